This is an optimization exercise on Yosys and OpenROAD, whose aim is small area, not a production implementation. RTL that was checked went through simulation tests only; none was proved equivalent to the original. The runs stand in the order in which they began. Some may have run side by side, so a run need not build on the results above it, and the first need not be the original design. Not every run is shown, and edits may drop behaviour that the tests do not exercise. Only the layout flow was run in run 1; the RTL was not checked for function there.

File: flow/run.sh
#!/bin/bash
# synth_recipe.tcl (not shown) runs the flow's synth.tcl, then flattens the netlist and writes it again
# the make line also repeats each setting of config.mk as NAME=value (left out here)
make -C /OpenROAD-flow-scripts/flow DESIGN_CONFIG=/design/flow/config.mk WORK_HOME=/design/flow/orfs CLKGATE_MAP_FILE= SYNTH_SCRIPT=/design/flow/synth_recipe.tcl finish
File: flow/config.mk
export PLATFORM = sky130hd
export DESIGN_NAME = perm_result_buf
export DESIGN_NICKNAME = perm_result_buf
export VERILOG_FILES = /design/flow/design.v
export SDC_FILE = /design/flow/constraint.sdc
export NUM_CORES = 4
export LEC_CHECK = 0
export CAP_MARGIN = 20
export CORE_MARGIN = 2
export CORE_UTILIZATION = 40
export SLEW_MARGIN = 20
File: flow/constraint.sdc
create_clock -name core_clock -period 6.0 [get_ports {clk}]
set_input_delay 1.2000 -clock core_clock [delete_from_list [all_inputs] [get_ports {clk}]]
set_output_delay 1.2000 -clock core_clock [all_outputs]
set_load 0.01 [all_outputs]
File: flow/design.v
module perm_result_buf #(
  parameter int NWORDS = 25,
  parameter int NBYTES = 8*NWORDS
) (
  input  logic        clk,
  input  logic        rst,
  input  logic        pushout,
  input  logic        firstout,
  input  logic [63:0] dout,
  output logic        stopout,
  input  logic        rd_req,
  input  logic [7:0]  rd_addr,
  input  logic [7:0]  rd_len,
  input  logic        rd_stall,
  output logic        rd_valid,
  output logic [7:0]  rd_data,
  output logic        rd_last,
  output logic        buf_full,
  input  logic        buf_release,
  output logic        rd_err,
  output logic        frame_err,
  output logic        ovf_err
);
  localparam logic [1:0] EMPTY = 2'd0, FILL = 2'd1, FULL = 2'd2, READ = 2'd3;
  logic [1:0]  state;
  logic [4:0]  word_cnt;
  logic [7:0]  ptr, rem, ptr_nxt, cur_byte, nxt_byte;
  logic [63:0] mem [NWORDS];
  logic        wr_en, acc, auto_rel;
  logic [4:0]  wr_idx;
  assign wr_en    = pushout & ((state == EMPTY & firstout) | state == FILL);
  assign wr_idx   = firstout ? 5'd0 : word_cnt;
  assign acc      = rd_len != 8'd0 && ({1'b0, rd_addr} + {1'b0, rd_len} <= 9'(NBYTES));
  assign ptr_nxt  = ptr + 8'd1;
  assign cur_byte = mem[ptr[7:3]][{ptr[2:0], 3'b000} +: 8];
  assign nxt_byte = mem[ptr_nxt[7:3]][{ptr_nxt[2:0], 3'b000} +: 8];
  assign auto_rel = 1'b0;
  always_ff @(posedge clk) if (wr_en) mem[wr_idx] <= dout;
  always_ff @(posedge clk or negedge rst) begin
    if (!rst) begin
      state     <= EMPTY;
      word_cnt  <= 5'd0;
      ptr       <= 8'd0;
      rem       <= 8'd0;
      stopout   <= 1'b1;
      rd_valid  <= 1'b0;
      rd_data   <= 8'd0;
      rd_last   <= 1'b0;
      buf_full  <= 1'b0;
      rd_err    <= 1'b0;
      frame_err <= 1'b0;
      ovf_err   <= 1'b0;
    end else begin
      rd_err    <= 1'b0;
      frame_err <= 1'b0;
      ovf_err   <= 1'b0;
      case (state)
        EMPTY: begin
          rd_err  <= rd_req;
          stopout <= 1'b0;
          if (pushout && firstout) begin
            word_cnt <= 5'd1;
            state    <= FILL;
          end else frame_err <= pushout;
        end
        FILL: begin
          rd_err <= rd_req;
          if (pushout && firstout) begin
            word_cnt  <= 5'd1;
            frame_err <= 1'b1;
          end else if (pushout && word_cnt == 5'(NWORDS-1)) begin
            word_cnt <= 5'd0;
            state    <= FULL;
            stopout  <= 1'b1;
            buf_full <= 1'b1;
          end else if (pushout) word_cnt <= word_cnt + 5'd1;
        end
        FULL: begin
          ovf_err <= pushout;
          if (buf_release) begin
            state    <= EMPTY;
            stopout  <= 1'b0;
            buf_full <= 1'b0;
          end else if (rd_req && acc) begin
            ptr   <= rd_addr;
            rem   <= rd_len;
            state <= READ;
          end else rd_err <= rd_req;
        end
        default: begin
          ovf_err <= pushout;
          rd_err  <= rd_req;
          if (buf_release || (rd_valid && !rd_stall && rem == 8'd1 && auto_rel)) begin
            state    <= EMPTY;
            stopout  <= 1'b0;
            buf_full <= 1'b0;
            rd_valid <= 1'b0;
            rd_last  <= 1'b0;
          end else if (!rd_valid) begin
            rd_valid <= 1'b1;
            rd_data  <= cur_byte;
            rd_last  <= rem == 8'd1;
          end else if (!rd_stall && rem == 8'd1) begin
            rd_valid <= 1'b0;
            rd_last  <= 1'b0;
            state    <= FULL;
          end else if (!rd_stall) begin
            ptr     <= ptr_nxt;
            rem     <= rem - 8'd1;
            rd_data <= nxt_byte;
            rd_last <= rem == 8'd2;
          end
        end
      endcase
    end
  end
endmodule
==> results of run 1 <==
per-layer routing:
metal / vias up / global-route usage, %
li1: 18200 / -
met1: 25000 / 36.9
met2: 2985 / 40.3
met3: 524 / 5.90
met4: 14 / 9.70
met5: - / 0
sequential cells by signal, summed over array words and instances, names as in the netlist:
| name | cells |
|---|---|
| buf_full | 1 |
| frame_err | 1 |
| mem | 1600 |
| ovf_err | 1 |
| ptr | 8 |
| rd_data | 8 |
| rd_err | 1 |
| rd_last | 1 |
| rd_valid | 1 |
| rem | 8 |
| state | 2 |
| stopout | 1 |
| word_cnt | 5 |
how the worst max path moves through the flow:
stage | from | end | slack (ns) | depth (start not counted)
after floorplan | pushout | mem[24][0] | 0.14 | 4
after global placement | rd_len[0] | rem[3] | 1.03 | 12
after detailed placement | rd_len[0] | rem[3] | 1.02 | 12
after CTS | ptr[1] | rd_data[7] | 1.29 | 11
after global routing | ptr[1] | rd_data[7] | 1.09 | 11
final | ptr[1] | rd_data[7] | 1.22 | 11
synth_stat cells (7+ instances only):
cell          n  area share (%)
inv_1        13           0.063
nor2_1       83            0.40
nand4_1      20            0.16
or3_1         7           0.057
buf_1        22            0.11
a32oi_1      11            0.12
a311oi_1      7           0.079
mux2i_1     140             1.8
edfxtp_1   1600              62
buf_2       114            0.74
ha_1         14            0.23
a31oi_1      37            0.30
o22ai_1      19            0.15
clkbuf_1     85            0.41
o211ai_1     33            0.32
nand2b_1     25            0.20
nor2b_1       7           0.057
a21oi_1     100            0.65
nand2_1     415             2.0
mux4_2      773              23
nor3_1       22            0.14
a221o_1       9            0.12
and3_1       31            0.25
a211oi_1     22            0.21
dfrtp_1      37             1.2
nor4_1        8           0.065
a22o_1       13            0.15
buf_6        30            0.44
a22oi_1      73            0.71
buf_4        69            0.67
nand3_1     120            0.78
mux2_2        9            0.13
o21ai_0     117            0.76
a221oi_1     32            0.36
o2111ai_1     7           0.079
area by class of cell:
cell class              instances  area (um2)  area share (%)
diodes                          6        15.0          0.0171
clock buffers                 219        4590            5.23
clock inverters               100        1170            1.34
inverters                      16        60.1          0.0685
multi-input cells            2257       26600            30.4
flip-flops and latches       1638       49000            55.9
well taps                    2526        3160            3.61
repair buffers                285        3010            3.44
stage by stage:
stage,setup slack (ns),hold slack [ns],util [%]
floorplan,0.137,0.504,-
global placement,1.03,0.499,42.6
detailed placement,1.02,0.507,42.6
finish,1.22,0.517,45.6
global route,1.09,0.532,45.6
CTS,1.29,0.501,45.6
cells by family (layout without fill, tap and decap cells):
logic type / count (synthesis) / count (layout) / synth area share, %
AOI/OAI and AO/OA: 544 / 544 / 4.72
adders and majority gates: 15 / 15 / 0.253
buffers and inverters: 336 / 620 / 2.45
and+or+nand+nor: 767 / 767 / 4.43
muxes: 922 / 922 / 24.5
other: 0 / 6 / 0
xor gates and xnor gates: 9 / 9 / 0.126
DFF: 1638 / 1638 / 63.5
worst reg2reg max path, delay by kind of cell, from the launching register on:
kind / cells / cell delay, ns
buffers and inverters: 3 / 1.28
AO/OA/AOI/OAI: 4 / 1.10
AND/OR/NAND/NOR: 2 / 0.71
multiplexers: 1 / 0.71
flip-flops: 1 / 0.51
XOR/XNOR: 1 / 0.37
==> impl_metrics.py, run 1 <==
metrics = {
    "status": {
        "outcome": "no timing/DRC/antenna violations",
    },
    "timing": {
        "rsz0062_at_grt": "no",
        "maxSlewViolCount": 0,
        "fmax_ghz": 0.209,
        "period_needed_ns": 4.78,
        "finalSetupViolations": 0,
        "hold_viol_final": 0,
        "skew_ns": 0.0387,
        "period_share_pct": 79.7,
        "setup_tns_ns": 0,
        "slew_headroom_pct": 21.9,
        "worst_pin_slew_ns": 1.17,
    },
    "grt": {
        "overflow": 0,
        "antenna_found_initial": 15,
        "grt_pass1_wl_mm": 365,
        "grt_pass1_vias": 45800,
        "grt.total_usage_pct": 26.3,
        "grt_max_degree": 87,
    },
    "logic_synthesis": {
        "synth_cells": 4231,
        "async_flop_share_pct": 2.32,
        "syn_avg_cell_area_um2": 18.2,
        "netlist_area_mm2": 0.0772,
        "yosysSeqAreaShare_pct": 63.5,
        "syn_nets": 4333,
        "yosys_warnings": 1,
        "synthFlopType": "edfxtp_1",
        "synth-edff-count": 1600,
        "synth-seq-cells": 1638,
        "ys_types": 82,
    },
    "floorplan": {
        "initial_utilization_pct": 40.1,
        "die_w_um": 443,
        "core-area_mm2": 0.192,
        "io_pins": 102,
        "die_y_um": 443,
        "rows": 161,
        "dieArea_mm2": 0.196,
    },
    "setup_path": {
        "r2r_slack_ns": 1.22,
        "crit_chain": "buf_4, nand3_4, xnor2_4, buf_12, buf_12, mux4_2, a22o_1, a221oi_1, nand3b_1, a32oi_1, a221oi_1",
        "r2r_cells": 11,
        "reg2reg_from": "ptr[1]",
        "crit_type": "register to register",
        "crit_path_start_kind": "register",
        "cp_top_family": "buffers and inverters",
        "worstPathMaxFanout": 62,
        "timing.rr.end": "rd_data[7]",
        "cpPeakStageDelay_ns": 0.57,
        "crit_arrival_ns": 5.49,
        "crit_path_end_kind": "register",
        "critPathSlowestCell": "mux4_2",
        "cp.required_ns": 6.70,
        "path_buf_inv": 3,
    },
    "route": {
        "routed_via_density": 6.63,
        "num_vias": 46700,
        "ant_nets": 0,
        "routed.top_layer": "met5",
        "drt-initial-drc-count": 6968,
        "routed-wl-met3_mm": 29.2,
        "wl_per_cell_um": 36.8,
        "drt_wl_total_mm": 260,
        "met1_length_mm": 100,
        "wl_met2_mm": 120,
        "drt_first_pass_iters": 5,
        "drt_drc_violations_left": 0,
    },
    "finish": {
        "final_cell_mix": "edfxtp_1, mux4_2, nand2_1",
        "area_growth_pct": 13.6,
        "postLayoutCellArea_mm2": 0.0877,
        "finalNonFillerCells": 7047,
        "drive_gt1_share_pct": 28.5,
        "mostFrequentLayoutCell": "edfxtp_1",
        "fin_nets": 4475,
        "fillers": 16300,
    },
    "clocking": {
        "clkTransAtPathRegs_ns": 0.06,
        "htreeDepth": 4,
        "holdBufCountCts": 0,
        "ctsRootBufferMaster": "clkbuf_16",
        "cts_tree": "done",
        "cts_num_sinks": 1638,
        "cts_made_buffers": 175,
        "post_cts_resized": 0,
        "cts_setup_buffers": 0,
        "clock_path_buffers": 3,
        "clk_latency_ns": 0.84,
    },
    "hold_path": {
        "holdPathStages": 2,
        "worst_hold_startpoint": "rd_last",
        "holdPathEnd": "rd_last",
        "hp-class": "register to register",
    },
    "placement": {
        "placed_cell_area_mm2": 0.0819,
        "placed_cells": 6722,
        "gp_congestion": 0.896,
        "post-dp-hpwl_mm": 152,
        "port_buffers": 101,
    },
    "flow_run": {
        "cap_violations": 0,
    },
}
Power of run 1 is not shown: the default activity estimate is doubtful for this run.
==> inputs of run 2 (changes only) <==
--- a/flow/design.v
+++ b/flow/design.v
@@ -24,26 +24,43 @@
   localparam logic [1:0] EMPTY = 2'd0, FILL = 2'd1, FULL = 2'd2, READ = 2'd3;
   logic [1:0]  state;
-  logic [4:0]  word_cnt;
-  logic [7:0]  ptr, rem, ptr_nxt, cur_byte, nxt_byte;
+  logic [4:0]  word_cnt;      
+  logic [7:0]  ptr;           
+  logic [7:0]  rem;           
+  logic        par;           
   logic [63:0] mem [NWORDS];
-  logic        wr_en, acc, auto_rel;
-  logic [4:0]  wr_idx;
-  assign wr_en    = pushout & ((state == EMPTY & firstout) | state == FILL);
-  assign wr_idx   = firstout ? 5'd0 : word_cnt;
-  assign acc      = rd_len != 8'd0 && ({1'b0, rd_addr} + {1'b0, rd_len} <= 9'(NBYTES));
-  assign ptr_nxt  = ptr + 8'd1;
-  assign cur_byte = mem[ptr[7:3]][{ptr[2:0], 3'b000} +: 8];
-  assign nxt_byte = mem[ptr_nxt[7:3]][{ptr_nxt[2:0], 3'b000} +: 8];
-  assign auto_rel = 1'b0;
-  always_ff @(posedge clk) if (wr_en) mem[wr_idx] <= dout;
+  logic [63:0] bus;
+  logic [4:0]  tgt;
+  logic        act, wr_en, acc, fetch;
+  logic [7:0]  cur_byte;
+  assign act    = state == EMPTY || state == FILL;
+  assign wr_en  = pushout & ((state == EMPTY & firstout) | state == FILL);
+  assign tgt    = (pushout & firstout) ? 5'd0 : word_cnt;
+  assign bus    = dout ^ {64{par}};
+  assign acc    = rd_len != 8'd0 && ({1'b0, rd_addr} + {1'b0, rd_len} <= 9'(NBYTES));
+  assign cur_byte = mem[ptr[7:3]][{ptr[2:0], 3'b000} +: 8] ^ {8{par}};
+  for (genvar i = 0; i < NWORDS; i++) begin : g_word
+    logic w, k;
+    assign w = wr_en & (tgt == 5'(i));
+    assign k = ~(act & (tgt == 5'(i)));
+    always_ff @(posedge clk) mem[i] <= ~((mem[i] | {64{w}}) & (bus | {64{k}}));
+  end
+  assign fetch = state == READ && !buf_release && (!rd_valid || (!rd_stall && rem != 8'd1));
+  always_ff @(posedge clk) begin
+    if (state == FULL) begin
+      ptr <= rd_addr;
+      rem <= rd_len;
+    end else if (fetch) begin
+      ptr     <= ptr + 8'd1;
+      rd_data <= cur_byte;
+      if (rd_valid) rem <= rem - 8'd1;
+    end
+  end
   always_ff @(posedge clk or negedge rst) begin
     if (!rst) begin
       state     <= EMPTY;
       word_cnt  <= 5'd0;
-      ptr       <= 8'd0;
-      rem       <= 8'd0;
+      par       <= 1'b0;
       stopout   <= 1'b1;
       rd_valid  <= 1'b0;
-      rd_data   <= 8'd0;
       rd_last   <= 1'b0;
       buf_full  <= 1'b0;
@@ -52,4 +69,5 @@
       ovf_err   <= 1'b0;
     end else begin
+      par       <= ~par;
       rd_err    <= 1'b0;
       frame_err <= 1'b0;
@@ -83,6 +101,4 @@
             buf_full <= 1'b0;
           end else if (rd_req && acc) begin
-            ptr   <= rd_addr;
-            rem   <= rd_len;
             state <= READ;
           end else rd_err <= rd_req;
@@ -91,5 +107,5 @@
           ovf_err <= pushout;
           rd_err  <= rd_req;
-          if (buf_release || (rd_valid && !rd_stall && rem == 8'd1 && auto_rel)) begin
+          if (buf_release) begin
             state    <= EMPTY;
             stopout  <= 1'b0;
@@ -99,5 +115,4 @@
           end else if (!rd_valid) begin
             rd_valid <= 1'b1;
-            rd_data  <= cur_byte;
             rd_last  <= rem == 8'd1;
           end else if (!rd_stall && rem == 8'd1) begin
@@ -106,7 +121,4 @@
             state    <= FULL;
           end else if (!rd_stall) begin
-            ptr     <= ptr_nxt;
-            rem     <= rem - 8'd1;
-            rd_data <= nxt_byte;
             rd_last <= rem == 8'd2;
           end
==> run 2 against run 1 <==
Compared with the run above: cell count increased by 7.0%; register-to-register slack better by 0.09 ns; critical path depth down 1; die area down 24%; non-clock buffer count increased by 38; via count up 22%; routed wire length increased by 12%; critical path type unchanged; sequential share of layout area is 7.1 points lower; flip-flop and latch count is 1 higher; clock skew increased by 0.0015 ns; highest routed layer unchanged; largest cell class unchanged.
==> impl_metrics.py, run 2 <==
metrics = {
    "placement": {
        "post-dp-hpwl_mm": 154,
        "placed_cell_area_mm2": 0.0622,
        "port_buffers": 101,
        "gp_congestion": 0.922,
        "placed_cells": 7226,
    },
    "route": {
        "routed_via_density": 7.54,
        "num_vias": 56900,
        "drt-initial-drc-count": 10300,
        "wl_per_cell_um": 38.4,
        "ant_nets": 0,
        "drt_wl_total_mm": 290,
        "drt_drc_violations_left": 0,
        "drt_first_pass_iters": 8,
    },
    "logic_synthesis": {
        "yosysMostFrequentCell": "o22ai_1",
        "async_flop_share_pct": 0.915,
        "yosysSeqAreaShare_pct": 56.9,
        "synth_top_area_share_pct": 55.0,
        "synthFlopType": "dfxtp_1",
        "synth-seq-cells": 1639,
        "netlist_area_mm2": 0.0582,
        "ys_types": 87,
        "syn_nets": 5774,
        "yosys_warnings": 2,
        "syn_avg_cell_area_um2": 10.3,
        "synth_top_cell_by_area": "dfxtp_1",
        "ys_top_cells_by_area": "dfxtp_1, o22ai_1, a22oi_1, clkbuf_1, and3_1",
        "synthTopCellsByCount": "o22ai_1, dfxtp_1, clkbuf_1, a22oi_1, and3_1",
        "synth-edff-count": 24,
        "synth_cells": 5667,
    },
    "clocking": {
        "cts_tree": "done",
        "cts_made_buffers": 166,
        "holdBufCountCts": 0,
        "cts_setup_buffers": 0,
        "clkTransAtPathRegs_ns": 0.06,
        "ctsRootBufferMaster": "clkbuf_16",
        "clk_latency_ns": 0.84,
        "htreeDepth": 4,
        "clock_path_buffers": 3,
        "cts_num_sinks": 1639,
        "post_cts_resized": 0,
    },
    "timing": {
        "worst_pin_slew_ns": 1.36,
        "slew_headroom_pct": 9.61,
        "period_needed_ns": 4.69,
        "period_share_pct": 78.2,
        "setup_tns_ns": 0,
        "maxSlewViolCount": 0,
        "fmax_ghz": 0.213,
        "skew_ns": 0.0402,
        "finalSetupViolations": 0,
        "hold_viol_final": 0,
        "rsz0062_at_grt": "no",
    },
    "finish": {
        "multi_input_area_mm2": 0.0236,
        "mostFrequentLayoutCell": "o22ai_1",
        "final_cell_mix": "o22ai_1, dfxtp_1, a22oi_1",
        "area_growth_pct": 16.6,
        "fin_nets": 5598,
        "seqCellArea_mm2": 0.0331,
        "drive_gt1_share_pct": 11.8,
        "finalNonFillerCells": 7540,
        "top_register": "mem",
        "fillers": 13300,
        "postLayoutCellArea_mm2": 0.0679,
        "largest_reg_flops": 1600,
    },
    "grt": {
        "antenna_found_initial": 19,
        "grt.total_usage_pct": 37.5,
        "grt_pass1_wl_mm": 402,
        "overflow": 0,
        "grt_max_degree": 65,
        "grt_pass1_vias": 53100,
    },
    "hold_path": {
        "holdPathStages": 1,
        "hp-class": "register to register",
        "worst_hold_startpoint": "mem[21][51]",
        "holdPathEnd": "mem[21][51]",
    },
    "flow_run": {
        "cap_violations": 0,
    },
    "floorplan": {
        "io_pins": 102,
        "core-area_mm2": 0.144,
        "die_y_um": 385,
        "initial_utilization_pct": 40.4,
        "die_w_um": 385,
        "dieArea_mm2": 0.149,
        "rows": 139,
    },
    "setup_path": {
        "worstPathMaxFanout": 22,
        "r2r_cells": 10,
        "reg2reg_from": "ptr[3]",
        "r2r_slack_ns": 1.31,
        "crit_path_start_kind": "register",
        "crit_path_end_kind": "register",
        "cp.required_ns": 6.55,
        "timing.rr.end": "rd_data[1]",
        "crit_type": "register to register",
        "crit_arrival_ns": 5.24,
    },
    "status": {
        "outcome": "no timing/DRC/antenna violations",
    },
}
[run 2: changes by cell type after synthesis, sizes merged, moves of 120 or more]
cell | before | now
a22oi | 73 | 394
and3 | 31 | 253
clkbuf | 85 | 509
dfxtp | 0 | 1600
edfxtp | 1600 | 24
mux2i | 140 | 20
mux4 | 773 | 0
nand2 | 416 | 132
o22ai | 19 | 1609
[run 2: cell families (layout without fill, tap and decap cells)]
| group | count (synthesis) | after routing | synth area share, % |
|---|---|---|---|
| flops | 1639 | 1639 | 56.9 |
| compound gates | 2420 | 2420 | 28.0 |
| xor+xnor | 86 | 86 | 1.29 |
| simple gates | 792 | 792 | 7.92 |
| fa+ha+maj | 20 | 20 | 0.443 |
| buf+inv | 682 | 639 | 4.90 |
| mux | 28 | 28 | 0.499 |
| other cells | 0 | 13 | 0 |
[run 2: cell type report]
class                      instances  share of cell area [%]
inverter                          15                  0.0829
clock inverter                    52                   0.804
clock buffer                     249                    7.29
sequential                      1639                    48.8
multi-input combinational       3346                    34.7
antenna                           13                  0.0479
timing repair buffer             323                    4.76
tap                             1903                    3.51
[run 2: worst max path at each step]
stage | from | endpoint | slack (ns) | cells after the start
3_5_place_dp | firstout | mem[3][17] | 1.22 | 7
6_report | ptr[3] | rd_data[1] | 1.31 | 10
4_1_cts | ptr[3] | rd_data[7] | 1.65 | 11
3_3_place_gp | ptr[3] | rd_data[0] | 1.20 | 10
2_1_floorplan | rd_addr[0] | state[1] | 2.40 | 9
5_1_grt | ptr[3] | rd_data[1] | 1.41 | 10
[run 2: per-stage QoR]
step / util, % / setup slack (ns) / hold WS [ns]
after floorplan: - / 2.40 / 0.403
after global placement: 43.1 / 1.20 / 0.411
after detailed placement: 43.2 / 1.22 / 0.418
after CTS: 47.0 / 1.65 / 0.426
after global routing: 47.1 / 1.41 / 0.430
final: 47.1 / 1.31 / 0.425
[run 2: metal layers]
metal | vias to the layer above | GRT usage, % | share of wire [%]
met5 | - | 0 | 0.028
met2 | 5546 | 53.4 | 40
li1 | 22100 | - | -
met1 | 27600 | 48.1 | 36
met3 | 1619 | 12.9 | 16
met4 | 12 | 24.6 | 8.2
[run 2: worst max-delay path, stage by stage (launching register included)]
cell,delay (ns)
edfxtp_1,0.65
buf_4,0.30
or3_1,0.55
nor2_4,0.92
buf_12,0.31
a22oi_1,0.12
nand4_1,0.35
nor3_1,0.21
o21ai_0,0.52
nor4b_2,0.33
xnor2_1,0.13
Power of run 2 is not shown: the default activity estimate is doubtful for this run.
==> inputs of run 3 (changes only) <==
==> flow/design.v (replaced) <==
module perm_result_buf #(
  parameter int NWORDS = 25,
  parameter int NBYTES = 8*NWORDS
) (
  input  logic        clk,
  input  logic        rst,
  input  logic        pushout,
  input  logic        firstout,
  input  logic [63:0] dout,
  output logic        stopout,
  input  logic        rd_req,
  input  logic [7:0]  rd_addr,
  input  logic [7:0]  rd_len,
  input  logic        rd_stall,
  output logic        rd_valid,
  output logic [7:0]  rd_data,
  output logic        rd_last,
  output logic        buf_full,
  input  logic        buf_release,
  output logic        rd_err,
  output logic        frame_err,
  output logic        ovf_err
);
  localparam logic [1:0] EMPTY = 2'd0, FILL = 2'd1, FULL = 2'd2, READ = 2'd3;
  logic [1:0]  state;
  logic [4:0]  word_cnt;      
  logic [7:0]  ptr;           
  logic [7:0]  ptr_d;         
  logic [7:0]  rem;           
  logic        par;           
  logic [63:0] mem [NWORDS];
  logic [63:0] bus;
  logic [4:0]  tgt;
  logic        act, wr_en, acc, consume;
  assign act    = state == EMPTY || state == FILL;
  assign wr_en  = pushout & ((state == EMPTY & firstout) | state == FILL);
  assign tgt    = (pushout & firstout) ? 5'd0 : word_cnt;
  assign bus    = dout ^ {64{par}};
  assign acc    = rd_len != 8'd0 && ({1'b0, rd_addr} + {1'b0, rd_len} <= 9'(NBYTES));
  for (genvar i = 0; i < NWORDS; i++) begin : g_word
    logic w, k;
    assign w = wr_en & (tgt == 5'(i));
    assign k = ~(act & (tgt == 5'(i)));
    always_ff @(posedge clk) mem[i] <= ~((mem[i] | {64{w}}) & (bus | {64{k}}));
  end
  logic [NWORDS-1:0] wsel_n;
  logic [7:0]        bsel;
  logic [63:0]       col_n;
  logic [7:0]        byt_n;
  always_comb begin
    for (int i = 0; i < NWORDS; i++) wsel_n[i] = ptr_d[7:3] != 5'(i);
    for (int k = 0; k < 8; k++) bsel[k] = ptr_d[2:0] == 3'(k);
  end
  for (genvar j = 0; j < 64; j++) begin : g_col
    logic [NWORDS-1:0] d;
    for (genvar i = 0; i < NWORDS; i++) begin : g_d
      assign d[i] = mem[i][j];
    end
    prb_col #(.N(NWORDS)) u_col (.d(d), .sel_n(wsel_n), .y_n(col_n[j]));
  end
  for (genvar b = 0; b < 8; b++) begin : g_byte
    logic [3:0] u;
    for (genvar q = 0; q < 4; q++) begin : g_sel
      prb_a22oi u_sel (.a1(col_n[16*q+b]), .a2(bsel[2*q]), .b1(col_n[16*q+8+b]), .b2(bsel[2*q+1]), .y(u[q]));
    end
    prb_nand4 u_byte (.a(u[0]), .b(u[1]), .c(u[2]), .d(u[3]), .y(byt_n[b]));
  end
  assign rd_last  = rd_valid & (rem == 8'd1);
  assign buf_full = state[1];
  assign consume = state == READ && !buf_release && rd_valid && !rd_stall;
  assign ptr_d = consume ? ptr + 8'd1 : ptr;
  always_ff @(posedge clk) begin
    ptr     <= state == FULL ? rd_addr : ptr_d;
    rd_data <= ~byt_n ^ {8{par}};
    if (state == FULL) rem <= rd_len;
    else if (consume) rem <= rem - 8'd1;
    if (state == EMPTY || (pushout && firstout)) word_cnt <= 5'd1;
    else if (pushout) word_cnt <= word_cnt + 5'd1;
  end
  always_ff @(posedge clk or negedge rst) begin
    if (!rst) begin
      state     <= EMPTY;
      par       <= 1'b0;
      stopout   <= 1'b1;
      rd_valid  <= 1'b0;
      rd_err    <= 1'b0;
      frame_err <= 1'b0;
      ovf_err   <= 1'b0;
    end else begin
      par       <= ~par;
      rd_err    <= 1'b0;
      frame_err <= 1'b0;
      ovf_err   <= 1'b0;
      case (state)
        EMPTY: begin
          rd_err  <= rd_req;
          stopout <= 1'b0;
          if (pushout && firstout) state <= FILL;
          else frame_err <= pushout;
        end
        FILL: begin
          rd_err <= rd_req;
          if (pushout && firstout) frame_err <= 1'b1;
          else if (pushout && word_cnt == 5'(NWORDS-1)) begin
            state   <= FULL;
            stopout <= 1'b1;
          end
        end
        FULL: begin
          ovf_err <= pushout;
          if (buf_release) begin
            state   <= EMPTY;
            stopout <= 1'b0;
          end else if (rd_req && acc) state <= READ;
          else rd_err <= rd_req;
        end
        default: begin
          ovf_err <= pushout;
          rd_err  <= rd_req;
          if (buf_release) begin
            state    <= EMPTY;
            stopout  <= 1'b0;
            rd_valid <= 1'b0;
          end else if (!rd_valid) rd_valid <= 1'b1;
          else if (!rd_stall && rem == 8'd1) begin
            rd_valid <= 1'b0;
            state    <= FULL;
          end
        end
      endcase
    end
  end
endmodule
module prb_o22ai (input logic a1, a2, b1, b2, output logic y);
  assign y = ~((a1 | a2) & (b1 | b2));
endmodule
module prb_nor4 (input logic a, b, c, d, output logic y);
  assign y = ~(a | b | c | d);
endmodule
module prb_o2111ai (input logic a1, a2, b1, c1, d1, output logic y);
  assign y = ~((a1 | a2) & b1 & c1 & d1);
endmodule
module prb_a22oi (input logic a1, a2, b1, b2, output logic y);
  assign y = ~((a1 & a2) | (b1 & b2));
endmodule
module prb_nand4 (input logic a, b, c, d, output logic y);
  assign y = ~(a & b & c & d);
endmodule
module prb_col #(parameter int N = 25) (input logic [N-1:0] d, sel_n, output logic y_n);
  assign y_n = ~&(d | sel_n);
endmodule
--- a/flow/config.mk
+++ b/flow/config.mk
@@ -8,4 +8,7 @@
 export CAP_MARGIN = 20
 export CORE_MARGIN = 2
-export CORE_UTILIZATION = 40
+export CORE_UTILIZATION = 60
+export CTS_CLUSTER_DIAMETER = 100
+export CTS_CLUSTER_SIZE = 20
 export SLEW_MARGIN = 20
+export SYNTH_HIERARCHICAL = 1
==> run 3 against run 2 <==
Compared with the run above: synthesized area down 3.8%; worst hold slack better by 0.012 ns; global-route usage up 7.5 points; via count down 11%; setup slack worse by 0.50 ns; routed wire length down 24%; synthesized cell count down 6.2%; non-clock buffer count down 6; largest cell class unchanged.
==> impl_metrics.py, run 3 <==
metrics = {
    "status": {
        "outcome": "no timing/DRC/antenna violations",
    },
    "timing": {
        "maxSlewViolCount": 0,
        "setup_tns_ns": 0,
        "finalSetupViolations": 0,
        "skew_ns": 0.0138,
        "slew_headroom_pct": 14.2,
        "rsz0062_at_grt": "no",
        "setup_ws_ns": 0.806,
        "period_share_pct": 86.6,
        "worst_pin_slew_ns": 1.29,
        "fmax_ghz": 0.193,
        "hold_viol_final": 0,
        "period_needed_ns": 5.19,
    },
    "logic_synthesis": {
        "synth_xor_area_share_pct": 1.42,
        "yosysMostFrequentCell": "o22ai_1",
        "synth_top_area_share_pct": 57.9,
        "syn_avg_cell_area_um2": 10.5,
        "synthTopCellsByCount": "o22ai_1, dfxtp_1, clkbuf_1, buf_2, nor2_1",
        "synth_cells": 5317,
        "netlist_area_mm2": 0.0560,
        "synth-simple-area-share_pct": 5.48,
        "synthFlopType": "dfxtp_1",
        "syn_nets": 5422,
        "synth_compound_area_share_pct": 30.1,
        "synth_adder_area_share_pct": 0.415,
        "async_flop_share_pct": 0.489,
        "ys_types": 65,
        "synth_top_cell_by_area": "dfxtp_1",
        "synth-seq-cells": 1637,
        "synth-edff-count": 8,
        "yosysSeqAreaShare_pct": 58.7,
        "yosys_warnings": 8,
        "synth_comb_area_leader": "compound AO/OA/AOI/OAI gates",
        "ys_top_cells_by_area": "dfxtp_1, o22ai_1, clkbuf_1, buf_2, nor4_2",
        "synth_mux_area_share_pct": 0.150,
    },
    "clocking": {
        "post_cts_resized": 0,
        "clkTransAtPathRegs_ns": 0.08,
        "clock_path_buffers": 3,
        "clk_latency_ns": 0.69,
        "htreeDepth": 3,
        "cts_num_sinks": 1637,
        "cts_tree": "done",
        "cts_setup_buffers": 0,
        "holdBufCountCts": 0,
        "cts_made_buffers": 91,
        "ctsRootBufferMaster": "clkbuf_16",
    },
    "setup_path": {
        "cpPeakStageDelay_ns": 0.53,
        "startpoint": "buf_release",
        "crit_arrival_ns": 5.73,
        "critPathSlowestCell": "clkdlybuf4s50_1",
        "crit_path_end_kind": "register",
        "reg2reg_from": "state[1]",
        "cp.required_ns": 6.54,
        "crit_type": "input pin to register",
        "worstPathMaxFanout": 22,
        "crit_chain": "clkdlybuf4s50_1, and4bb_2, nand4_2, nor2_1, xor2_1, buf_4, nor2_1, nand2_4, buf_4, buf_4, o221ai_1, nor4_2, nand4_1, a22oi_2, nand4_1, xnor2_1",
        "crit_path_start_kind": "input pin",
        "cpMostUsedCell": "buf_4",
    },
    "route": {
        "routed-wl-met3_mm": 28.9,
        "drt_first_pass_iters": 6,
        "routed_via_density": 7.77,
        "drt_wl_total_mm": 221,
        "num_vias": 50600,
        "drt_drc_violations_left": 0,
        "routed.top_layer": "met5",
        "wl_per_cell_um": 34.0,
        "met1_length_mm": 82.2,
        "drt-initial-drc-count": 6989,
        "ant_nets": 0,
        "wl_met2_mm": 94.2,
    },
    "grt": {
        "grt.total_usage_pct": 45.0,
        "grt_pass1_wl_mm": 320,
        "grt_pass1_vias": 47900,
        "antenna_found_initial": 6,
        "overflow": 0,
        "grt_max_degree": 65,
    },
    "finish": {
        "mostFrequentLayoutCell": "o22ai_1",
        "fillers": 7280,
        "seqCellArea_mm2": 0.0329,
        "top_register": "mem",
        "diodes": 0,
        "fin_nets": 5352,
        "final_cell_mix": "o22ai_1, dfxtp_1, buf_4",
        "multi_input_area_mm2": 0.0223,
        "drive_gt1_share_pct": 13.1,
        "area_growth_pct": 11.6,
        "postLayoutCellArea_mm2": 0.0625,
        "largest_reg_flops": 1600,
    },
    "floorplan": {
        "die_w_um": 310,
        "die_y_um": 310,
        "initial_utilization_pct": 60.3,
        "rows": 112,
        "io_pins": 102,
        "core-area_mm2": 0.0929,
        "dieArea_mm2": 0.0958,
    },
    "placement": {
        "placed_cell_area_mm2": 0.0598,
        "port_buffers": 101,
        "post-dp-hpwl_mm": 123,
        "pre_cts_slack_ns": 0.298,
        "gp_congestion": 0.886,
    },
    "hold_path": {
        "worst_hold_startpoint": "mem[18][53]",
        "hp-class": "register to register",
    },
    "flow_run": {
        "cap_violations": 0,
    },
}
[run 3: cell types whose count changed after synthesis, moves of 55 or more]
cell and delta:
o22ai_1 +576, nor4_2 +64, nor2_1 +98, and3_1 -246
a22o_1 -55, o22a_2 +64, buf_2 +60, o221ai_1 +60
a22oi_1 -393, clkbuf_1 -242, o22a_1 +64, a2111oi_0 -72
a221oi_1 -83, o21ai_2 +65
[run 3: worst paths after layout]
path | cells past startpoint | slack (ns) | to
min in group asynchronous | 1 | 0.77 | rd_valid
setup reg to reg | 16 | 1.19 | rd_data[3]
hold / removal | 1 | 0.44 | mem[18][53]
max in group asynchronous | 1 | 4.92 | stopout
setup / recovery | 16 | 0.81 | rd_data[3]
hold reg to reg | 1 | 0.44 | mem[18][53]
[run 3: worst max-delay path: cells and delay by family]
family                    cells  cell delay [ns]
AOI/OAI and AO/OA             2             0.63
xor gates and xnor gates      2             0.42
buffers and inverters         4             1.31
and+or+nand+nor               8             2.13
[run 3: cells by family (layout without fill, tap and decap cells)]
| logic type | Yosys count | count (layout) |
|---|---|---|
| AOI/OAI and AO/OA | 2535 | 2535 |
| xor gates and xnor gates | 91 | 91 |
| and+or+nand+nor | 534 | 534 |
| adders and majority gates | 18 | 18 |
| DFF | 1637 | 1637 |
| muxes | 8 | 8 |
| buffers and inverters | 494 | 431 |
[run 3: per-stage QoR]
step	cells	utilization, %	hold slack (ns)
finish	6508	67.3	0.437
global route	6508	67.3	0.445
CTS	6508	67.0	0.439
detailed placement	6408	64.4	0.428
global placement	6406	64.3	0.417
floorplan	5317	-	0.412
[run 3: area by class of cell]
type	count	share of cell area (%)
flip-flops and latches	1637	52.6
multi-input cells	3186	35.7
repair buffers	317	5.28
clock buffers	97	3.75
well taps	1254	2.51
inverters	14	0.0840
clock inverters	3	0.0360
[run 3: modules after synthesis (local to each module, per instance), a selection]
module	cells inside	area, um2	copies in the design	flops+latches
perm_result_buf	4125	47600	1	1637
prb_nand4	1	6.26	8	0
prb_a22oi	1	12.5	32	0
[run 3: per-layer routing]
layer,track usage [%],up-vias
li1,-,21100
met1,58.0,24700
met2,67.3,3762
met3,12.7,1013
met4,26.9,8
met5,0.607,-
Power of run 3 is not shown: the default activity estimate is doubtful for this run.
==> inputs of run 4 (changes only) <==
==> flow/flow/run.sh (new file) <==
#!/bin/bash
# The standard layout (standard.sh, the ORFS flow, standard synthesis unchanged) with two
# changes: port buffers are buf_1 instead of the default delay cell, and the clock tree is built
# from clkbuf_8 with 16-sink clusters and no dummy loads. Each ORFS step logs to orfs/logs/;
# make's own output goes to standard.log.
set -uo pipefail
bash standard.sh \
  "BUFFER_PORTS_ARGS=-buffer_cell sky130_fd_sc_hd__buf_1" \
  "CTS_ARGS=-sink_clustering_enable -repair_clock_nets -dont_use_dummy_load -sink_clustering_size 16 -sink_clustering_max_diameter 100 -buf_list sky130_fd_sc_hd__clkbuf_8" \
  finish > standard.log 2>&1
==> flow/standard.sh (new file) <==
#!/bin/bash
# synth_recipe.tcl (not shown) runs the flow's synth.tcl, then flattens the netlist and writes it again
# the make line also repeats each setting of config.mk as NAME=value (left out here)
make -C /OpenROAD-flow-scripts/flow DESIGN_CONFIG=/design/flow/config.mk WORK_HOME=/design/flow/orfs CLKGATE_MAP_FILE= SYNTH_SCRIPT=/design/flow/synth_recipe.tcl "${@:-finish}"
==> flow/config.mk (replaced) <==
export PLATFORM = sky130hd
export DESIGN_NAME = perm_result_buf
export DESIGN_NICKNAME = perm_result_buf
export VERILOG_FILES = /design/flow/design.v
export SDC_FILE = /design/flow/constraint.sdc
export NUM_CORES = 4
export LEC_CHECK = 0
export CAP_MARGIN = 5
export CORE_MARGIN = 2
export CORE_UTILIZATION = 70
export SLEW_MARGIN = 5
export SYNTH_HIERARCHICAL = 1
removed: flow/run.sh
==> run 4 against run 3 <==
Compared with the run above: critical path type is now register to register; largest cell class unchanged; clock-buffer cell count grew 15; highest routed layer unchanged; non-clock buffer count decreased by 46; still clean on timing, DRC and antenna; register-to-register slack got worse by 0.10 ns; clock skew up 0.062 ns.
==> impl_metrics.py, run 4 <==
metrics = {
    "grt": {
        "grt_max_degree": 66,
        "grt.total_usage_pct": 51.9,
        "overflow": 0,
        "antenna_found_initial": 9,
        "grt_pass1_vias": 49300,
        "grt_pass1_wl_mm": 320,
    },
    "clocking": {
        "clkTransAtPathRegs_ns": 0.11,
        "cts_num_sinks": 1637,
        "cts_tree": "done",
        "clk_latency_ns": 0.82,
        "ctsRootBufferMaster": "clkbuf_8",
        "cts_made_buffers": 112,
        "post_cts_resized": 0,
        "clock_path_buffers": 3,
        "cts_setup_buffers": 0,
        "htreeDepth": 3,
        "holdBufCountCts": 0,
    },
    "finish": {
        "mostFrequentLayoutCell": "o22ai_1",
        "final_cell_mix": "o22ai_1, dfxtp_1, nor2_1",
        "area_growth_pct": 7.05,
        "top_register": "mem",
        "drive_gt1_share_pct": 12.4,
        "largest_reg_flops": 1600,
        "fin_nets": 5327,
    },
    "hold_path": {
        "hp-class": "input pin to async pin",
    },
    "setup_path": {
        "r2r_cells": 15,
        "crit_path_end_kind": "register",
        "reg2reg_from": "state[1]",
        "timing.rr.end": "rd_data[6]",
        "worstPathMaxFanout": 41,
        "crit_arrival_ns": 5.60,
        "crit_path_start_kind": "register",
        "crit_type": "register to register",
        "cp.required_ns": 6.69,
        "r2r_slack_ns": 1.09,
    },
    "route": {
        "routed-wl-met3_mm": 37.2,
        "num_vias": 52400,
        "drt_first_pass_iters": 6,
        "drt-initial-drc-count": 7895,
        "met1_length_mm": 76.3,
        "routed_via_density": 8.34,
        "routed.top_layer": "met5",
        "wl_per_cell_um": 35.2,
        "drt_drc_violations_left": 0,
        "wl_met2_mm": 88.3,
        "ant_nets": 0,
        "drt_wl_total_mm": 221,
    },
    "logic_synthesis": {
        "synth_comb_area_leader": "compound AO/OA/AOI/OAI gates",
        "synth_mux_area_share_pct": 0.150,
        "synthTopCellsByCount": "o22ai_1, dfxtp_1, clkbuf_1, buf_2, nor2_1",
        "synth_compound_area_share_pct": 30.1,
        "yosysSeqAreaShare_pct": 58.7,
        "synth-edff-count": 8,
        "yosys_warnings": 8,
        "synth_top_cell_by_area": "dfxtp_1",
        "netlist_area_mm2": 0.0560,
        "syn_avg_cell_area_um2": 10.5,
        "synth_adder_area_share_pct": 0.415,
        "synth_xor_area_share_pct": 1.42,
        "syn_nets": 5422,
        "synth_cells": 5317,
        "ys_top_cells_by_area": "dfxtp_1, o22ai_1, clkbuf_1, buf_2, nor4_2",
        "ys_types": 65,
        "synth-simple-area-share_pct": 5.48,
        "synth_top_area_share_pct": 57.9,
        "synth-seq-cells": 1637,
        "synthFlopType": "dfxtp_1",
        "async_flop_share_pct": 0.489,
        "yosysMostFrequentCell": "o22ai_1",
    },
    "floorplan": {
        "rows": 103,
        "die_w_um": 287,
        "core-area_mm2": 0.0791,
        "initial_utilization_pct": 70.8,
        "dieArea_mm2": 0.0823,
        "io_pins": 102,
        "die_y_um": 287,
    },
    "placement": {
        "port_buffers": 101,
        "gp_congestion": 0.915,
        "post-dp-hpwl_mm": 119,
    },
    "timing": {
        "maxSlewViolCount": 0,
        "slew_headroom_pct": 7.57,
        "hold_viol_final": 0,
        "skew_ns": 0.0758,
        "rsz0062_at_grt": "no",
        "fmax_ghz": 0.204,
        "worst_pin_slew_ns": 1.39,
        "period_needed_ns": 4.91,
        "period_share_pct": 81.9,
        "setup_tns_ns": 0,
        "finalSetupViolations": 0,
    },
    "status": {
        "outcome": "no timing/DRC/antenna violations",
    },
    "flow_run": {
        "cap_violations": 0,
    },
}
==> run 4: cell type report <==
cell class	count	area, um2
Antenna cell	9	22.5
Clock buffer	112	1540
Fill cell	5515	19200
Inverter	14	52.6
Multi-Input combinational cell	3186	21900
Sequential cell	1637	32900
Tap cell	1050	1310
Timing Repair Buffer	271	2230
==> run 4: routing by layer <==
layer	vias up	global-route usage (%)
met4	8	34.9
met2	4991	73.3
met5	-	0
li1	21000	-
met3	1507	18.4
met1	24800	66.9
==> run 4: logic make-up after synthesis <==
family	count (synthesis)
XOR/XNOR	91
adder cells (fa/ha/maj)	18
flip-flops	1637
buffers and inverters	494
multiplexers	8
AND/OR/NAND/NOR	534
AO/OA/AOI/OAI	2535
==> run 4: worst max-delay path by stage <==
stage,slack [ns],end,start,cells after the start
floorplan,0.44,rd_data[0],rd_stall,13
global placement,0.66,rd_data[6],buf_release,15
detailed placement,0.56,rd_data[6],buf_release,15
CTS,1.36,rd_data[6],state[1],15
global route,0.97,rd_data[6],state[1],15
finish,1.09,rd_data[6],state[1],15
==> run 4: critical path, cell delays in order, from the launching register on <==
cell	delay [ns]
dfrtp_1	0.47
ha_1	0.26
and4bb_2	0.40
nand4_2	0.22
nor2_1	0.24
xor2_1	0.36
nor3_1	0.27
nand2_4	0.29
buf_12	0.34
o22a_2	0.24
o21ai_2	0.06
nor4_2	0.36
nand4_1	0.29
a22oi_2	0.61
nand4_1	0.19
xnor2_1	0.17
==> run 4: per-module statistics from Yosys (local to each module, per instance), excerpt <==
module	copies in the design	cell area [um2]	cells	flops+latches
prb_a22oi	32	12.5	1	0
prb_nand4	8	6.26	1	0
perm_result_buf	1	47600	4125	1637
==> run 4: per-stage QoR <==
step	cells	area (um2)	hold slack, ns	utilization (%)	worst slack (ns)
after floorplan	5317	56000	0.412	-	0.436
after global placement	6157	58400	0.418	73.8	0.660
after detailed placement	6157	58400	0.428	73.8	0.559
after CTS	6269	59900	0.354	75.7	1.36
after global routing	6271	59900	0.377	75.8	0.973
final	6279	60000	0.338	75.8	1.09
Power of run 4 is not shown: the default activity estimate is doubtful for this run.
==> inputs of run 5 (changes only) <==
--- a/flow/design.v
+++ b/flow/design.v
@@ -28,7 +28,6 @@
   logic [7:0]  ptr_d;         
   logic [7:0]  rem;           
-  logic        par;           
   logic [63:0] mem [NWORDS];
-  logic [63:0] bus;
+  logic [NWORDS-1:0] ph;      
   logic [4:0]  tgt;
   logic        act, wr_en, acc, consume;
@@ -36,5 +35,4 @@
   assign wr_en  = pushout & ((state == EMPTY & firstout) | state == FILL);
   assign tgt    = (pushout & firstout) ? 5'd0 : word_cnt;
-  assign bus    = dout ^ {64{par}};
   assign acc    = rd_len != 8'd0 && ({1'b0, rd_addr} + {1'b0, rd_len} <= 9'(NBYTES));
   for (genvar i = 0; i < NWORDS; i++) begin : g_word
@@ -42,9 +40,13 @@
     assign w = wr_en & (tgt == 5'(i));
     assign k = ~(act & (tgt == 5'(i)));
-    always_ff @(posedge clk) mem[i] <= ~((mem[i] | {64{w}}) & (bus | {64{k}}));
+    always_ff @(posedge clk) begin
+      mem[i] <= ~((mem[i] | {64{w}}) & (dout | {64{k}}));
+      ph[i]  <= ~((ph[i] | w) & k);
+    end
   end
   logic [NWORDS-1:0] wsel_n;
   logic [7:0]        bsel;
   logic [63:0]       col_n;
+  logic              ph_n;
   logic [7:0]        byt_n;
   always_comb begin
@@ -59,4 +61,5 @@
     prb_col #(.N(NWORDS)) u_col (.d(d), .sel_n(wsel_n), .y_n(col_n[j]));
   end
+  prb_col #(.N(NWORDS)) u_ph (.d(ph), .sel_n(wsel_n), .y_n(ph_n));
   for (genvar b = 0; b < 8; b++) begin : g_byte
     logic [3:0] u;
@@ -72,5 +75,5 @@
   always_ff @(posedge clk) begin
     ptr     <= state == FULL ? rd_addr : ptr_d;
-    rd_data <= ~byt_n ^ {8{par}};
+    rd_data <= byt_n ^ {8{ph_n}};
     if (state == FULL) rem <= rd_len;
     else if (consume) rem <= rem - 8'd1;
@@ -81,5 +84,4 @@
     if (!rst) begin
       state     <= EMPTY;
-      par       <= 1'b0;
       stopout   <= 1'b1;
       rd_valid  <= 1'b0;
@@ -88,5 +90,4 @@
       ovf_err   <= 1'b0;
     end else begin
-      par       <= ~par;
       rd_err    <= 1'b0;
       frame_err <= 1'b0;
==> flow/flow/run.sh (replaced) <==
#!/bin/bash
# The standard layout (standard.sh, the ORFS flow, standard synthesis unchanged) with three
# changes: after floorplan every combinational cell is swapped for the smallest of its family
# (flow/downsize.tcl; the later repair steps size up what needs it); port buffers are buf_1
# instead of the default delay cell; and the clock tree is built from clkbuf_8 with 16-sink
# clusters and no dummy loads. Each ORFS step logs to orfs/logs/; make's output goes to
# standard.log, the downsizing step's to downsize.log.
set -uo pipefail
KNOBS=("BUFFER_PORTS_ARGS=-buffer_cell sky130_fd_sc_hd__buf_1"
  "CTS_ARGS=-sink_clustering_enable -repair_clock_nets -dont_use_dummy_load -sink_clustering_size 16 -sink_clustering_max_diameter 100 -buf_list sky130_fd_sc_hd__clkbuf_8")
bash standard.sh "${KNOBS[@]}" floorplan > standard.log 2>&1 || exit 1
RES=orfs/results/${FLOW_PLATFORM:-sky130hd}/perm_result_buf/base
DOWNSIZE_ODB=$RES/2_floorplan.odb \
  openroad -no_init -exit flow/downsize.tcl > downsize.log 2>&1 || exit 1
bash standard.sh "${KNOBS[@]}" finish >> standard.log 2>&1
==> flow/flow/downsize.tcl (new file) <==
# Swaps every combinational cell of the synthesized netlist for the smallest cell of its
# family (same function and pins, lowest drive strength). The placement steps' repair_design
# and the clock-tree step's repair_timing then size up whatever needs more drive.
# Registers, buffers, tap and tie cells are left as they are.
# Reads and writes the ODB named by DOWNSIZE_ODB. (The platform's don't-use cells are all
# lpflow_/probe cells, whose names the family pattern below never matches.)
set db [ord::get_db]
read_db $::env(DOWNSIZE_ODB)
# Smallest master of each family, from the loaded libraries.
array set best {}
foreach lib [$db getLibs] {
  foreach m [$lib getMasters] {
    set n [$m getName]
    if {![regexp {^(sky130_fd_sc_hd__[a-z0-9]+)_([0-9]+)$} $n -> fam str]} continue
    set a [expr {[$m getWidth] * [$m getHeight]}]
    if {![info exists best($fam)] || $a < [lindex $best($fam) 1]} { set best($fam) [list $m $a] }
  }
}
set swapped 0
set saved 0
foreach inst [[[$db getChip] getBlock] getInsts] {
  set m [$inst getMaster]
  set n [$m getName]
  if {![regexp {^(sky130_fd_sc_hd__([a-z0-9]+))_([0-9]+)$} $n -> fam base str]} continue
  if {[regexp {^(df|edf|sdf|dl|sdl|buf|clkbuf|clkdly|dlygate|dlymetal|tap|conb|fill|decap|diode|clkinv|inv)} $base]} continue
  if {![info exists best($fam)]} continue
  set nm [lindex $best($fam) 0]
  if {$nm eq $m} continue
  set d [expr {([$m getWidth] * [$m getHeight] - [lindex $best($fam) 1]) / 1e6}]
  if {[$inst swapMaster $nm]} { incr swapped; set saved [expr {$saved + $d}] }
}
puts "downsize: swapped $swapped cells, [format %.1f $saved] um2"
write_db $::env(DOWNSIZE_ODB)
--- a/flow/config.mk
+++ b/flow/config.mk
@@ -6,7 +6,7 @@
 export NUM_CORES = 4
 export LEC_CHECK = 0
-export CAP_MARGIN = 5
+export CAP_MARGIN = 15
 export CORE_MARGIN = 2
 export CORE_UTILIZATION = 70
-export SLEW_MARGIN = 5
+export SLEW_MARGIN = 15
 export SYNTH_HIERARCHICAL = 1
==> run 5 against run 4 <==
Compared with the run above: cell count is essentially flat; global-route usage down 1.6 points; clock skew decreased by 0.0091 ns; cell area shrank 1.9%; worst hold slack worse by 0.062 ns; first-iteration DRC count rose by 2.6%; maximum frequency shrank 8.9%; routed wire length shrank 3.3%; sequential share of layout area up 1.8 points; core utilization shrank 1.5 points; critical path type unchanged.
==> impl_metrics.py, run 5 <==
metrics = {
    "status": {
        "outcome": "no timing/DRC/antenna violations",
    },
    "route": {
        "wl_met2_mm": 87.3,
        "wl_per_cell_um": 34.0,
        "ant_nets": 0,
        "drt_wl_total_mm": 214,
        "num_vias": 51200,
        "routed.top_layer": "met5",
        "routed-wl-met3_mm": 35.3,
        "drt_first_pass_iters": 8,
        "met1_length_mm": 75.4,
        "drt-initial-drc-count": 8099,
        "routed_via_density": 8.15,
        "drt_drc_violations_left": 0,
    },
    "clocking": {
        "cts_setup_buffers": 0,
        "clock_path_buffers": 3,
        "clk_latency_ns": 0.82,
        "ctsRootBufferMaster": "clkbuf_8",
        "clkTransAtPathRegs_ns": 0.11,
        "holdBufCountCts": 0,
        "htreeDepth": 3,
        "cts_num_sinks": 1661,
        "cts_tree": "done",
        "post_cts_resized": 0,
        "cts_made_buffers": 113,
    },
    "logic_synthesis": {
        "synth_top_cell_by_area": "dfxtp_1",
        "yosysSeqAreaShare_pct": 59.3,
        "synth-seq-cells": 1661,
        "yosys_warnings": 8,
        "synth_cells": 5361,
        "yosysMostFrequentCell": "o22ai_1",
        "synthFlopType": "dfxtp_1",
        "netlist_area_mm2": 0.0563,
        "syn_avg_cell_area_um2": 10.5,
        "ys_top_cells_by_area": "dfxtp_1, o22ai_1, clkbuf_1, nor4_2, buf_2",
        "ys_types": 68,
        "synth-edff-count": 8,
        "synthTopCellsByCount": "o22ai_1, dfxtp_1, clkbuf_1, buf_2, nor2_1",
        "syn_nets": 5466,
        "synth_top_area_share_pct": 58.6,
        "async_flop_share_pct": 0.421,
    },
    "finish": {
        "fin_nets": 5331,
        "largest_reg_flops": 1600,
        "top_regs": "mem (1600), ph (25)",
        "finalNonFillerCells": 6280,
        "top_register": "mem",
        "final_cell_mix": "o22ai_1, dfxtp_1, nor2_1",
        "mostFrequentLayoutCell": "o22ai_1",
        "drive_gt1_share_pct": 7.56,
        "area_growth_pct": 4.58,
    },
    "placement": {
        "gp_congestion": 0.924,
        "post-dp-hpwl_mm": 120,
        "port_buffers": 101,
        "placed_cells": 6154,
    },
    "setup_path": {
        "crit_path_end_kind": "register",
        "crit_path_start_kind": "register",
        "timing.rr.end": "rd_data[2]",
        "cp.required_ns": 6.72,
        "crit_type": "register to register",
        "worstPathMaxFanout": 28,
        "crit_arrival_ns": 6.11,
        "startpoint": "state[1]",
        "crit_end": "rd_data[2]",
        "r2r_slack_ns": 0.61,
        "reg2reg_from": "state[1]",
        "r2r_cells": 18,
    },
    "floorplan": {
        "io_pins": 102,
        "die_y_um": 288,
        "rows": 103,
        "initial_utilization_pct": 71.0,
        "core-area_mm2": 0.0793,
        "dieArea_mm2": 0.0827,
        "die_w_um": 288,
    },
    "grt": {
        "overflow": 0,
        "grt_max_degree": 66,
        "grt_pass1_wl_mm": 313,
        "grt_pass1_vias": 49000,
        "grt.total_usage_pct": 50.3,
        "antenna_found_initial": 9,
    },
    "flow_run": {
        "cap_violations": 0,
    },
    "timing": {
        "fmax_ghz": 0.186,
        "skew_ns": 0.0667,
        "period_needed_ns": 5.39,
        "rsz0062_at_grt": "no",
        "whs_ns": 0.275,
        "finalSetupViolations": 0,
        "hold_viol_final": 0,
        "slew_headroom_pct": 8.29,
        "period_share_pct": 89.8,
        "worst_pin_slew_ns": 1.38,
        "setup_tns_ns": 0,
        "maxSlewViolCount": 0,
    },
    "hold_path": {
        "hp-class": "input pin to async pin",
    },
}
run 5: cell type report:
class	instances	area, um2
Tap cell	1050	1310
Timing Repair Buffer	282	2290
Fill cell	5816	20400
Multi-Input combinational cell	3151	20200
Sequential cell	1661	33400
Inverter	17	63.8
Clock buffer	113	1560
Antenna cell	6	15.0
run 5: cell families (layout without fill, tap and decap cells):
kind of cell	Yosys count	in the layout	share of synthesized area, %
DFF	1661	1661	59.3
buffers and inverters	549	412	4.01
muxes	9	9	0.169
AOI/OAI and AO/OA	2537	2537	29.9
xor gates and xnor gates	31	31	0.482
other	0	6	0
adders and majority gates	18	18	0.414
and+or+nand+nor	556	556	5.68
run 5: critical path, cell delays in order (launching register included):
cell and delay (ns):
dfrtp_1 0.45, ha_1 0.25, nor4bb_2 0.38, and3_1 0.29, nand4_1 0.25, mux2i_1 0.21, nand2b_1 0.10, o21ai_1 0.35
buf_4 0.29, nand2_4 0.41, buf_12 0.27, buf_4 0.23, o22a_1 0.17, o221ai_1 0.13, nor4_1 0.42, nand4_1 0.16
a22oi_1 0.55, nand4_1 0.20, xor2_1 0.19
run 5: worst min-delay path by stage:
stage	start	end	slack, ns	depth (start not counted)
6_report	rst	frame_err	0.28	1
3_3_place_gp	ph[10]	ph[10]	0.36	1
5_1_grt	rst	rd_valid	0.30	1
3_5_place_dp	ph[7]	ph[7]	0.37	1
4_1_cts	rst	frame_err	0.27	1
2_1_floorplan	ph[9]	ph[9]	0.36	1
run 5: Yosys stat by module, one instance, submodules excluded, a selection:
module	flops+latches	area, um2	cells inside	copies in the design
prb_nand4	0	6.26	1	8
prb_a22oi	0	12.5	1	32
perm_result_buf	1661	47800	4151	1
run 5: routing by layer:
| layer | vias to the layer above | GRT usage [%] |
|---|---|---|
| met5 | - | 0 |
| met4 | 4 | 30.2 |
| met3 | 1220 | 19.1 |
| met2 | 4586 | 72.0 |
| met1 | 24400 | 64.5 |
| li1 | 21000 | - |
run 5: per-stage QoR:
step / area (um2) / utilization [%] / setup slack [ns]
floorplan: 56300 / - / 0.179
global placement: 57200 / 72.1 / 0.260
detailed placement: 57200 / 72.1 / 0.0767
CTS: 58700 / 74.1 / 0.818
global route: 58900 / 74.3 / 0.479
finish: 58900 / 74.3 / 0.610
Power of run 5 is not shown: the default activity estimate is doubtful for this run.
==> inputs of run 6 (changes only) <==
--- a/flow/design.v
+++ b/flow/design.v
@@ -59,7 +59,7 @@
       assign d[i] = mem[i][j];
     end
-    prb_col #(.N(NWORDS)) u_col (.d(d), .sel_n(wsel_n), .y_n(col_n[j]));
+    prb_col u_col (.d(d), .sel_n(wsel_n), .y_n(col_n[j]));
   end
-  prb_col #(.N(NWORDS)) u_ph (.d(ph), .sel_n(wsel_n), .y_n(ph_n));
+  prb_col u_ph (.d(ph), .sel_n(wsel_n), .y_n(ph_n));
   for (genvar b = 0; b < 8; b++) begin : g_byte
     logic [3:0] u;
@@ -148,5 +148,13 @@
   assign y = ~(a & b & c & d);
 endmodule
-module prb_col #(parameter int N = 25) (input logic [N-1:0] d, sel_n, output logic y_n);
-  assign y_n = ~&(d | sel_n);
+module prb_col (input logic [24:0] d, sel_n, output logic y_n);
+  logic [11:0] y;
+  logic [2:0]  z;
+  for (genvar p = 0; p < 12; p++) begin : g_pair
+    prb_o22ai u_pair (.a1(d[2*p]), .a2(sel_n[2*p]), .b1(d[2*p+1]), .b2(sel_n[2*p+1]), .y(y[p]));
+  end
+  for (genvar q = 0; q < 3; q++) begin : g_oct
+    prb_nor4 u_oct (.a(y[4*q]), .b(y[4*q+1]), .c(y[4*q+2]), .d(y[4*q+3]), .y(z[q]));
+  end
+  prb_o2111ai u_col (.a1(d[24]), .a2(sel_n[24]), .b1(z[0]), .c1(z[1]), .d1(z[2]), .y(y_n));
 endmodule
==> run 6 against run 5 <==
Compared with the run above: flip-flop and latch count is the same; global-route usage shrank 3.4 points; setup slack lost 0.18 ns; via count decreased by 2.9%; clock skew fell by 0.0011 ns.
==> impl_metrics.py, run 6 <==
metrics = {
    "clocking": {
        "clk_latency_ns": 0.80,
        "cts_tree": "done",
        "clkTransAtPathRegs_ns": 0.11,
        "htreeDepth": 3,
        "cts_num_sinks": 1661,
        "post_cts_resized": 0,
        "cts_setup_buffers": 0,
        "clock_path_buffers": 3,
        "holdBufCountCts": 0,
        "ctsRootBufferMaster": "clkbuf_8",
        "cts_made_buffers": 113,
    },
    "floorplan": {
        "core-area_mm2": 0.0803,
        "initial_utilization_pct": 70.4,
        "die_w_um": 288,
        "rows": 104,
        "dieArea_mm2": 0.0830,
        "die_y_um": 288,
        "io_pins": 102,
    },
    "logic_synthesis": {
        "syn_nets": 5336,
        "yosysMostFrequentCell": "o22ai_1",
        "synth-edff-count": 8,
        "synthTopCellsByCount": "o22ai_1, dfxtp_1, clkbuf_1, nor4_2, buf_2",
        "synth_cells": 5231,
        "syn_avg_cell_area_um2": 10.8,
        "netlist_area_mm2": 0.0565,
        "synthFlopType": "dfxtp_1",
        "yosys_warnings": 8,
        "ys_types": 67,
        "yosysSeqAreaShare_pct": 59.0,
        "synth_top_area_share_pct": 58.3,
        "ys_top_cells_by_area": "dfxtp_1, o22ai_1, nor4_2, clkbuf_1, o2111ai_2",
        "synth-seq-cells": 1661,
        "async_flop_share_pct": 0.421,
        "synth_top_cell_by_area": "dfxtp_1",
    },
    "route": {
        "drt-initial-drc-count": 6741,
        "routed_via_density": 7.99,
        "num_vias": 49700,
        "wl_per_cell_um": 32.3,
        "drt_drc_violations_left": 0,
        "drt_wl_total_mm": 201,
        "drt_first_pass_iters": 6,
        "ant_nets": 0,
    },
    "timing": {
        "skew_ns": 0.0656,
        "worst_pin_slew_ns": 1.35,
        "finalSetupViolations": 0,
        "period_needed_ns": 5.57,
        "maxSlewViolCount": 0,
        "period_share_pct": 92.8,
        "fmax_ghz": 0.180,
        "rsz0062_at_grt": "no",
        "hold_viol_final": 0,
        "setup_tns_ns": 0,
        "slew_headroom_pct": 8.97,
    },
    "grt": {
        "antenna_found_initial": 6,
        "grt_pass1_vias": 46700,
        "grt.total_usage_pct": 46.9,
        "grt_pass1_wl_mm": 297,
        "overflow": 0,
        "grt_max_degree": 67,
    },
    "flow_run": {
        "cap_violations": 0,
    },
    "setup_path": {
        "crit_path_start_kind": "register",
        "crit_type": "register to register",
        "path_buf_inv": 1,
        "cp.required_ns": 6.63,
        "worstPathMaxFanout": 27,
        "startpoint": "state[1]",
        "crit_chain": "ha_1, nor4bb_2, and3_1, nand4_1, nor2_1, xor2_1, nor3_1, nand2_4, buf_12, o22ai_1, nor4_1, o2111ai_1, a22oi_1, nand4_1, xor2_1",
        "critPathSlowestCell": "nor4_1",
        "cp_top_family": "simple AND/OR/NAND/NOR gates",
        "cpPeakStageDelay_ns": 1.12,
        "crit_arrival_ns": 6.20,
        "crit_path_end_kind": "register",
        "reg2reg_from": "state[1]",
    },
    "status": {
        "outcome": "no timing/DRC/antenna violations",
    },
    "finish": {
        "finalNonFillerCells": 6225,
        "fin_nets": 5269,
        "mostFrequentLayoutCell": "o22ai_1",
        "top_register": "mem",
        "top_regs": "mem (1600), ph (25)",
        "fillers": 5930,
        "postLayoutCellArea_mm2": 0.0587,
        "largest_reg_flops": 1600,
        "final_cell_mix": "o22ai_1, dfxtp_1, buf_4",
        "area_growth_pct": 3.87,
        "drive_gt1_share_pct": 9.01,
        "utilization_pct": 73.1,
    },
    "hold_path": {
        "hp-class": "input pin to async pin",
    },
    "placement": {
        "placed_cells": 6107,
        "post-dp-hpwl_mm": 119,
        "placed_cell_area_mm2": 0.0571,
        "port_buffers": 101,
        "gp_congestion": 0.971,
    },
}
run 6: path summary, 6_finish.rpt:
path                               to  slack, ns  cells after the start
setup / recovery           rd_data[4]       0.43                     15
setup reg to reg           rd_data[4]       0.43                     15
hold reg to reg                ph[24]       0.39                      1
max in group asynchronous     stopout       5.33                      1
min in group core_clock        ph[24]       0.39                      1
hold / removal                 rd_err       0.34                      1
run 6: cell families after synthesis:
logic type / count (synthesis) / synth area share (%)
compound gates: 2537 / 29.5
xor+xnor: 31 / 0.480
fa+ha+maj: 18 / 0.412
buf+inv: 549 / 3.99
flops: 1661 / 59.0
mux: 9 / 0.168
simple gates: 426 / 6.38
run 6: per-layer routing:
metal,vias up,part of all wire [%],track usage [%]
li1,20900,-,-
met1,23900,37,61.4
met2,3987,41,67.7
met3,898,13,11.6
met4,8,8.4,34.4
met5,-,0.045,0
run 6: through the flow:
| stage | worst slack, ns | hold slack [ns] |
|---|---|---|
| after floorplan | 0.754 | 0.358 |
| after global placement | 0.190 | 0.364 |
| after detailed placement | 0.174 | 0.369 |
| after CTS | 0.770 | 0.323 |
| after global routing | 0.223 | 0.350 |
| final | 0.432 | 0.345 |
run 6: worst register-to-register path, delay by kind of cell, from the launching register on:
kind                       cells  cell delay (ns)
xor gates and xnor gates       2             0.55
buffers and inverters          1             0.26
DFF                            1             0.45
and+or+nand+nor                8             3.03
adders and majority gates      1             0.23
AOI/OAI and AO/OA              3             0.93
run 6: area by class of cell:
cell class	instances	area, um2	share of cell area (%)
diodes	3	7.51	0.0128
repair buffers	350	2810	4.78
clock buffers	113	1560	2.65
multi-input cells	3021	19600	33.3
flip-flops and latches	1661	33400	56.8
inverters	17	63.8	0.109
well taps	1060	1330	2.26
run 6: modules after synthesis (local to each module, per instance), a selection:
| module | cells | copies in the design |
|---|---|---|
| perm_result_buf | 4151 | 1 |
| prb_a22oi | 1 | 32 |
| prb_nand4 | 1 | 8 |
| prb_nor4 | 1 | 195 |
| prb_o2111ai | 1 | 65 |
| prb_o22ai | 1 | 780 |
Power of run 6 is not shown: the default activity estimate is doubtful for this run.
==> inputs of run 7 (changes only) <==
==> flow/flow/run.sh (replaced) <==
#!/bin/bash
# The standard layout (standard.sh, the ORFS flow, standard synthesis unchanged) with three
# changes: after floorplan every combinational cell is swapped for the smallest of its family
# (flow/downsize.tcl; the later repair steps size up what needs it); port buffers are buf_1
# instead of the default delay cell; and the clock tree is built from clkbuf_8 with 18-sink
# clusters and no dummy loads. Each ORFS step logs to orfs/logs/; make's output goes to
# standard.log, the downsizing step's to downsize.log.
set -uo pipefail
KNOBS=("BUFFER_PORTS_ARGS=-buffer_cell sky130_fd_sc_hd__buf_1"
  "CTS_ARGS=-sink_clustering_enable -repair_clock_nets -dont_use_dummy_load -sink_clustering_size 18 -sink_clustering_max_diameter 100 -buf_list sky130_fd_sc_hd__clkbuf_8")
bash standard.sh "${KNOBS[@]}" floorplan > standard.log 2>&1 || exit 1
RES=orfs/results/${FLOW_PLATFORM:-sky130hd}/perm_result_buf/base
DOWNSIZE_ODB=$RES/2_floorplan.odb \
  openroad -no_init -exit flow/downsize.tcl > downsize.log 2>&1 || exit 1
bash standard.sh "${KNOBS[@]}" finish >> standard.log 2>&1
--- a/flow/config.mk
+++ b/flow/config.mk
@@ -8,5 +8,6 @@
 export CAP_MARGIN = 15
 export CORE_MARGIN = 2
-export CORE_UTILIZATION = 70
+export CORE_UTILIZATION = 80
+export PLACE_DENSITY = 0.85
 export SLEW_MARGIN = 15
 export SYNTH_HIERARCHICAL = 1
==> run 7 against run 6 <==
Compared with the run above: cell count decreased by 2.5%; flip-flop and latch count unchanged; worst hold slack got worse by 0.046 ns; clock skew decreased by 0.018 ns; first-iteration DRC count increased by 38%; sequential share of layout area increased by 0.49 points; cell area decreased by 0.85%; synthesized area unchanged; routed wire length increased by 2.5%; critical path type unchanged.
==> impl_metrics.py, run 7 <==
metrics = {
    "placement": {
        "gp_congestion": 0.981,
        "pre_cts_slack_ns": 0.0550,
        "post-dp-hpwl_mm": 117,
        "port_buffers": 101,
    },
    "clocking": {
        "holdBufCountCts": 0,
        "cts_num_sinks": 1661,
        "cts_setup_buffers": 0,
        "clkTransAtPathRegs_ns": 0.12,
        "clock_path_buffers": 3,
        "cts_tree": "done",
        "clk_latency_ns": 0.79,
        "cts_made_buffers": 102,
        "htreeDepth": 3,
        "ctsRootBufferMaster": "clkbuf_8",
        "post_cts_resized": 0,
    },
    "logic_synthesis": {
        "synthTopCellsByCount": "o22ai_1, dfxtp_1, clkbuf_1, nor4_2, buf_2",
        "synth-edff-count": 8,
        "synth-seq-cells": 1661,
        "synthFlopType": "dfxtp_1",
        "synth_cells": 5231,
        "synth_top_cell_by_area": "dfxtp_1",
        "ys_types": 67,
        "netlist_area_mm2": 0.0565,
        "yosysMostFrequentCell": "o22ai_1",
        "async_flop_share_pct": 0.421,
        "ys_top_cells_by_area": "dfxtp_1, o22ai_1, nor4_2, clkbuf_1, o2111ai_2",
        "syn_avg_cell_area_um2": 10.8,
        "synth_top_area_share_pct": 58.3,
        "syn_nets": 5336,
        "yosysSeqAreaShare_pct": 59.0,
        "yosys_warnings": 8,
    },
    "route": {
        "drt-initial-drc-count": 9280,
        "drt_first_pass_iters": 10,
        "num_vias": 52100,
        "routed_via_density": 8.59,
        "drt_wl_total_mm": 206,
        "ant_nets": 0,
        "wl_per_cell_um": 33.9,
        "drt_drc_violations_left": 0,
    },
    "floorplan": {
        "io_pins": 102,
        "initial_utilization_pct": 80.7,
        "die_w_um": 270,
        "rows": 97,
        "dieArea_mm2": 0.0728,
        "die_y_um": 270,
        "core-area_mm2": 0.0700,
    },
    "setup_path": {
        "crit_type": "register to register",
        "critPathSlowestCell": "nor4_1",
        "crit_end": "rd_data[5]",
        "timing.rr.end": "rd_data[5]",
        "cpMostUsedCell": "nand4_1",
        "crit_chain": "ha_1, nor4bb_2, and3_1, nand4_1, nor2_1, xnor2_1, nor3_1, nand2_4, buf_12, buf_4, o22ai_1, nor4_1, o2111ai_1, a22oi_1, nand4_1, xor2_1",
        "reg2reg_from": "state[1]",
        "worstPathMaxFanout": 20,
        "r2r_slack_ns": 0.25,
        "crit_path_end_kind": "register",
        "r2r_cells": 16,
        "crit_arrival_ns": 6.41,
        "crit_path_start_kind": "register",
        "cp.required_ns": 6.66,
        "startpoint": "state[1]",
        "cpPeakStageDelay_ns": 0.81,
    },
    "grt": {
        "grtUsageMet2_pct": 75.7,
        "met3_usage_pct": 23.1,
        "grt_use_met1_pct": 66.1,
        "overflow": 0,
        "top_usage_layer": "met2",
        "grt.total_usage_pct": 54.3,
        "grt_pass1_wl_mm": 303,
        "grt_pass1_vias": 49900,
        "grt_max_degree": 67,
        "antenna_found_initial": 12,
    },
    "flow_run": {
        "cap_violations": 0,
    },
    "timing": {
        "finalSetupViolations": 0,
        "slew_headroom_pct": 8.13,
        "period_needed_ns": 5.75,
        "setup_tns_ns": 0,
        "whs_ns": 0.299,
        "worst_pin_slew_ns": 1.38,
        "maxSlewViolCount": 0,
        "period_share_pct": 95.9,
        "skew_ns": 0.0473,
        "hold_viol_final": 0,
        "rsz0062_at_grt": "no",
        "setup_ws_ns": 0.248,
        "fmax_ghz": 0.174,
    },
    "finish": {
        "area_growth_pct": 2.98,
        "top_regs": "mem (1600), ph (25)",
        "fillers": 4298,
        "mostFrequentLayoutCell": "o22ai_1",
        "fin_nets": 5223,
        "largest_reg_flops": 1600,
        "utilization_pct": 83.1,
        "final_cell_mix": "o22ai_1, dfxtp_1, nor4_1",
        "drive_gt1_share_pct": 8.19,
        "top_register": "mem",
    },
    "status": {
        "outcome": "no timing/DRC/antenna violations",
    },
    "hold_path": {
        "hp-class": "input pin to async pin",
    },
}
## run 7: cell counts after synthesis
No cell type changed its count.
## run 7: stage by stage
stage / area, um2 / cells
3_5_place_dp: 56700 / 5949
3_3_place_gp: 56700 / 5949
4_1_cts: 58100 / 6051
2_1_floorplan: 56500 / 5231
5_1_grt: 58200 / 6059
6_report: 58200 / 6068
## run 7: cells by family after synthesis
group / Yosys count / share of synthesized area (%)
muxes: 9 / 0.168
DFF: 1661 / 59.0
AOI/OAI and AO/OA: 2537 / 29.5
xor gates and xnor gates: 31 / 0.480
and+or+nand+nor: 426 / 6.38
buffers and inverters: 549 / 3.99
adders and majority gates: 18 / 0.412
## run 7: layout make-up
cell class	instances	area, um2	share of cell area, %
antenna	12	30.0	0.0516
sequential	1661	33400	57.3
multi-input combinational	3021	19600	33.7
clock buffer	102	1400	2.41
timing repair buffer	315	2570	4.42
inverter	17	63.8	0.110
tap	940	1180	2.02
## run 7: worst max-delay path: cells and delay by family, from the launching register on
family          cells  cell delay [ns]
compound gates      3             1.03
xor+xnor            2             0.42
fa+ha+maj           1             0.24
buf+inv             2             0.45
flops               1             0.48
simple gates        8             3.02
## run 7: per-module statistics from Yosys, one instance, submodules excluded, a selection
module,cells,copies in the design,flops+latches,cell area (um2)
perm_result_buf,4151,1,1661,47800
prb_o2111ai,1,65,0,15.0
prb_a22oi,1,32,0,12.5
prb_nor4,1,195,0,12.5
prb_nand4,1,8,0,6.26
prb_o22ai,1,780,0,6.26
## run 7: worst min-delay path by stage
stage               depth (start not counted)  slack [ns]   endpoint
finish                                      1        0.30    ovf_err
global route                                1        0.33  frame_err
CTS                                         1        0.32  frame_err
detailed placement                          1        0.37      ph[6]
global placement                            1        0.36     ph[23]
floorplan                                   1        0.36      ph[0]
## run 7: routing by layer
layer | up-vias | part of all wire [%]
li1 | 20900 | -
met1 | 24200 | 33
met2 | 5358 | 40
met3 | 1687 | 18
met4 | 12 | 9.7
met5 | - | 0.037
Power of run 7 is not shown: the default activity estimate is doubtful for this run.
==> inputs of run 8 (changes only) <==
--- a/flow/design.v
+++ b/flow/design.v
@@ -26,5 +26,4 @@
   logic [4:0]  word_cnt;      
   logic [7:0]  ptr;           
-  logic [7:0]  ptr_d;         
   logic [7:0]  rem;           
   logic [63:0] mem [NWORDS];
@@ -51,6 +50,6 @@
   logic [7:0]        byt_n;
   always_comb begin
-    for (int i = 0; i < NWORDS; i++) wsel_n[i] = ptr_d[7:3] != 5'(i);
-    for (int k = 0; k < 8; k++) bsel[k] = ptr_d[2:0] == 3'(k);
+    for (int i = 0; i < NWORDS; i++) wsel_n[i] = ptr[7:3] != 5'(i);
+    for (int k = 0; k < 8; k++) bsel[k] = ptr[2:0] == 3'(k);
   end
   for (genvar j = 0; j < 64; j++) begin : g_col
@@ -71,9 +70,9 @@
   assign rd_last  = rd_valid & (rem == 8'd1);
   assign buf_full = state[1];
+  assign rd_data = byt_n ^ {8{ph_n}};
   assign consume = state == READ && !buf_release && rd_valid && !rd_stall;
-  assign ptr_d = consume ? ptr + 8'd1 : ptr;
   always_ff @(posedge clk) begin
-    ptr     <= state == FULL ? rd_addr : ptr_d;
-    rd_data <= byt_n ^ {8{ph_n}};
+    if (state == FULL) ptr <= rd_addr;
+    else if (consume) ptr <= ptr + 8'd1;
     if (state == FULL) rem <= rd_len;
     else if (consume) rem <= rem - 8'd1;
==> flow/flow/run.sh (replaced) <==
#!/bin/bash
# The standard layout (standard.sh, the ORFS flow, standard synthesis unchanged) with three
# changes: after floorplan every combinational cell is swapped for the smallest of its family
# (flow/downsize.tcl; the later repair steps size up what needs it); port buffers are buf_1
# instead of the default delay cell; and the clock tree is built from clkbuf_8 with 16-sink
# clusters and no dummy loads. Each ORFS step logs to orfs/logs/; make's output goes to
# standard.log, the downsizing step's to downsize.log.
set -uo pipefail
KNOBS=("BUFFER_PORTS_ARGS=-buffer_cell sky130_fd_sc_hd__buf_1"
  "CTS_ARGS=-sink_clustering_enable -repair_clock_nets -dont_use_dummy_load -sink_clustering_size 16 -sink_clustering_max_diameter 100 -buf_list sky130_fd_sc_hd__clkbuf_8")
bash standard.sh "${KNOBS[@]}" floorplan > standard.log 2>&1 || exit 1
RES=orfs/results/${FLOW_PLATFORM:-sky130hd}/perm_result_buf/base
DOWNSIZE_ODB=$RES/2_floorplan.odb \
  openroad -no_init -exit flow/downsize.tcl > downsize.log 2>&1 || exit 1
bash standard.sh "${KNOBS[@]}" finish >> standard.log 2>&1
--- a/flow/config.mk
+++ b/flow/config.mk
@@ -8,6 +8,5 @@
 export CAP_MARGIN = 15
 export CORE_MARGIN = 2
-export CORE_UTILIZATION = 80
-export PLACE_DENSITY = 0.85
+export CORE_UTILIZATION = 70
 export SLEW_MARGIN = 15
 export SYNTH_HIERARCHICAL = 1
==> run 8 against run 7 <==
Compared with the run above: now fails the layout checks on negative setup slack; highest routed layer unchanged; global-route usage decreased by 5.9 points; non-clock buffer count down 32; clock skew up 0.0076 ns; critical path type is now register to primary output; critical endpoint is now rd_data[4].
==> impl_metrics.py, run 8 <==
metrics = {
    "status": {
        "outcome": "finished with violations",
        "violatedChecks": "negative setup slack",
    },
    "setup_path": {
        "cp_top_family": "simple AND/OR/NAND/NOR gates",
        "crit_arrival_ns": 4.91,
        "r2r_cells": 9,
        "path_buf_inv": 3,
        "cpPeakStageDelay_ns": 0.79,
        "crit_path_start_kind": "register",
        "critPathSlowestCell": "nor4_1",
        "worstPathMaxFanout": 27,
        "crit_path_end_kind": "primary output",
        "cp.depth": 11,
        "crit_chain": "nor3b_1, buf_4, nand2_4, buf_4, o22ai_1, nor4_1, o2111ai_1, a22oi_1, nand4_1, xor2_1, buf_1",
        "cpMostUsedCell": "buf_4",
        "crit_type": "register to primary output",
        "cp.required_ns": 4.80,
    },
    "finish": {
        "area_growth_pct": 0.876,
        "drive_gt1_share_pct": 8.21,
        "final_cell_mix": "o22ai_1, dfxtp_1, nor4_1",
        "top_regs": "mem (1600), ph (25)",
        "mostFrequentLayoutCell": "o22ai_1",
        "largest_reg_flops": 1600,
        "top_register": "mem",
        "fin_nets": 5166,
    },
    "logic_synthesis": {
        "synth_top_cell_by_area": "dfxtp_1",
        "syn_avg_cell_area_um2": 11.1,
        "synthFlopType": "dfxtp_1",
        "netlist_area_mm2": 0.0576,
        "yosysMostFrequentCell": "o22ai_1",
        "synth_compound_area_share_pct": 29.4,
        "synth_xor_area_share_pct": 0.380,
        "synth_comb_area_leader": "compound AO/OA/AOI/OAI gates",
        "synth-seq-cells": 1653,
        "syn_nets": 5301,
        "ys_types": 68,
        "synth_adder_area_share_pct": 0.513,
        "synthTopCellsByCount": "o22ai_1, dfxtp_1, nor4_2, clkbuf_1, buf_2",
        "ys_top_cells_by_area": "dfxtp_1, o22ai_1, nor4_2, o2111ai_2, buf_2",
        "synth_mux_area_share_pct": 0.109,
        "synth_cells": 5191,
        "yosys_warnings": 8,
        "async_flop_share_pct": 0.423,
        "synth_top_area_share_pct": 56.7,
        "yosysSeqAreaShare_pct": 57.8,
        "synth-edff-count": 16,
        "synth-simple-area-share_pct": 6.67,
    },
    "timing": {
        "period_needed_ns": 6.11,
        "whs_ns": 0.291,
        "worst_pin_slew_ns": 1.33,
        "fmax_ghz": 0.164,
        "slew_headroom_pct": 11.0,
        "hold_viol_final": 0,
        "setup_tns_ns": -0.264,
        "maxSlewViolCount": 0,
        "finalSetupViolations": 5,
        "setup_ws_ns": -0.109,
        "period_share_pct": 102,
        "skew_ns": 0.0549,
    },
    "placement": {
        "port_buffers": 101,
        "post-dp-hpwl_mm": 115,
        "gp_congestion": 0.909,
    },
    "route": {
        "drt_drc_violations_left": 0,
        "num_vias": 50500,
        "wl_per_cell_um": 34.7,
        "ant_nets": 0,
        "drt_wl_total_mm": 212,
        "drt-initial-drc-count": 7951,
        "routed_via_density": 8.24,
        "drt_first_pass_iters": 8,
    },
    "grt": {
        "grt_pass1_wl_mm": 310,
        "antenna_found_initial": 8,
        "grt_max_degree": 67,
        "overflow": 0,
        "grt.total_usage_pct": 48.4,
        "grt_pass1_vias": 47900,
    },
    "clocking": {
        "clock_path_buffers": 3,
        "cts_made_buffers": 113,
        "cts_tree": "done",
        "htreeDepth": 3,
        "holdBufCountCts": 0,
        "clkTransAtPathRegs_ns": 0.11,
        "clk_latency_ns": 0.83,
        "cts_num_sinks": 1653,
        "cts_setup_buffers": 0,
        "ctsRootBufferMaster": "clkbuf_8",
    },
    "floorplan": {
        "dieArea_mm2": 0.0845,
        "core-area_mm2": 0.0817,
        "die_w_um": 291,
        "initial_utilization_pct": 70.4,
        "io_pins": 102,
        "die_y_um": 291,
        "rows": 105,
    },
    "hold_path": {
        "hp-class": "input pin to async pin",
    },
    "flow_run": {
        "cap_violations": 0,
    },
}
## run 8: cell types whose count changed in the layout (fill, tap and decap cells not counted), sizes merged, moves of 6 or more
| cell | previous run | this run |
|---|---|---|
| nor2b | 2 | 8 |
| nand2 | 109 | 96 |
| nor3 | 19 | 11 |
| buf | 298 | 263 |
| clkbuf | 119 | 133 |
| edfxtp | 8 | 16 |
| dfxtp | 1646 | 1630 |
## run 8: worst reg2reg max path: cells and delay by family (launching register included)
kind / cells / cell delay [ns]
AND/OR/NAND/NOR: 5 / 2.24
buffers and inverters: 2 / 0.59
flip-flops: 1 / 0.44
adder cells (fa/ha/maj): 1 / 0.43
AO/OA/AOI/OAI: 1 / 0.19
## run 8: layout make-up
cell class | count | area (um2)
tap | 1070 | 1340
clock buffer | 113 | 1560
timing repair buffer | 283 | 2230
inverter | 14 | 52.6
multi-input combinational | 2991 | 19600
antenna | 7 | 17.5
fill | 6244 | 23700
sequential | 1653 | 33300
## run 8: per-module statistics from Yosys (local to each module, per instance), a selection
| module | times used | cells |
|---|---|---|
| perm_result_buf | 1 | 4111 |
| prb_a22oi | 32 | 1 |
| prb_nand4 | 8 | 1 |
| prb_nor4 | 195 | 1 |
| prb_o2111ai | 65 | 1 |
| prb_o22ai | 780 | 1 |
## run 8: layer usage
metal  vias up  track usage, %  part of all wire [%]
met5         -               0                 0.026
met4         8            27.9                   7.0
met3      1135            16.7                    16
met2      4624            69.1                    41
met1     24100            63.8                    36
li1      20600               -                     -
## run 8: path summary, 6_finish.rpt
kind | startpoint | end | slack, ns
setup / recovery | ptr[5] | rd_data[4] | -0.11
hold / removal | rst | frame_err | 0.29
setup reg to reg | state[0] | mem[10][8] | 1.96
hold reg to reg | ph[23] | ph[23] | 0.39
max in group asynchronous | rst | rd_err | 5.39
min in group core_clock | ph[23] | ph[23] | 0.39
## run 8: cell families (layout without fill, tap and decap cells)
family	after synthesis	count (layout)
muxes	6	6
and+or+nand+nor	410	411
xor gates and xnor gates	25	25
buffers and inverters	548	410
AOI/OAI and AO/OA	2526	2526
DFF	1653	1653
other	0	7
adders and majority gates	23	23
## run 8: through the flow
stage          std cells  utilization [%]  area (um2)  setup WS, ns
2_1_floorplan       5191                -       57600        0.0178
5_1_grt             6126             71.0       58100       -0.0157
6_report            6131             71.1       58100        -0.109
4_1_cts             6122             70.9       57900        0.0635
3_3_place_gp        6008             68.9       56300         0.646
3_5_place_dp        6008             68.9       56300         0.626
## run 8: repair_timing
action | CTS | global route
gates resized for setup | 12 | 17
gates cloned | 1 | 0
setup endpoints to repair | 8 | 7
pin swaps | 1 | 4
Power of run 8 is not shown: the default activity estimate is doubtful for this run.
==> inputs of run 9 (changes only) <==
--- a/flow/design.v
+++ b/flow/design.v
@@ -26,4 +26,5 @@
   logic [4:0]  word_cnt;      
   logic [7:0]  ptr;           
+  logic [7:0]  ptr_d;         
   logic [7:0]  rem;           
   logic [63:0] mem [NWORDS];
@@ -50,6 +51,6 @@
   logic [7:0]        byt_n;
   always_comb begin
-    for (int i = 0; i < NWORDS; i++) wsel_n[i] = ptr[7:3] != 5'(i);
-    for (int k = 0; k < 8; k++) bsel[k] = ptr[2:0] == 3'(k);
+    for (int i = 0; i < NWORDS; i++) wsel_n[i] = ptr_d[7:3] != 5'(i);
+    for (int k = 0; k < 8; k++) bsel[k] = ptr_d[2:0] == 3'(k);
   end
   for (genvar j = 0; j < 64; j++) begin : g_col
@@ -70,13 +71,11 @@
   assign rd_last  = rd_valid & (rem == 8'd1);
   assign buf_full = state[1];
-  assign rd_data = byt_n ^ {8{ph_n}};
   assign consume = state == READ && !buf_release && rd_valid && !rd_stall;
+  assign ptr_d = ptr + 8'(consume);
   always_ff @(posedge clk) begin
-    if (state == FULL) ptr <= rd_addr;
-    else if (consume) ptr <= ptr + 8'd1;
-    if (state == FULL) rem <= rd_len;
-    else if (consume) rem <= rem - 8'd1;
-    if (state == EMPTY || (pushout && firstout)) word_cnt <= 5'd1;
-    else if (pushout) word_cnt <= word_cnt + 5'd1;
+    ptr     <= state == FULL ? rd_addr : ptr_d;
+    rd_data <= byt_n ^ {8{ph_n}};
+    rem      <= state == FULL ? rd_len : rem - 8'(consume);
+    word_cnt <= (state == EMPTY || (pushout && firstout)) ? 5'd1 : word_cnt + 5'(pushout);
   end
   always_ff @(posedge clk or negedge rst) begin
==> run 9 against run 8 <==
Compared with the run above: the run now finishes clean; non-clock buffer count is 50 higher; synthesized area shrank 2.3%; synthesized cell count barely moved; sequential share of layout area decreased by 0.26 points; highest routed layer unchanged; flip-flop and latch count rose by 8; global-route usage rose by 0.24 points; first-iteration DRC count shrank 11%; maximum frequency is 9.3% higher; clock-buffer cell count stayed put; cell area is 0.45% higher; cell count increased by 0.55%; die area shrank 2.3%.
==> impl_metrics.py, run 9 <==
metrics = {
    "placement": {
        "post-dp-hpwl_mm": 121,
        "port_buffers": 101,
        "gp_congestion": 0.938,
    },
    "grt": {
        "grt_pass1_vias": 47700,
        "grt.total_usage_pct": 48.6,
        "grt_pass1_wl_mm": 303,
        "overflow": 0,
        "grt_max_degree": 67,
        "antenna_found_initial": 12,
    },
    "finish": {
        "top_register": "mem",
        "utilization_pct": 73.6,
        "final_cell_mix": "o22ai_1, dfxtp_1, nor4_1",
        "largest_reg_flops": 1600,
        "multi_input_area_mm2": 0.0194,
        "area_growth_pct": 3.71,
        "mostFrequentLayoutCell": "o22ai_1",
        "fin_nets": 5214,
        "seqCellArea_mm2": 0.0333,
        "drive_gt1_share_pct": 8.66,
        "top_regs": "mem (1600), ph (25)",
        "fillers": 5839,
    },
    "clocking": {
        "cts_num_sinks": 1661,
        "holdBufCountCts": 0,
        "cts_setup_buffers": 0,
        "ctsRootBufferMaster": "clkbuf_8",
        "cts_tree": "done",
        "cts_made_buffers": 113,
        "clkTransAtPathRegs_ns": 0.11,
        "post_cts_resized": 0,
        "clk_latency_ns": 0.82,
        "clock_path_buffers": 3,
        "htreeDepth": 3,
    },
    "logic_synthesis": {
        "syn_avg_cell_area_um2": 10.8,
        "synthFlopType": "dfxtp_1",
        "yosysSeqAreaShare_pct": 59.2,
        "synthTopCellsByCount": "o22ai_1, dfxtp_1, clkbuf_1, nor4_2, buf_2",
        "netlist_area_mm2": 0.0562,
        "ys_top_cells_by_area": "dfxtp_1, o22ai_1, nor4_2, clkbuf_1, o2111ai_2",
        "synth_top_cell_by_area": "dfxtp_1",
        "synth_top_area_share_pct": 58.9,
        "synth-edff-count": 0,
        "async_flop_share_pct": 0.421,
        "ys_types": 71,
        "synth_cells": 5192,
        "yosysMostFrequentCell": "o22ai_1",
        "yosys_warnings": 8,
        "syn_nets": 5298,
        "synth-seq-cells": 1661,
    },
    "route": {
        "drt_drc_violations_left": 0,
        "ant_nets": 0,
        "num_vias": 50400,
        "routed_via_density": 8.18,
        "wl_per_cell_um": 33.7,
        "drt_first_pass_iters": 8,
        "drt-initial-drc-count": 7062,
        "drt_wl_total_mm": 208,
    },
    "floorplan": {
        "dieArea_mm2": 0.0826,
        "initial_utilization_pct": 71.0,
        "rows": 103,
        "die_w_um": 287,
        "die_y_um": 287,
        "io_pins": 102,
        "core-area_mm2": 0.0793,
    },
    "setup_path": {
        "crit_path_end_kind": "register",
        "startpoint": "state[1]",
        "crit_arrival_ns": 6.28,
        "worstPathMaxFanout": 25,
        "cp.required_ns": 6.69,
        "crit_path_start_kind": "register",
        "crit_type": "register to register",
        "reg2reg_from": "state[1]",
    },
    "timing": {
        "period_needed_ns": 5.59,
        "period_share_pct": 93.1,
        "slew_headroom_pct": 13.0,
        "finalSetupViolations": 0,
        "hold_viol_final": 0,
        "maxSlewViolCount": 0,
        "rsz0062_at_grt": "no",
        "fmax_ghz": 0.179,
        "skew_ns": 0.0633,
        "setup_tns_ns": 0,
        "worst_pin_slew_ns": 1.30,
    },
    "flow_run": {
        "cap_violations": 0,
    },
    "hold_path": {
        "hp-class": "input pin to async pin",
    },
    "status": {
        "outcome": "no timing/DRC/antenna violations",
    },
}
[run 9: worst paths after layout]
| check | endpoint | slack (ns) | cells after the start |
|---|---|---|---|
| worst max-delay path | rd_data[4] | 0.41 | 16 |
| worst min-delay path | frame_err | 0.33 | 1 |
| worst max register to register | rd_data[4] | 0.41 | 16 |
| worst min register to register | ph[0] | 0.39 | 1 |
| max in group asynchronous | stopout | 5.34 | 1 |
| min in group core_clock | ph[0] | 0.39 | 1 |
[run 9: area by class of cell]
cell class	count	area share (%)
Antenna cell	9	0.0386
Multi-Input combinational cell	2989	33.3
Clock buffer	113	2.67
Timing Repair Buffer	333	4.60
Tap cell	1050	2.25
Sequential cell	1661	57.1
Inverter	10	0.0644
[run 9: cells by family (layout without fill, tap and decap cells)]
| family | after synthesis | after routing | synth area share (%) |
|---|---|---|---|
| buf+inv | 542 | 456 | 3.94 |
| fa+ha+maj | 19 | 19 | 0.436 |
| flops | 1661 | 1661 | 59.2 |
| xor+xnor | 26 | 26 | 0.418 |
| mux | 12 | 12 | 0.234 |
| simple gates | 408 | 408 | 6.23 |
| compound gates | 2524 | 2524 | 29.6 |
| other cells | 0 | 9 | 0 |
[run 9: per-module statistics from Yosys, one instance, submodules excluded, a selection]
module           flops+latches  copies in the design  cells
perm_result_buf           1661                     1   4112
prb_o2111ai                  0                    65      1
prb_a22oi                    0                    32      1
prb_nor4                     0                   195      1
prb_nand4                    0                     8      1
prb_o22ai                    0                   780      1
[run 9: per-layer routing]
metal	wire length, um	vias up	GRT usage, %
li1	-	20800	-
met1	74500	24100	62.5
met2	86700	4386	71.4
met3	30400	1145	14.7
met4	16100	6	31.1
met5	37	-	0
[run 9: worst max-delay path, cell delays in order (launching register included)]
cell       delay (ns)
dfrtp_1          0.45
ha_1             0.24
nor4bb_1         0.50
ha_1             0.29
ha_1             0.25
nand3_1          0.12
xnor2_1          0.47
nor3b_1          0.12
buf_4            0.19
nand2_4          0.26
buf_4            0.46
o22ai_1          0.16
nor4_1           0.41
o2111ai_1        0.18
a22oi_1          0.95
nand4_1          0.25
xor2_1           0.22
[run 9: through the flow]
step / setup slack, ns / hold WS, ns / std cells / cell area [um2]
2_1_floorplan: 0.568 / 0.358 / 5192 / 56200
3_3_place_gp: 0.125 / 0.364 / 6037 / 56600
3_5_place_dp: -0.0168 / 0.369 / 6037 / 56700
4_1_cts: 0.728 / 0.321 / 6150 / 58200
5_1_grt: 0.295 / 0.346 / 6161 / 58300
6_report: 0.412 / 0.331 / 6165 / 58300
Power of run 9 is not shown: the default activity estimate is doubtful for this run.
==> inputs of run 10 (changes only) <==
--- a/flow/config.mk
+++ b/flow/config.mk
@@ -8,5 +8,6 @@
 export CAP_MARGIN = 15
 export CORE_MARGIN = 2
-export CORE_UTILIZATION = 70
+export CORE_UTILIZATION = 80
+export PLACE_DENSITY = 0.85
 export SLEW_MARGIN = 15
 export SYNTH_HIERARCHICAL = 1
==> run 10 against run 9 <==
Compared with the run above: still clean on timing, DRC and antenna; setup slack got worse by 0.16 ns; sequential share of layout area rose by 0.45 points; cell area fell by 0.78%; global-route usage rose by 5.4 points; first-iteration DRC count rose by 33%; clock-buffer cell count did not move; core utilization rose by 9.3 points; largest cell class unchanged; highest routed layer unchanged.
==> impl_metrics.py, run 10 <==
metrics = {
    "status": {
        "outcome": "no timing/DRC/antenna violations",
    },
    "placement": {
        "port_buffers": 101,
        "pre_cts_slack_ns": 0.113,
        "gp_congestion": 0.934,
        "post-dp-hpwl_mm": 110,
        "placed_cells": 5874,
    },
    "route": {
        "drt_wl_total_mm": 206,
        "num_vias": 52000,
        "routed_via_density": 8.65,
        "wl_per_cell_um": 34.2,
        "drt_drc_violations_left": 0,
        "ant_nets": 0,
        "drt_first_pass_iters": 10,
        "drt-initial-drc-count": 9388,
    },
    "logic_synthesis": {
        "ys_top_cells_by_area": "dfxtp_1, o22ai_1, nor4_2, clkbuf_1, o2111ai_2",
        "netlist_area_mm2": 0.0562,
        "yosys_warnings": 8,
        "ys_types": 71,
        "synth_mux_area_share_pct": 0.234,
        "async_flop_share_pct": 0.421,
        "synth_xor_area_share_pct": 0.418,
        "yosysSeqAreaShare_pct": 59.2,
        "synth_top_cell_by_area": "dfxtp_1",
        "synth_compound_area_share_pct": 29.6,
        "synth_comb_area_leader": "compound AO/OA/AOI/OAI gates",
        "synthFlopType": "dfxtp_1",
        "syn_nets": 5298,
        "synth_cells": 5192,
        "synth-seq-cells": 1661,
        "synth-simple-area-share_pct": 6.23,
        "yosysMostFrequentCell": "o22ai_1",
        "synth_top_area_share_pct": 58.9,
        "synth-edff-count": 0,
        "synth_adder_area_share_pct": 0.436,
        "syn_avg_cell_area_um2": 10.8,
        "synthTopCellsByCount": "o22ai_1, dfxtp_1, clkbuf_1, nor4_2, buf_2",
    },
    "finish": {
        "area_growth_pct": 2.90,
        "final_cell_mix": "o22ai_1, dfxtp_1, nor4_1",
        "fin_nets": 5159,
        "finalNonFillerCells": 6004,
        "top_register": "mem",
        "top_regs": "mem (1600), ph (25)",
        "mostFrequentLayoutCell": "o22ai_1",
        "largest_reg_flops": 1600,
        "drive_gt1_share_pct": 7.62,
    },
    "setup_path": {
        "crit_path_end_kind": "register",
        "crit_path_start_kind": "register",
        "path_buf_inv": 1,
        "r2r_cells": 15,
        "crit_chain": "ha_1, nor4bb_1, ha_1, ha_1, nand3_1, xnor2_1, nor3_1, nand2_4, buf_12, o22ai_1, nor4_1, o2111ai_1, a22oi_1, nand4_1, xor2_1",
        "cp_top_family": "simple AND/OR/NAND/NOR gates",
        "timing.rr.end": "rd_data[6]",
        "cpPeakStageDelay_ns": 0.88,
        "reg2reg_from": "state[1]",
        "cp.required_ns": 6.64,
        "crit_type": "register to register",
        "critPathSlowestCell": "a22oi_1",
        "r2r_slack_ns": 0.25,
        "worstPathMaxFanout": 23,
        "crit_arrival_ns": 6.39,
        "cpMostUsedCell": "ha_1",
    },
    "grt": {
        "grt_max_degree": 67,
        "overflow": 0,
        "grt_pass1_vias": 49200,
        "grt_pass1_wl_mm": 301,
        "grt.total_usage_pct": 54.0,
        "antenna_found_initial": 12,
    },
    "timing": {
        "maxSlewViolCount": 0,
        "rsz0062_at_grt": "no",
        "period_share_pct": 95.9,
        "fmax_ghz": 0.174,
        "setup_tns_ns": 0,
        "setup_ws_ns": 0.248,
        "period_needed_ns": 5.75,
        "worst_pin_slew_ns": 1.40,
        "hold_viol_final": 0,
        "finalSetupViolations": 0,
        "whs_ns": 0.302,
        "slew_headroom_pct": 6.56,
        "skew_ns": 0.0619,
    },
    "clocking": {
        "holdBufCountCts": 0,
        "clk_latency_ns": 0.83,
        "htreeDepth": 3,
        "cts_tree": "done",
        "cts_setup_buffers": 0,
        "cts_num_sinks": 1661,
        "cts_made_buffers": 113,
        "clock_path_buffers": 3,
        "post_cts_resized": 0,
        "clkTransAtPathRegs_ns": 0.11,
        "ctsRootBufferMaster": "clkbuf_8",
    },
    "floorplan": {
        "rows": 97,
        "core-area_mm2": 0.0698,
        "io_pins": 102,
        "initial_utilization_pct": 80.6,
        "dieArea_mm2": 0.0724,
        "die_y_um": 269,
        "die_w_um": 269,
    },
    "hold_path": {
        "hp-class": "input pin to async pin",
    },
    "flow_run": {
        "cap_violations": 0,
    },
}
==> run 10: area by class of cell <==
cell class                      instances  area (um2)
Antenna cell                           13        32.5
Clock buffer                          113        1560
Fill cell                            4140       11900
Inverter                               10        37.5
Multi-Input combinational cell       2989       19400
Sequential cell                      1661       33300
Tap cell                              940        1180
Timing Repair Buffer                  278        2350
==> run 10: modules after synthesis (local to each module, per instance), a selection <==
module	cell area (um2)	flops+latches
prb_a22oi	12.5	0
perm_result_buf	47500	1661
prb_nor4	12.5	0
prb_o22ai	6.26	0
prb_nand4	6.26	0
prb_o2111ai	15.0	0
==> run 10: per-stage QoR <==
| stage | utilization, % | area, um2 |
|---|---|---|
| floorplan | - | 56200 |
| global placement | 80.5 | 56200 |
| detailed placement | 80.6 | 56200 |
| CTS | 82.8 | 57800 |
| global route | 82.9 | 57900 |
| finish | 82.9 | 57900 |
==> run 10: layer usage <==
layer	part of all wire [%]	wire (um)	vias to the layer above	GRT usage [%]
met5	0.11	223	-	1.58
met4	9.3	19100	18	38.9
met3	18	37800	1688	22.3
met2	40	81600	5526	75.4
met1	33	66800	24000	67.2
li1	-	-	20700	-
==> run 10: kinds of logic after synthesis <==
family,count (synthesis)
flip-flops,1661
XOR/XNOR,26
AND/OR/NAND/NOR,408
adder cells (fa/ha/maj),19
buffers and inverters,542
AO/OA/AOI/OAI,2524
multiplexers,12
==> run 10: how the worst max path moves through the flow <==
stage	startpoint	end	slack (ns)	cells past startpoint
6_report	state[1]	rd_data[6]	0.25	15
5_1_grt	state[1]	rd_data[6]	0.18	16
4_1_cts	state[1]	rd_data[5]	0.77	16
3_5_place_dp	buf_release	rd_data[5]	0.11	16
3_3_place_gp	buf_release	rd_data[7]	0.18	15
2_1_floorplan	buf_release	rd_data[0]	0.57	10
Power of run 10 is not shown: the default activity estimate is doubtful for this run.
==> inputs of run 11 (changes only) <==
--- a/flow/config.mk
+++ b/flow/config.mk
@@ -6,8 +6,8 @@
 export NUM_CORES = 4
 export LEC_CHECK = 0
-export CAP_MARGIN = 15
+export CAP_MARGIN = 10
 export CORE_MARGIN = 2
 export CORE_UTILIZATION = 80
 export PLACE_DENSITY = 0.85
-export SLEW_MARGIN = 15
+export SLEW_MARGIN = 10
 export SYNTH_HIERARCHICAL = 1
==> run 11 against run 10 <==
Compared with the run above: setup slack improved by 0.13 ns; clock skew up 0.0045 ns; non-clock buffer count is 3 lower; critical endpoint unchanged.
==> impl_metrics.py, run 11 <==
metrics = {
    "setup_path": {
        "timing.rr.end": "rd_data[6]",
        "crit_path_start_kind": "register",
        "r2r_slack_ns": 0.38,
        "crit_chain": "ha_1, nor4bb_1, ha_1, ha_1, nand3_1, xnor2_1, nor3_1, nand2_4, buf_4, o22ai_1, nor4_1, o2111ai_1, a22oi_1, nand4_1, xor2_1",
        "worstPathMaxFanout": 15,
        "crit_path_end_kind": "register",
        "reg2reg_from": "state[1]",
        "crit_arrival_ns": 6.26,
        "r2r_cells": 15,
        "cpPeakStageDelay_ns": 0.82,
        "critPathSlowestCell": "a22oi_1",
        "cp.required_ns": 6.64,
        "crit_type": "register to register",
        "cpMostUsedCell": "ha_1",
    },
    "route": {
        "drt_first_pass_iters": 12,
        "ant_nets": 0,
        "drt-initial-drc-count": 9568,
        "num_vias": 51900,
        "drt_wl_total_mm": 206,
        "routed_via_density": 8.64,
        "wl_per_cell_um": 34.3,
        "drt_drc_violations_left": 0,
    },
    "placement": {
        "gp_congestion": 0.934,
        "placed_cell_area_mm2": 0.0562,
        "port_buffers": 101,
        "placed_cells": 5874,
        "post-dp-hpwl_mm": 110,
    },
    "logic_synthesis": {
        "yosys_warnings": 8,
        "synthTopCellsByCount": "o22ai_1, dfxtp_1, clkbuf_1, nor4_2, buf_2",
        "netlist_area_mm2": 0.0562,
        "synth_top_area_share_pct": 58.9,
        "synth_cells": 5192,
        "synthFlopType": "dfxtp_1",
        "synth-edff-count": 0,
        "synth_top_cell_by_area": "dfxtp_1",
        "syn_nets": 5298,
        "async_flop_share_pct": 0.421,
        "yosysSeqAreaShare_pct": 59.2,
        "ys_types": 71,
        "ys_top_cells_by_area": "dfxtp_1, o22ai_1, nor4_2, clkbuf_1, o2111ai_2",
        "syn_avg_cell_area_um2": 10.8,
        "yosysMostFrequentCell": "o22ai_1",
        "synth-seq-cells": 1661,
    },
    "floorplan": {
        "die_w_um": 269,
        "io_pins": 102,
        "core-area_mm2": 0.0698,
        "initial_utilization_pct": 80.6,
        "dieArea_mm2": 0.0724,
        "rows": 97,
        "die_y_um": 269,
    },
    "grt": {
        "grt_max_degree": 67,
        "grt.total_usage_pct": 54.0,
        "grt_pass1_vias": 49200,
        "overflow": 0,
        "antenna_found_initial": 12,
        "grt_pass1_wl_mm": 301,
    },
    "finish": {
        "utilization_pct": 82.9,
        "finalNonFillerCells": 5999,
        "fin_nets": 5156,
        "area_growth_pct": 2.80,
        "largest_reg_flops": 1600,
        "final_cell_mix": "o22ai_1, dfxtp_1, nor4_1",
        "top_register": "mem",
        "drive_gt1_share_pct": 7.29,
        "mostFrequentLayoutCell": "o22ai_1",
        "postLayoutCellArea_mm2": 0.0578,
        "top_regs": "mem (1600), ph (25)",
    },
    "clocking": {
        "cts_made_buffers": 113,
        "htreeDepth": 3,
        "holdBufCountCts": 0,
        "post_cts_resized": 0,
        "cts_tree": "done",
        "ctsRootBufferMaster": "clkbuf_8",
        "clock_path_buffers": 3,
        "cts_setup_buffers": 0,
        "clk_latency_ns": 0.83,
        "clkTransAtPathRegs_ns": 0.11,
        "cts_num_sinks": 1661,
    },
    "timing": {
        "slew_headroom_pct": 6.78,
        "worst_pin_slew_ns": 1.40,
        "skew_ns": 0.0664,
        "rsz0062_at_grt": "no",
        "setup_tns_ns": 0,
        "fmax_ghz": 0.178,
        "period_needed_ns": 5.62,
        "finalSetupViolations": 0,
        "hold_viol_final": 0,
        "maxSlewViolCount": 0,
        "period_share_pct": 93.7,
    },
    "hold_path": {
        "hp-class": "input pin to async pin",
    },
    "status": {
        "outcome": "no timing/DRC/antenna violations",
    },
    "flow_run": {
        "cap_violations": 0,
    },
}
run 11: cell counts after synthesis:
No cell type changed its count.
run 11: Yosys stat by module, one instance, submodules excluded, excerpt:
module | cells | flip-flops and latches | times used
prb_nand4 | 1 | 0 | 8
perm_result_buf | 4112 | 1661 | 1
prb_o2111ai | 1 | 0 | 65
prb_o22ai | 1 | 0 | 780
prb_a22oi | 1 | 0 | 32
prb_nor4 | 1 | 0 | 195
run 11: worst max path at each step:
stage	from	end	slack (ns)	cells past startpoint
final	state[1]	rd_data[6]	0.38	15
after global routing	state[1]	rd_data[5]	0.20	16
after floorplan	buf_release	rd_data[0]	0.57	10
after global placement	buf_release	rd_data[7]	0.18	15
after CTS	state[1]	rd_data[5]	0.77	16
after detailed placement	buf_release	rd_data[5]	0.11	16
run 11: layout make-up:
cell class | instances | area (um2)
antenna | 11 | 27.5
tap | 940 | 1180
sequential | 1661 | 33300
fill | 4151 | 12000
timing repair buffer | 275 | 2310
clock buffer | 113 | 1560
inverter | 10 | 37.5
multi-input combinational | 2989 | 19400
run 11: stage by stage:
step                setup WS, ns  hold slack, ns
finish                     0.378           0.312
detailed placement         0.113           0.369
global placement           0.183           0.364
CTS                        0.771           0.326
floorplan                  0.568           0.358
global route               0.196           0.335
run 11: critical path, delay by kind of cell, from the launching register on:
kind                       cells  cell delay (ns)
xor gates and xnor gates       2             0.68
buffers and inverters          1             0.40
DFF                            1             0.44
and+or+nand+nor                6             1.93
adders and majority gates      3             0.83
AOI/OAI and AO/OA              3             1.20
run 11: logic make-up after synthesis:
family,share of synthesized area (%)
buf+inv,3.94
mux,0.234
compound gates,29.6
fa+ha+maj,0.436
simple gates,6.23
flops,59.2
xor+xnor,0.418
run 11: metal layers:
metal  part of all wire [%]  routed length [um]  global-route usage, %  vias up
li1                       -                   -                      -    20600
met1                     33               67100                   67.2    24000
met2                     40               81400                   75.4     5432
met3                     18               37400                   22.3     1740
met4                    9.4               19300                   38.9       16
met5                   0.10                 214                   1.58        -
Power of run 11 is not shown: the default activity estimate is doubtful for this run.
==> inputs of run 12 (changes only) <==
--- a/flow/config.mk
+++ b/flow/config.mk
@@ -8,6 +8,6 @@
 export CAP_MARGIN = 10
 export CORE_MARGIN = 2
-export CORE_UTILIZATION = 80
-export PLACE_DENSITY = 0.85
+export CORE_UTILIZATION = 84
+export PLACE_DENSITY = 0.9
 export SLEW_MARGIN = 10
 export SYNTH_HIERARCHICAL = 1
==> run 12 against run 11 <==
Compared with the run above: still clean; non-clock buffer count up 2; synthesized area unchanged; routed wire length increased by 2.1%; synthesized cell count is the same; global-route usage grew 4.3 points; via count increased by 3.4%; maximum frequency shrank 1.7%; clock-buffer cell count stayed put; worst hold slack better by 0.036 ns; critical path depth did not move; critical endpoint is now rd_data[7]; largest cell class unchanged.
==> impl_metrics.py, run 12 <==
metrics = {
    "setup_path": {
        "crit_chain": "ha_1, nor4bb_1, ha_1, ha_1, nand3_1, xnor2_1, nor3_1, nand2_4, buf_4, o22ai_1, nor4_1, o2111ai_1, a22oi_1, nand4_1, xor2_1",
        "path_buf_inv": 1,
        "worstPathMaxFanout": 15,
        "crit_path_start_kind": "register",
        "crit_type": "register to register",
        "cp_top_family": "simple AND/OR/NAND/NOR gates",
        "r2r_slack_ns": 0.28,
        "critPathSlowestCell": "a22oi_1",
        "crit_arrival_ns": 6.40,
        "r2r_cells": 15,
        "cpMostUsedCell": "ha_1",
        "crit_path_end_kind": "register",
        "cp.required_ns": 6.68,
        "timing.rr.end": "rd_data[7]",
        "reg2reg_from": "state[1]",
        "cpPeakStageDelay_ns": 0.88,
    },
    "floorplan": {
        "die_w_um": 263,
        "rows": 94,
        "die_y_um": 263,
        "io_pins": 102,
        "core-area_mm2": 0.0660,
        "dieArea_mm2": 0.0690,
        "initial_utilization_pct": 85.2,
    },
    "clocking": {
        "ctsRootBufferMaster": "clkbuf_8",
        "cts_setup_buffers": 0,
        "clkTransAtPathRegs_ns": 0.10,
        "clock_path_buffers": 3,
        "cts_num_sinks": 1661,
        "htreeDepth": 3,
        "cts_tree": "done",
        "cts_made_buffers": 113,
        "clk_latency_ns": 0.80,
        "post_cts_resized": 0,
        "holdBufCountCts": 0,
    },
    "timing": {
        "hold_viol_final": 0,
        "setup_ws_ns": 0.283,
        "finalSetupViolations": 0,
        "fmax_ghz": 0.175,
        "setup_tns_ns": 0,
        "skew_ns": 0.0725,
        "worst_pin_slew_ns": 1.39,
        "slew_headroom_pct": 6.70,
        "maxSlewViolCount": 0,
        "period_needed_ns": 5.72,
        "period_share_pct": 95.3,
        "rsz0062_at_grt": "no",
    },
    "placement": {
        "post-dp-hpwl_mm": 113,
        "pre_cts_slack_ns": 0.0569,
        "port_buffers": 101,
        "gp_congestion": 0.964,
    },
    "logic_synthesis": {
        "synthTopCellsByCount": "o22ai_1, dfxtp_1, clkbuf_1, nor4_2, buf_2",
        "syn_avg_cell_area_um2": 10.8,
        "netlist_area_mm2": 0.0562,
        "syn_nets": 5298,
        "async_flop_share_pct": 0.421,
        "ys_types": 71,
        "synth-edff-count": 0,
        "ys_top_cells_by_area": "dfxtp_1, o22ai_1, nor4_2, clkbuf_1, o2111ai_2",
        "yosys_warnings": 8,
        "synth_cells": 5192,
        "yosysMostFrequentCell": "o22ai_1",
        "synthFlopType": "dfxtp_1",
        "synth_top_area_share_pct": 58.9,
        "yosysSeqAreaShare_pct": 59.2,
        "synth-seq-cells": 1661,
        "synth_top_cell_by_area": "dfxtp_1",
    },
    "grt": {
        "grt_pass1_wl_mm": 310,
        "grt_max_degree": 67,
        "grt_pass1_vias": 51500,
        "grt.total_usage_pct": 58.3,
        "overflow": 0,
        "antenna_found_initial": 21,
    },
    "flow_run": {
        "cap_violations": 0,
    },
    "hold_path": {
        "hp-class": "input pin to async pin",
    },
    "finish": {
        "top_regs": "mem (1600), ph (25)",
        "largest_reg_flops": 1600,
        "final_cell_mix": "o22ai_1, dfxtp_1, nor4_1",
        "fin_nets": 5158,
        "drive_gt1_share_pct": 7.47,
        "multi_input_area_mm2": 0.0194,
        "top_register": "mem",
        "fillers": 3263,
        "area_growth_pct": 2.72,
        "mostFrequentLayoutCell": "o22ai_1",
        "seqCellArea_mm2": 0.0333,
    },
    "route": {
        "routed_via_density": 9.05,
        "ant_nets": 0,
        "drt-initial-drc-count": 11600,
        "drt_drc_violations_left": 0,
        "drt_wl_total_mm": 210,
        "wl_per_cell_um": 35.4,
        "num_vias": 53600,
        "drt_first_pass_iters": 14,
    },
    "status": {
        "outcome": "no timing/DRC/antenna violations",
    },
}
-- run 12: cell counts after synthesis --
No cell type changed its count.
-- run 12: worst max path at each step --
| stage | from | endpoint | slack, ns | depth (start not counted) |
|---|---|---|---|---|
| 3_5_place_dp | buf_release | rd_data[7] | 0.06 | 15 |
| 5_1_grt | state[1] | rd_data[5] | 0.07 | 15 |
| 6_report | state[1] | rd_data[7] | 0.28 | 15 |
| 2_1_floorplan | buf_release | rd_data[0] | 0.57 | 10 |
| 4_1_cts | state[1] | rd_data[7] | 0.79 | 15 |
| 3_3_place_gp | buf_release | rd_data[7] | 0.15 | 15 |
-- run 12: cells by family (layout without fill, tap and decap cells) --
| family | after synthesis | in the layout | synth area share (%) |
|---|---|---|---|
| mux | 12 | 12 | 0.234 |
| flops | 1661 | 1661 | 59.2 |
| xor+xnor | 26 | 26 | 0.418 |
| buf+inv | 542 | 400 | 3.94 |
| other cells | 0 | 9 | 0 |
| simple gates | 408 | 408 | 6.23 |
| fa+ha+maj | 19 | 19 | 0.436 |
| compound gates | 2524 | 2524 | 29.6 |
-- run 12: modules after synthesis, one instance, submodules excluded, a selection --
module           cells inside  times used  area (um2)  flip-flops and latches
perm_result_buf          4112           1       47500                    1661
prb_o2111ai                 1          65        15.0                       0
prb_a22oi                   1          32        12.5                       0
prb_nor4                    1         195        12.5                       0
prb_nand4                   1           8        6.26                       0
prb_o22ai                   1         780        6.26                       0
-- run 12: metal layers --
layer	wire [um]	track usage [%]	up-vias	share of wire, %
met5	547	4.30	-	0.26
met3	40800	29.5	2287	19
li1	-	-	20600	-
met4	23400	46.7	20	11
met1	64700	69.0	24300	31
met2	80300	78.9	6330	38
-- run 12: per-stage QoR --
step	hold slack, ns	instances	instance area, um2	util, %
floorplan	0.358	5192	56200	-
global placement	0.364	5797	56100	85.0
detailed placement	0.369	5797	56100	85.0
CTS	0.352	5910	57600	87.4
global route	0.391	5918	57800	87.5
finish	0.347	5923	57800	87.6
-- run 12: cell type report --
| type | instances | area share [%] |
|---|---|---|
| Sequential cell | 1661 | 57.6 |
| Multi-Input combinational cell | 2989 | 33.7 |
| Timing Repair Buffer | 277 | 4.06 |
| Clock buffer | 113 | 2.69 |
| Tap cell | 864 | 1.87 |
| Inverter | 10 | 0.0650 |
| Antenna cell | 9 | 0.0390 |
Power of run 12 is not shown: the default activity estimate is doubtful for this run.
==> inputs of run 13 (changes only) <==
--- a/flow/config.mk
+++ b/flow/config.mk
@@ -8,6 +8,7 @@
 export CAP_MARGIN = 10
 export CORE_MARGIN = 2
-export CORE_UTILIZATION = 84
-export PLACE_DENSITY = 0.9
+export CORE_UTILIZATION = 80
+export GPL_TIMING_DRIVEN = 0
+export PLACE_DENSITY = 0.85
 export SLEW_MARGIN = 10
 export SYNTH_HIERARCHICAL = 1
==> run 13 against run 12 <==
Compared with the run above: now fails the layout checks on max-capacitance violations, max-slew violations, negative setup slack; flip-flop and latch count is the same; synthesized cell count stayed put; cell area increased by 1.2%; die area is 4.9% higher; setup slack worse by 0.63 ns; worst hold slack got worse by 0.038 ns; highest routed layer unchanged.
==> impl_metrics.py, run 13 <==
metrics = {
    "floorplan": {
        "die_w_um": 269,
        "rows": 97,
        "die_y_um": 269,
        "dieArea_mm2": 0.0724,
        "initial_utilization_pct": 80.6,
        "core-area_mm2": 0.0698,
        "io_pins": 102,
    },
    "grt": {
        "grt_pass1_wl_mm": 289,
        "grt_pass1_vias": 49200,
        "grt_max_degree": 66,
        "antenna_found_initial": 24,
        "overflow": 0,
        "grt.total_usage_pct": 51.5,
    },
    "logic_synthesis": {
        "synthTopCellsByCount": "o22ai_1, dfxtp_1, clkbuf_1, nor4_2, buf_2",
        "syn_nets": 5298,
        "yosys_warnings": 8,
        "synth_cells": 5192,
        "synth-seq-cells": 1661,
        "synth_comb_area_leader": "compound AO/OA/AOI/OAI gates",
        "synthFlopType": "dfxtp_1",
        "synth_top_cell_by_area": "dfxtp_1",
        "synth_top_area_share_pct": 58.9,
        "yosysMostFrequentCell": "o22ai_1",
        "synth_mux_area_share_pct": 0.234,
        "synth_adder_area_share_pct": 0.436,
        "ys_top_cells_by_area": "dfxtp_1, o22ai_1, nor4_2, clkbuf_1, o2111ai_2",
        "ys_types": 71,
        "synth-edff-count": 0,
        "yosysSeqAreaShare_pct": 59.2,
        "syn_avg_cell_area_um2": 10.8,
        "netlist_area_mm2": 0.0562,
        "synth-simple-area-share_pct": 6.23,
        "synth_compound_area_share_pct": 29.6,
        "async_flop_share_pct": 0.421,
        "synth_xor_area_share_pct": 0.418,
    },
    "clocking": {
        "cts_made_buffers": 113,
        "cts_setup_buffers": 0,
        "clkTransAtPathRegs_ns": 0.10,
        "cts_num_sinks": 1661,
        "clk_latency_ns": 0.83,
        "cts_tree": "done",
        "ctsRootBufferMaster": "clkbuf_8",
        "htreeDepth": 3,
        "clock_path_buffers": 3,
    },
    "route": {
        "wl_per_cell_um": 30.7,
        "drt_first_pass_iters": 12,
        "routed_via_density": 8.12,
        "drt-initial-drc-count": 8540,
        "num_vias": 51700,
        "drt_wl_total_mm": 195,
        "ant_nets": 0,
        "drt_drc_violations_left": 0,
    },
    "timing": {
        "rsz0062_at_grt": "yes",
        "period_needed_ns": 6.35,
        "skew_ns": 0.0610,
        "setup_tns_ns": -1.30,
        "worst_pin_slew_ns": 1.62,
        "hold_viol_final": 0,
        "whs_ns": 0.309,
        "period_share_pct": 106,
        "fmax_ghz": 0.157,
        "finalSetupViolations": 7,
        "setup_ws_ns": -0.350,
        "maxSlewViolCount": 11,
        "slew_headroom_pct": -8.11,
    },
    "finish": {
        "mostFrequentLayoutCell": "o22ai_1",
        "largest_reg_flops": 1600,
        "fin_nets": 5493,
        "utilization_pct": 83.8,
        "top_register": "mem",
        "final_cell_mix": "o22ai_1, dfxtp_1, clkbuf_1",
        "postLayoutCellArea_mm2": 0.0585,
        "area_growth_pct": 3.99,
        "top_regs": "mem (1600), ph (25)",
        "drive_gt1_share_pct": 6.96,
    },
    "setup_path": {
        "crit_arrival_ns": 7.03,
        "crit_path_end_kind": "register",
        "crit_path_start_kind": "register",
        "cp.required_ns": 6.68,
        "worstPathMaxFanout": 35,
        "crit_type": "register to register",
        "r2r_cells": 15,
    },
    "flow_run": {
        "cap_violations": 1,
    },
    "placement": {
        "gp_congestion": 0.944,
        "post-dp-hpwl_mm": 127,
        "port_buffers": 37,
        "placed_cell_area_mm2": 0.0566,
    },
    "status": {
        "outcome": "finished with violations",
        "violatedChecks": "max-capacitance violations, max-slew violations, negative setup slack",
    },
    "hold_path": {
        "hp-class": "input pin to async pin",
    },
}
run 13: cell counts after synthesis:
Identical to the previous run, type by type.
run 13: per-stage QoR:
stage               cells  setup slack, ns
global placement     6169            -2.14
global route         6334           -0.176
CTS                  6322         -0.00804
floorplan            5192            0.568
detailed placement   6209           -0.962
finish               6362           -0.350
run 13: timing repair:
action,in CTS,in global routing
endpoints found under the setup margin,8,8
hold buffers,0,0
cloned,0,2
pin swaps,0,3
resized for setup,4,28
run 13: critical path: stages (launching register included):
cell,delay [ns]
dfrtp_1,0.44
ha_1,0.24
nor4bb_2,0.50
ha_1,0.30
ha_1,0.29
nand3_1,0.17
xnor2_2,0.57
nor3_4,0.29
nand2_4,0.45
buf_12,0.32
o22ai_1,0.13
nor4_1,0.69
o2111ai_1,0.36
a22oi_1,0.78
nand4_1,0.21
xor2_1,0.43
run 13: path summary, 6_finish.rpt:
kind,to,slack [ns],start
setup / recovery,rd_data[5],-0.35,state[1]
hold / removal,rd_err,0.31,rst
setup reg to reg,rd_data[5],-0.35,state[1]
hold reg to reg,ph[1],0.39,ph[1]
max in group asynchronous,stopout,5.34,rst
min in group core_clock,ph[1],0.39,ph[1]
run 13: metal layers:
layer | up-vias | global-route usage, % | wire, um
met1 | 24400 | 60.4 | 65500
met2 | 4544 | 74.9 | 82500
met4 | 13 | 36.5 | 17200
met5 | - | 2.43 | 333
li1 | 21300 | - | -
met3 | 1350 | 23.0 | 29700
run 13: modules after synthesis, one instance, submodules excluded, a selection:
| module | copies in the design | area, um2 | flops+latches |
|---|---|---|---|
| perm_result_buf | 1 | 47500 | 1661 |
| prb_a22oi | 32 | 12.5 | 0 |
| prb_o22ai | 780 | 6.26 | 0 |
| prb_o2111ai | 65 | 15.0 | 0 |
| prb_nand4 | 8 | 6.26 | 0 |
| prb_nor4 | 195 | 12.5 | 0 |
run 13: final cells by class:
| type | instances | area (um2) |
|---|---|---|
| Antenna cell | 37 | 92.6 |
| Buffer | 532 | 2190 |
| Clock buffer | 113 | 1560 |
| Fill cell | 4098 | 11300 |
| Inverter | 10 | 37.5 |
| Multi-Input combinational cell | 2991 | 19300 |
| Sequential cell | 1661 | 33300 |
| Tap cell | 940 | 1180 |
| Timing Repair Buffer | 78 | 861 |
run 13: logic make-up (layout without fill, tap and decap cells):
kind of cell	Yosys count	count (layout)
AOI/OAI and AO/OA	2524	2524
DFF	1661	1661
buffers and inverters	542	733
and+or+nand+nor	408	410
xor gates and xnor gates	26	26
adders and majority gates	19	19
muxes	12	12
other	0	37
Power of run 13 is not shown: the default activity estimate is doubtful for this run.
==> inputs of run 14 (changes only) <==
==> flow/flow/run.sh (replaced) <==
#!/bin/bash
# The standard layout (standard.sh, the ORFS flow, standard synthesis unchanged) with three
# changes: after floorplan every combinational cell is swapped for the smallest of its family
# (flow/downsize.tcl; the later repair steps size up what needs it); port buffers are buf_1
# instead of the default delay cell; and the clock tree is built from clkbuf_8 with 20-sink (at most 40 um wide)
# clusters and no dummy loads. Each ORFS step logs to orfs/logs/; make's output goes to
# standard.log, the downsizing step's to downsize.log.
set -uo pipefail
KNOBS=("BUFFER_PORTS_ARGS=-buffer_cell sky130_fd_sc_hd__buf_1"
  "CTS_ARGS=-sink_clustering_enable -repair_clock_nets -dont_use_dummy_load -sink_clustering_size 20 -sink_clustering_max_diameter 40 -buf_list sky130_fd_sc_hd__clkbuf_8")
bash standard.sh "${KNOBS[@]}" floorplan > standard.log 2>&1 || exit 1
RES=orfs/results/${FLOW_PLATFORM:-sky130hd}/perm_result_buf/base
DOWNSIZE_ODB=$RES/2_floorplan.odb \
  openroad -no_init -exit flow/downsize.tcl > downsize.log 2>&1 || exit 1
bash standard.sh "${KNOBS[@]}" finish >> standard.log 2>&1
--- a/flow/config.mk
+++ b/flow/config.mk
@@ -9,5 +9,4 @@
 export CORE_MARGIN = 2
 export CORE_UTILIZATION = 80
-export GPL_TIMING_DRIVEN = 0
 export PLACE_DENSITY = 0.85
 export SLEW_MARGIN = 10
==> run 14 against run 13 <==
Compared with the run above: now clean on timing, DRC and antenna; cell area shrank 0.38%; via count increased by 1.0%; critical path type unchanged; critical path depth did not move; clock skew is 0.025 ns higher; critical endpoint is now rd_data[6]; setup slack improved by 0.69 ns; worst hold slack lost 0.024 ns; highest routed layer unchanged; flip-flop and latch count unchanged; register-to-register slack better by 0.69 ns; cell count is 5.2% lower.
==> impl_metrics.py, run 14 <==
metrics = {
    "status": {
        "outcome": "no timing/DRC/antenna violations",
    },
    "finish": {
        "mostFrequentLayoutCell": "o22ai_1",
        "postLayoutCellArea_mm2": 0.0583,
        "area_growth_pct": 3.60,
        "top_register": "mem",
        "fin_nets": 5188,
        "fillers": 4059,
        "seqCellArea_mm2": 0.0333,
        "final_cell_mix": "o22ai_1, dfxtp_1, nor4_1",
        "top_regs": "mem (1600), ph (25)",
        "multi_input_area_mm2": 0.0194,
        "utilization_pct": 83.5,
        "drive_gt1_share_pct": 7.91,
        "largest_reg_flops": 1600,
    },
    "floorplan": {
        "die_y_um": 269,
        "rows": 97,
        "io_pins": 102,
        "initial_utilization_pct": 80.6,
        "die_w_um": 269,
        "core-area_mm2": 0.0698,
        "dieArea_mm2": 0.0724,
    },
    "logic_synthesis": {
        "async_flop_share_pct": 0.421,
        "ys_types": 71,
        "synthFlopType": "dfxtp_1",
        "yosysMostFrequentCell": "o22ai_1",
        "ys_top_cells_by_area": "dfxtp_1, o22ai_1, nor4_2, clkbuf_1, o2111ai_2",
        "syn_nets": 5298,
        "synthTopCellsByCount": "o22ai_1, dfxtp_1, clkbuf_1, nor4_2, buf_2",
        "synth_cells": 5192,
        "netlist_area_mm2": 0.0562,
        "yosysSeqAreaShare_pct": 59.2,
        "synth-seq-cells": 1661,
        "synth_top_area_share_pct": 58.9,
        "synth_top_cell_by_area": "dfxtp_1",
        "syn_avg_cell_area_um2": 10.8,
        "synth-edff-count": 0,
        "yosys_warnings": 8,
    },
    "clocking": {
        "clk_latency_ns": 0.89,
        "holdBufCountCts": 0,
        "clock_path_buffers": 3,
        "htreeDepth": 4,
        "cts_num_sinks": 1661,
        "cts_made_buffers": 144,
        "ctsRootBufferMaster": "clkbuf_8",
        "post_cts_resized": 0,
        "cts_tree": "done",
        "clkTransAtPathRegs_ns": 0.08,
        "cts_setup_buffers": 0,
    },
    "setup_path": {
        "crit_type": "register to register",
        "reg2reg_from": "state[1]",
        "crit_arrival_ns": 6.33,
        "cpMostUsedCell": "ha_1",
        "timing.rr.end": "rd_data[6]",
        "r2r_slack_ns": 0.34,
        "worstPathMaxFanout": 15,
        "crit_path_start_kind": "register",
        "cp.required_ns": 6.67,
        "startpoint": "state[1]",
        "crit_path_end_kind": "register",
        "r2r_cells": 15,
        "cpPeakStageDelay_ns": 0.85,
        "crit_chain": "ha_1, nor4bb_1, ha_1, ha_1, nand3_1, xnor2_1, nor3_1, nand2_4, buf_4, o22ai_1, nor4_1, o2111ai_1, a22oi_1, nand4_1, xor2_1",
        "critPathSlowestCell": "a22oi_1",
    },
    "grt": {
        "grt.total_usage_pct": 54.5,
        "grt_pass1_vias": 49700,
        "grt_pass1_wl_mm": 303,
        "antenna_found_initial": 16,
        "grt_max_degree": 67,
        "overflow": 0,
    },
    "timing": {
        "period_share_pct": 94.3,
        "worst_pin_slew_ns": 1.40,
        "slew_headroom_pct": 6.99,
        "rsz0062_at_grt": "no",
        "period_needed_ns": 5.66,
        "hold_viol_final": 0,
        "fmax_ghz": 0.177,
        "maxSlewViolCount": 0,
        "skew_ns": 0.0856,
        "setup_tns_ns": 0,
        "finalSetupViolations": 0,
    },
    "route": {
        "drt_wl_total_mm": 206,
        "routed_via_density": 8.65,
        "drt_drc_violations_left": 0,
        "wl_per_cell_um": 34.1,
        "num_vias": 52200,
        "drt-initial-drc-count": 9666,
        "drt_first_pass_iters": 10,
        "ant_nets": 0,
    },
    "placement": {
        "placed_cell_area_mm2": 0.0562,
        "post-dp-hpwl_mm": 110,
        "port_buffers": 101,
        "gp_congestion": 0.934,
    },
    "flow_run": {
        "cap_violations": 0,
    },
    "hold_path": {
        "hp-class": "input pin to async pin",
    },
}
## run 14: changes by cell type in the layout (fill, tap and decap cells not counted), moves of 16 or more
| cell | previous run | this run |
|---|---|---|
| buf_1 | 117 | 98 |
| buf_12 | 22 | 49 |
| buf_2 | 137 | 0 |
| buf_4 | 1 | 124 |
| buf_8 | 18 | 2 |
| clkbuf_1 | 302 | 0 |
| clkbuf_8 | 113 | 144 |
| diode_2 | 37 | 12 |
| nand2_1 | 63 | 41 |
| nand2_4 | 19 | 45 |
| nor2_2 | 21 | 3 |
| nor2_4 | 0 | 25 |
## run 14: Yosys stat by module (local to each module, per instance), a selection
module,area [um2],times used
prb_o22ai,6.26,780
prb_o2111ai,15.0,65
perm_result_buf,47500,1
prb_nor4,12.5,195
prb_a22oi,12.5,32
prb_nand4,6.26,8
## run 14: cell type report
cell class / count / share of cell area, %
sequential: 1661 / 57.1
multi-input combinational: 2989 / 33.3
timing repair buffer: 276 / 3.99
clock buffer: 144 / 3.40
tap: 940 / 2.02
inverter: 10 / 0.0644
antenna: 12 / 0.0515
## run 14: cell families after synthesis
group | count (synthesis) | share of synthesized area (%)
AO/OA/AOI/OAI | 2524 | 29.6
XOR/XNOR | 26 | 0.418
adder cells (fa/ha/maj) | 19 | 0.436
buffers and inverters | 542 | 3.94
flip-flops | 1661 | 59.2
multiplexers | 12 | 0.234
AND/OR/NAND/NOR | 408 | 6.23
## run 14: worst max-delay path by stage
stage	end	slack [ns]
after floorplan	rd_data[0]	0.57
after global placement	rd_data[7]	0.18
after detailed placement	rd_data[5]	0.11
after CTS	rd_data[5]	0.80
after global routing	rd_data[6]	0.19
final	rd_data[6]	0.34
## run 14: worst max-delay path, delay by kind of cell (launching register included)
kind                     cells  cell delay (ns)
adder cells (fa/ha/maj)      3             0.83
AND/OR/NAND/NOR              6             1.95
XOR/XNOR                     2             0.68
AO/OA/AOI/OAI                3             1.22
flip-flops                   1             0.41
buffers and inverters        1             0.40
## run 14: stage by stage
stage | cells | setup WS [ns] | hold WS, ns
detailed placement | 5874 | 0.113 | 0.369
global route | 6024 | 0.195 | 0.321
finish | 6032 | 0.345 | 0.285
global placement | 5874 | 0.183 | 0.364
CTS | 6018 | 0.804 | 0.270
floorplan | 5192 | 0.568 | 0.358
## run 14: layer usage
layer | up-vias | share of wire (%) | global-route usage, %
met5 | - | 0.087 | 0.724
met4 | 22 | 9.3 | 40.2
met3 | 1777 | 18 | 23.0
met2 | 5541 | 40 | 75.7
met1 | 24100 | 33 | 67.7
li1 | 20700 | - | -
Power of run 14 is not shown: the default activity estimate is doubtful for this run.

separate check: timing with driven ports:
In the flow no input, the clock included, has a driving cell. The finished layouts below were timed again as built, in two steps. Step 1: set_driving_cell puts a clkbuf_16 on clk and a buf_2 on each other input, an assumption about the parent block. Step 2, shift: input delay + t, output delay - t, t = (earliest + latest rising clock arrival at the registers) / 2. This alone moves slack from input paths to output paths. Slacks: ideal / step 1 / step 2; pairs: ideal / step 1.
run	t, ns	setup WS [ns]	clock arrival spread, ns	worst data-port slew with drivers (ns)
run 1	0.913	1.217 / 1.217 / 0.959	0.045 / 0.045	0.22
run 2	0.903	1.306 / 1.306 / 1.142	0.041 / 0.041	0.07
run 3	0.762	0.806 / 0.853 / 0.092	0.017 / 0.017	0.07
run 4	0.844	1.089 / 1.089 / 0.329	0.076 / 0.076	0.06
run 5	0.864	0.610 / 0.610 / -0.109	0.082 / 0.082	0.13
run 6	0.841	0.432 / 0.432 / -0.221	0.066 / 0.065	0.09
run 7	0.831	0.248 / 0.248 / -0.358	0.056 / 0.056	0.13
run 8	0.858	-0.109 / -0.179 / 0.679	0.090 / 0.090	0.15
run 9	0.853	0.412 / 0.412 / -0.306	0.071 / 0.071	0.15
run 10	0.867	0.248 / 0.248 / -0.468	0.065 / 0.065	0.17
run 11	0.857	0.378 / 0.378 / -0.354	0.069 / 0.069	0.17
run 12	0.822	0.283 / 0.283 / -0.452	0.073 / 0.073	0.14
run 13	0.869	-0.350 / -0.350 / -1.116	0.061 / 0.061	0.17
run 14	0.911	0.345 / 0.345 / -0.420	0.089 / 0.089	0.17
Met with ideal ports but missed after step 2: setup timing in 8 of these runs. For run 13, which loses most, drivers alone change the setup slack by 0.000 ns; drivers and shift together by -0.766 ns.
